This design comes from an exercise in tuning for small area, a short achievable clock period and few clock cycles on the open sky130 flow, not from production work.
In this exercise RTL edits were held to simulation tests only and were not proved equivalent to the original.
Order is by start time. A run may have started before the one above it ended, and the first run may already hold edits.
Not every run is shown, and edits may drop behaviour that the tests do not exercise.

## run.sh

```bash
#!/bin/bash
# synth_recipe.tcl (not shown) runs the flow's synth.tcl, then flattens the netlist and writes it again
# the make line also repeats each setting of config.mk as NAME=value (left out here)
make -C /OpenROAD-flow-scripts/flow DESIGN_CONFIG=/design/flow/config.mk WORK_HOME=/design/flow/orfs CLKGATE_MAP_FILE= SYNTH_SCRIPT=/design/flow/synth_recipe.tcl finish
```

## config.mk

```make
export PLATFORM = sky130hd
export DESIGN_NAME = sector_cache_fifo_writeback
export DESIGN_NICKNAME = sector_cache_fifo_writeback
export VERILOG_FILES = /design/flow/design.v
export SDC_FILE = /design/flow/constraint.sdc
export NUM_CORES = 4
export LEC_CHECK = 0
export CAP_MARGIN = 20
export CORE_MARGIN = 2
export CORE_UTILIZATION = 40
export PLACE_DENSITY = 0.55
export SLEW_MARGIN = 20
```

## constraint.sdc

```tcl
create_clock -name core_clock -period 6.0 [get_ports {clock}]
set_input_delay 1.2000 -clock core_clock [delete_from_list [all_inputs] [get_ports {clock}]]
set_output_delay 1.2000 -clock core_clock [all_outputs]
set_load 0.01 [all_outputs]
```

## design.v

```verilog
package scfw_pkg;
   localparam int unsigned ENTRIES_DEF = 64;
   localparam int unsigned SLOT_W      = 6;
   localparam int unsigned SECTOR_W    = 32;
   localparam int unsigned OP_W        = 2;
   localparam logic [OP_W-1:0] OP_READ  = 2'd0;
   localparam logic [OP_W-1:0] OP_WRITE = 2'd1;
   localparam logic [OP_W-1:0] OP_FLUSH = 2'd2;
   typedef enum logic [5:0] {
      ST_IDLE      = 6'b000001,
      ST_SEARCH    = 6'b000010,
      ST_EVICT     = 6'b000100,
      ST_FLUSH_SCAN = 6'b001000,
      ST_FLUSH_RD  = 6'b010000,
      ST_RESP      = 6'b100000
   } state_type;
endpackage
module sector_cache_fifo_writeback
#(
   parameter int unsigned ENTRIES = scfw_pkg::ENTRIES_DEF
) (
   input  logic                clock,
   input  logic                reset,
   input  logic                req_valid,
   output logic                req_stall,
   input  logic [scfw_pkg::OP_W-1:0]     req_operation,
   input  logic [scfw_pkg::SECTOR_W-1:0] req_sector,
   output logic                rsp_valid,
   input  logic                rsp_stall,
   output logic                rsp_hit,
   output logic [scfw_pkg::SLOT_W-1:0]   rsp_slot,
   output logic                rsp_fill,
   output logic                rsp_writeback,
   output logic [scfw_pkg::SECTOR_W-1:0] rsp_writeback_sector,
   output logic                rsp_last
);
   localparam int unsigned IDX_W = $clog2(ENTRIES);
   localparam int unsigned CNT_W = $clog2(ENTRIES + 1);
   scfw_pkg::state_type            state_ff, state_in;
   logic [scfw_pkg::OP_W-1:0]      op_ff, op_in;
   logic [scfw_pkg::SECTOR_W-1:0]  sector_ff, sector_in;
   logic [ENTRIES-1:0]   dirty_ff, dirty_in;
   logic [CNT_W-1:0]     count_ff, count_in;
   logic [IDX_W-1:0]     oldest_ff, oldest_in;
   logic [CNT_W-1:0]     iss_ff, iss_in;
   logic                 cmp_vld_ff, cmp_vld_in;
   logic [IDX_W-1:0]     cmp_idx_ff, cmp_idx_in;
   logic [IDX_W-1:0]     ptr_ff, ptr_in;
   logic                 hit_ff, hit_in;
   logic [IDX_W-1:0]     slot_ff, slot_in;
   logic                 fill_ff, fill_in;
   logic                 wb_ff, wb_in;
   logic [scfw_pkg::SECTOR_W-1:0]  wbs_ff, wbs_in;
   logic                 last_ff, last_in;
   logic [scfw_pkg::SECTOR_W-1:0]  tag_mem_ff [ENTRIES];
   logic [scfw_pkg::SECTOR_W-1:0]  rd_data_ff;
   logic [IDX_W-1:0]     rd_addr;
   logic                 wr_en;
   logic [IDX_W-1:0]     wr_addr;
   logic                 req_take;
   logic                 tag_match;
   logic                 full;
   logic [ENTRIES-1:0]   ptr_bit;
   logic [IDX_W-1:0]     ptr_next;
   logic [IDX_W-1:0]     oldest_next;
   assign req_stall = (state_ff != scfw_pkg::ST_IDLE);
   assign req_take  = req_valid && !req_stall;
   assign rsp_valid = (state_ff == scfw_pkg::ST_RESP);
   assign rsp_hit              = hit_ff;
   assign rsp_slot             = scfw_pkg::SLOT_W'(slot_ff);
   assign rsp_fill             = fill_ff;
   assign rsp_writeback        = wb_ff;
   assign rsp_writeback_sector = wbs_ff;
   assign rsp_last             = last_ff;
   assign tag_match   = cmp_vld_ff && (rd_data_ff == sector_ff);
   assign full        = (count_ff == CNT_W'(ENTRIES));
   assign ptr_bit     = {{(ENTRIES-1){1'b0}}, 1'b1} << ptr_ff;
   assign ptr_next    = (ptr_ff == IDX_W'(ENTRIES - 1)) ? '0 : ptr_ff + 1'b1;
   assign oldest_next = (oldest_ff == IDX_W'(ENTRIES - 1)) ? '0 : oldest_ff + 1'b1;
   always_comb begin
      state_in   = state_ff;
      op_in      = op_ff;
      sector_in  = sector_ff;
      dirty_in   = dirty_ff;
      count_in   = count_ff;
      oldest_in  = oldest_ff;
      iss_in     = iss_ff;
      cmp_vld_in = 1'b0;
      cmp_idx_in = cmp_idx_ff;
      ptr_in     = ptr_ff;
      hit_in     = hit_ff;
      slot_in    = slot_ff;
      fill_in    = fill_ff;
      wb_in      = wb_ff;
      wbs_in     = wbs_ff;
      last_in    = last_ff;
      rd_addr    = ptr_ff;
      wr_en      = 1'b0;
      wr_addr    = oldest_ff;
      unique case (state_ff)
         scfw_pkg::ST_IDLE: begin
            if (req_take) begin
               op_in     = req_operation;
               sector_in = req_sector;
               iss_in    = '0;
               ptr_in    = oldest_ff;
               if (req_operation == scfw_pkg::OP_READ || req_operation == scfw_pkg::OP_WRITE) begin
                  state_in = scfw_pkg::ST_SEARCH;
               end else if (req_operation == scfw_pkg::OP_FLUSH) begin
                  if (dirty_ff == '0) begin
                     hit_in   = 1'b0;
                     slot_in  = '0;
                     fill_in  = 1'b0;
                     wb_in    = 1'b0;
                     wbs_in   = '0;
                     last_in  = 1'b1;
                     state_in = scfw_pkg::ST_RESP;
                  end else begin
                     state_in = scfw_pkg::ST_FLUSH_SCAN;
                  end
               end
            end
         end
         scfw_pkg::ST_SEARCH: begin
            if (tag_match) begin
               if (op_ff == scfw_pkg::OP_WRITE) begin
                  dirty_in[cmp_idx_ff] = 1'b1;
               end
               hit_in   = 1'b1;
               slot_in  = cmp_idx_ff;
               fill_in  = 1'b0;
               wb_in    = 1'b0;
               wbs_in   = '0;
               last_in  = 1'b1;
               state_in = scfw_pkg::ST_RESP;
            end else if (iss_ff < count_ff) begin
               rd_addr    = iss_ff[IDX_W-1:0];
               cmp_vld_in = 1'b1;
               cmp_idx_in = iss_ff[IDX_W-1:0];
               iss_in     = iss_ff + 1'b1;
            end else if (!cmp_vld_ff) begin
               if (!full) begin
                  wr_en    = 1'b1;
                  wr_addr  = count_ff[IDX_W-1:0];
                  dirty_in[count_ff[IDX_W-1:0]] = (op_ff == scfw_pkg::OP_WRITE);
                  count_in = count_ff + 1'b1;
                  hit_in   = 1'b0;
                  slot_in  = count_ff[IDX_W-1:0];
                  fill_in  = 1'b1;
                  wb_in    = 1'b0;
                  wbs_in   = '0;
                  last_in  = 1'b1;
                  state_in = scfw_pkg::ST_RESP;
               end else begin
                  rd_addr  = oldest_ff;
                  state_in = scfw_pkg::ST_EVICT;
               end
            end
         end
         scfw_pkg::ST_EVICT: begin
            wr_en     = 1'b1;
            wr_addr   = oldest_ff;
            hit_in    = 1'b0;
            slot_in   = oldest_ff;
            fill_in   = 1'b1;
            wb_in     = dirty_ff[oldest_ff];
            wbs_in    = dirty_ff[oldest_ff] ? rd_data_ff : '0;
            last_in   = 1'b1;
            dirty_in[oldest_ff] = (op_ff == scfw_pkg::OP_WRITE);
            oldest_in = oldest_next;
            state_in  = scfw_pkg::ST_RESP;
         end
         scfw_pkg::ST_FLUSH_SCAN: begin
            rd_addr = ptr_ff;
            if (dirty_ff[ptr_ff]) begin
               state_in = scfw_pkg::ST_FLUSH_RD;
            end else begin
               ptr_in = ptr_next;
            end
         end
         scfw_pkg::ST_FLUSH_RD: begin
            hit_in   = 1'b0;
            slot_in  = ptr_ff;
            fill_in  = 1'b0;
            wb_in    = 1'b1;
            wbs_in   = rd_data_ff;
            last_in  = ((dirty_ff & ~ptr_bit) == '0);
            dirty_in[ptr_ff] = 1'b0;
            ptr_in   = ptr_next;
            state_in = scfw_pkg::ST_RESP;
         end
         scfw_pkg::ST_RESP: begin
            if (!rsp_stall) begin
               state_in = last_ff ? scfw_pkg::ST_IDLE : scfw_pkg::ST_FLUSH_SCAN;
            end
         end
         default: begin
            state_in = scfw_pkg::ST_IDLE;
         end
      endcase
   end
   always_ff @(posedge clock) begin
      if (reset) begin
         state_ff   <= scfw_pkg::ST_IDLE;
         dirty_ff   <= '0;
         count_ff   <= '0;
         oldest_ff  <= '0;
         cmp_vld_ff <= 1'b0;
      end else begin
         state_ff   <= state_in;
         dirty_ff   <= dirty_in;
         count_ff   <= count_in;
         oldest_ff  <= oldest_in;
         cmp_vld_ff <= cmp_vld_in;
      end
   end
   always_ff @(posedge clock) begin
      op_ff      <= op_in;
      sector_ff  <= sector_in;
      iss_ff     <= iss_in;
      cmp_idx_ff <= cmp_idx_in;
      ptr_ff     <= ptr_in;
      hit_ff     <= hit_in;
      slot_ff    <= slot_in;
      fill_ff    <= fill_in;
      wb_ff      <= wb_in;
      wbs_ff     <= wbs_in;
      last_ff    <= last_in;
   end
   always_ff @(posedge clock) begin
      if (wr_en) begin
         tag_mem_ff[wr_addr] <= sector_ff;
      end
      rd_data_ff <= tag_mem_ff[rd_addr];
   end
endmodule
```

==> flow_summary.json, run 1 <==
{
  "worstSkewPairLatency_ps": 930,
  "dp_hpwl_um": 198000,
  "dp.cells": 10100,
  "synth_edf_count": 2143,
  "routedWlPerCell_um": 31.2,
  "min_path_type": "flip-flop to flip-flop",
  "start_kind": "flip-flop",
  "drc_errors": 0,
  "layout.nets": 7260,
  "cp-end-kind": "flip-flop",
  "yosysWarningCount": 1,
  "cts_made_buffers": 232,
  "slowest_stage": "nor4_1",
  "fmax_mhz": 170,
  "synthSimpleGateAreaFrac": 0.115,
  "fin_skew_ps": 89.2,
  "initial_core_util": 0.402,
  "viasPerCell": 6.15,
  "hold_buffers": 0,
  "synth_comb_area_leader": "simple AND/OR/NAND/NOR gates",
  "track_usage": 0.266,
  "overflow": 0,
  "clk_pin_slew_ps": 60,
  "path_cells": "xnor2_1 -> nand4_1 -> nor4_2 -> a31o_2 -> o21bai_4 -> nand2_8 -> buf_12 -> buf_4 -> a211oi_1 -> a311oi_1 -> nor4_1 -> buf_4 -> o22ai_1 -> a211o_1",
  "cpMostUsedCell": "buf_4",
  "grt_max_degree": 116,
  "cp.arrival_ps": 6680,
  "status": "finished clean",
  "synth_cell_type_count": 79,
  "coreArea_um2": 235000,
  "wirelength_um": 329000,
  "synth.avg_cell_area_um2": 13.3,
  "worstSetupPathType": "flip-flop to flip-flop",
  "grt_pass1_vias": 61300,
  "firstDrtPassIters": 8,
  "fp.dieArea_um2": 241000,
  "tns_ps": 0,
  "fp.dieH_um": 491,
  "synth_xor_area_frac": 0.00693,
  "ys_ff_latch": 2259,
  "rows": 178,
  "slew_headroom": 0.145,
  "synth_top_cell_by_area": "edfxtp_1",
  "setup-violations-final": 0,
  "slew_viol_final": 0,
  "die_w_um": 491,
  "min_period_over_period": 0.979,
  "gp_congestion": 0.953,
  "cts_buffer_depth": 3,
  "io_buffers": 81,
  "ant_nets": 0,
  "multi_input_area_um2": 26400,
  "synth_compound_area_frac": 0.110,
  "drtIter0Drc": 8354,
  "syn-num-nets": 7167,
  "cp.required_ps": 6810,
  "seq_area_frac_synth": 0.704,
  "synth_top_area_frac": 0.679,
  "cts.repair.resized": 0,
  "regArea_um2": 66700,
  "synth_fa_ha_area_frac": 0.00383,
  "cts_tree": "built",
  "cts_sinks": 2259,
  "tightestPinTransition_ps": 1270,
  "ioPinCount": 82,
  "area_growth_pct": 14.3,
  "cp_slowest_stage_delay_ps": 830,
  "syn_area_um2": 94700,
  "drive_above_1_share": 0.108,
  "htree_levels": 4,
  "grt_first_pass_wirelength_um": 465000,
  "vias": 65000,
  "rsz0062_at_grt": "false",
  "cts_root_buf": "clkbuf_16",
  "ys_top_cells_by_area": "edfxtp_1, nand2_1, a311oi_1, dfxtp_1, mux2i_1",
  "fin_cells": 10600,
  "min_period_ps": 5870,
  "fill_cells": 20800,
  "synthMuxAreaShare": 0.0351,
  "final_util": 0.460,
  "drv_cap": 0,
  "postSynth.asyncResetShare": 0,
  "post_cts_buffers": 0,
  "synth_ff_type": "edfxtp_1",
  "cp_max_fo": 56,
  "netlist_instances": 7100,
  "hold_violations": 0,
  "antenna_found_initial": 15
}
[area by class of cell]
type	instances	area share
clock inverter	130	0.0123
clock buffer	302	0.0566
sequential	2259	0.616
inverter	26	0.000901
timing repair buffer	394	0.0345
multi-input combinational	4280	0.243
antenna	13	0.000300
tap	3150	0.0364
[final timing paths]
check             cells after the start  slack, ps            end         start
setup / recovery                     14        130  rd_data_ff[4]  sector_ff[9]
hold / removal                        0        510  cmp_idx_ff[5]     iss_ff[5]
setup reg to reg                     14        130  rd_data_ff[4]  sector_ff[9]
hold reg to reg                       0        510  cmp_idx_ff[5]     iss_ff[5]
[per-stage QoR]
| step | setup slack, ps | instance area, um2 | hold slack [ps] |
|---|---|---|---|
| 3_5_place_dp | 319 | 101000 | 505 |
| 2_1_floorplan | 1020 | 94700 | 454 |
| 5_1_grt | 148 | 108000 | 526 |
| 4_1_cts | 364 | 108000 | 515 |
| 3_3_place_gp | 389 | 101000 | 500 |
| 6_report | 128 | 108000 | 514 |
[sequential cells by signal (all words and copies together) (netlist names)]
register    count
tag_mem_ff   2048
dirty_ff       64
rd_data_ff     32
sector_ff      32
wbs_ff         32
count_ff        7
iss_ff          7
cmp_idx_ff      6
oldest_ff       6
ptr_ff          6
slot_ff         6
state_ff        6
op_ff           2
cmp_vld_ff      1
fill_ff         1
hit_ff          1
last_ff         1
wb_ff           1
[worst max-delay path: cells and delay by family, from the launching register on]
family | cells | cell delay [ps]
flops | 1 | 510
xor+xnor | 1 | 300
compound gates | 6 | 1820
buf+inv | 3 | 800
simple gates | 4 | 2320
[synth_stat cells, drive strengths merged, types with 33 or more instances]
library cell  instances
a31oi                95
mux4                 42
dfxtp               116
xnor2                62
nand3               329
nor4                 83
mux2i               225
nand2              1274
clkbuf              304
a211o                33
o21ai               210
nor2                247
and3                264
nor3                 52
nand4                39
o22ai               140
a21oi               248
nor2b                39
a211oi              205
edfxtp             2143
buf                 231
a32oi                33
a311oi              279
[per-layer routing]
layer  wire length (um)  global-route usage  up-vias
met5                203                   0        -
met4              14500               0.111        4
met3              28500              0.0446      637
met2             150000               0.410     3493
met1             136000               0.371    33100
li1                   -                   -    27700
[kinds of logic after synthesis]
group | after synthesis
mux | 278
fa+ha+maj | 29
flops | 2259
compound gates | 1496
xor+xnor | 75
simple gates | 2402
buf+inv | 561
[cell usage in the layout (no fill, tap or decap), types with 29 or more instances in the layout]
master           synthesis  routed
a211o_1                 33      33
a211oi_1               205     204
a21oi_1                246     243
a311oi_1               279     279
a31oi_1                 95      95
a32oi_1                 33      33
and3_1                 264     264
buf_12                   0      46
buf_4                   20     267
clkbuf_1               303      65
clkbuf_16                0     233
clkdlybuf4s50_1          0      80
clkinv_1                 0      55
clkinv_2                 0      34
dfxtp_1                116     115
edfxtp_1              2143    2143
ha_1                    29      29
mux2i_1                225     224
mux4_2                  42      42
nand2_1               1271    1269
nand3_1                329     329
nand4_1                 38      38
nor2_1                 246     174
nor2_4                   0      66
nor2b_1                 39      39
nor3_1                  50      50
nor4_1                  80      73
o21ai_0                207     207
o22ai_1                139     139
o31ai_1                 32      32
xnor2_1                 62      61
Testbench counts, summed over its fixed seeds: cycles 168,749.
Power of run 1 is not shown: the default activity estimate is doubtful for this run.
==> run 2, diff against run 1 <==
==> design.v (replaced) <==
package scfw_pkg;
   localparam int unsigned ENTRIES_DEF = 64;
   localparam int unsigned SLOT_W      = 6;
   localparam int unsigned SECTOR_W    = 32;
   localparam int unsigned OP_W        = 2;
   localparam logic [OP_W-1:0] OP_READ  = 2'd0;
   localparam logic [OP_W-1:0] OP_WRITE = 2'd1;
   localparam logic [OP_W-1:0] OP_FLUSH = 2'd2;
   typedef enum logic [5:0] {
      ST_IDLE      = 6'b000001,
      ST_SEARCH    = 6'b000010,
      ST_EVICT     = 6'b000100,
      ST_FLUSH_SCAN = 6'b001000,
      ST_FLUSH_RD  = 6'b010000,
      ST_RESP      = 6'b100000
   } state_type;
endpackage
module sector_cache_fifo_writeback
#(
   parameter int unsigned ENTRIES = scfw_pkg::ENTRIES_DEF
) (
   input  logic                clock,
   input  logic                reset,
   input  logic                req_valid,
   output logic                req_stall,
   input  logic [scfw_pkg::OP_W-1:0]     req_operation,
   input  logic [scfw_pkg::SECTOR_W-1:0] req_sector,
   output logic                rsp_valid,
   input  logic                rsp_stall,
   output logic                rsp_hit,
   output logic [scfw_pkg::SLOT_W-1:0]   rsp_slot,
   output logic                rsp_fill,
   output logic                rsp_writeback,
   output logic [scfw_pkg::SECTOR_W-1:0] rsp_writeback_sector,
   output logic                rsp_last
);
   localparam int unsigned IDX_W = $clog2(ENTRIES);
   localparam int unsigned SW    = scfw_pkg::SECTOR_W;
   localparam int unsigned RW    = 3 + IDX_W + SW + 1;  
   logic                  s1_v;
   logic [1:0]            s1_op;
   logic [SW-1:0]         s1_sec;
   logic                  s2_v;
   logic                  s2_fl;         
   logic                  s2_w;          
   logic [SW-1:0]         s2_sec;
   logic [ENTRIES-1:0]    s2_eq;         
   logic                  s2_cv;         
   logic                  s2_eqp;        
   logic                  s3_v;
   logic                  s3_fl;
   logic                  s3_w;
   logic [SW-1:0]         s3_sec;
   logic [ENTRIES-1:0]    s3_match;
   logic                  s3_miss;
   logic [IDX_W-1:0]      s3_pv;         
   logic                  fl_any;        
   logic [IDX_W-1:0]      sel_idx;       
   logic                  sel_last;
   logic [ENTRIES*SW-1:0] tag_ff;
   logic [ENTRIES-1:0]    dirty_ff;
   logic [IDX_W:0]        dcnt_ff;       
   logic [IDX_W-1:0]      p_ff;
   logic                  full_ff;
   logic                  out_v, skid_v;
   logic [RW-1:0]         out_r, skid_r;
   logic                  stall_ff;
   assign req_stall = stall_ff;
   assign rsp_valid = out_v;
   assign {rsp_hit, rsp_slot, rsp_fill, rsp_writeback, rsp_writeback_sector, rsp_last} = out_r;
   logic [ENTRIES-1:0] lt, valid, eq, pend_oh;
   logic               pend_v, eq_pend, eq_prev;
   assign pend_v  = s3_v & ~s3_fl & s3_miss;
   assign eq_pend = (s3_sec == s1_sec);
   assign eq_prev = (s2_sec == s1_sec);
   always_comb begin
      for (int i = 0; i < ENTRIES; i++) begin
         lt[i]      = (IDX_W'(i) < p_ff);
         valid[i]   = full_ff | lt[i];
         pend_oh[i] = pend_v && (s3_pv == IDX_W'(i));
         eq[i]      = pend_oh[i] ? eq_pend
                                 : (valid[i] && (tag_ff[i*SW +: SW] == s1_sec));
      end
   end
   logic [ENTRIES-1:0] corr_oh, match;
   logic               corr_v, miss;
   assign corr_v = s2_cv & s3_miss;
   always_comb begin
      for (int i = 0; i < ENTRIES; i++) begin
         corr_oh[i] = corr_v && (s3_pv == IDX_W'(i));
         match[i]   = corr_oh[i] ? s2_eqp : s2_eq[i];
      end
   end
   assign miss = ~|match;
   logic [ENTRIES-1:0] pv_oh, sel_oh;
   logic [IDX_W-1:0]   hit_slot;
   always_comb begin
      hit_slot = '0;
      for (int i = 0; i < ENTRIES; i++) begin
         pv_oh[i]  = (s3_pv == IDX_W'(i));
         sel_oh[i] = (sel_idx == IDX_W'(i));
         if (s3_match[i]) hit_slot = hit_slot | IDX_W'(i);
      end
   end
   logic [IDX_W-1:0] rd_idx;
   logic [SW-1:0]    rd_data;
   assign rd_idx  = s3_fl ? sel_idx : s3_pv;
   assign rd_data = tag_ff[rd_idx*SW +: SW];
   logic room, rw_go, zero_go, emit_go, s3_done, s2_adv, s1_adv, push, wb;
   logic [RW-1:0] res;
   assign room    = ~skid_v;
   assign rw_go   = s3_v & ~s3_fl & room;
   assign zero_go = s3_v &  s3_fl & ~fl_any & room;
   assign emit_go = s3_v &  s3_fl &  fl_any & room;
   assign s3_done = rw_go | zero_go | (emit_go & sel_last);
   assign push    = rw_go | zero_go | emit_go;
   assign s2_adv  = s2_v & (~s3_v | s3_done);
   assign s1_adv  = s1_v & (~s2_v | s2_adv);
   assign wb      = s3_miss & dirty_ff[s3_pv];
   always_comb begin
      if (s3_fl)
         res = {1'b0, (fl_any ? sel_idx : IDX_W'(0)), 1'b0, fl_any,
                (fl_any ? rd_data : SW'(0)), (fl_any ? sel_last : 1'b1)};
      else
         res = {~s3_miss, (s3_miss ? s3_pv : hit_slot), s3_miss, wb,
                (wb ? rd_data : SW'(0)), 1'b1};
   end
   logic [ENTRIES-1:0] dirty_in;
   always_comb begin
      dirty_in = dirty_ff;
      if (rw_go) begin
         for (int i = 0; i < ENTRIES; i++) begin
            if (s3_miss && pv_oh[i]) dirty_in[i] = s3_w;
            else if (s3_w && s3_match[i]) dirty_in[i] = 1'b1;
         end
      end
      if (emit_go) dirty_in = dirty_ff & ~sel_oh;
   end
   logic old_d, d_inc, d_dec, c0, c1, c2, any_n, one_n;
   logic [IDX_W:0] dcnt_in;
   assign old_d = s3_miss ? dirty_ff[s3_pv] : |(s3_match & dirty_ff);
   assign d_inc = rw_go & s3_w & ~old_d;
   assign d_dec = (rw_go & s3_miss & ~s3_w & old_d) | emit_go;
   assign c0    = (dcnt_ff == '0);
   assign c1    = (dcnt_ff == (IDX_W+1)'(1));
   assign c2    = (dcnt_ff == (IDX_W+1)'(2));
   assign any_n = d_inc | (~c0 & ~(d_dec & c1));
   assign one_n = (d_inc & c0) | (~d_inc & ~d_dec & c1) | (d_dec & c2);
   always_comb begin
      dcnt_in = dcnt_ff;
      if (d_inc) dcnt_in = dcnt_ff + 1'b1;
      if (d_dec) dcnt_in = dcnt_ff - 1'b1;
   end
   logic [ENTRIES-1:0] fm;
   logic               any_d, any_m, sel_ld;
   logic [IDX_W-1:0]   enc_d, enc_m, next_sel;
   assign fm = dirty_in & ~(lt & {ENTRIES{full_ff}});
   scfw_lsb #(.N(ENTRIES), .W(IDX_W)) u_enc_d (.v(dirty_in), .any(any_d), .one(),      .idx(enc_d));
   scfw_lsb #(.N(ENTRIES), .W(IDX_W)) u_enc_m (.v(fm),       .any(any_m), .one(),      .idx(enc_m));
   assign next_sel = any_m ? enc_m : enc_d;
   assign sel_ld   = (s2_adv & s2_fl) | (emit_go & ~sel_last);
   logic s1_v_n, s2_v_n, s3_v_n, s3_fl_n, fl_any_n, sel_last_n, skid_v_n, out_v_n, pop;
   logic s3_done_n;
   assign pop = out_v & ~rsp_stall;
   always_comb begin
      s1_v_n = s1_v & ~s1_adv;
      if (~stall_ff) s1_v_n = req_valid & (req_operation != 2'd3);
      s2_v_n     = s1_adv | (s2_v & ~s2_adv);
      s3_v_n     = s2_adv | (s3_v & ~s3_done);
      s3_fl_n    = s2_adv ? s2_fl : s3_fl;
      fl_any_n   = sel_ld ? any_n : fl_any;
      sel_last_n = sel_ld ? one_n : sel_last;
      out_v_n  = out_v;
      skid_v_n = skid_v;
      if (~out_v | pop) begin
         if (skid_v) begin
            out_v_n  = 1'b1;
            skid_v_n = 1'b0;
         end else begin
            out_v_n  = push;
         end
      end else if (push) begin
         skid_v_n = 1'b1;
      end
      s3_done_n = ~skid_v_n & (~s3_fl_n | ~fl_any_n | sel_last_n);
   end
   always_ff @(posedge clock) begin
      if (reset) begin
         s1_v     <= 1'b0;
         s2_v     <= 1'b0;
         s3_v     <= 1'b0;
         dirty_ff <= '0;
         dcnt_ff  <= '0;
         p_ff     <= '0;
         full_ff  <= 1'b0;
         out_v    <= 1'b0;
         skid_v   <= 1'b0;
         stall_ff <= 1'b0;
      end else begin
         s1_v     <= s1_v_n;
         s2_v     <= s2_v_n;
         s3_v     <= s3_v_n;
         dirty_ff <= dirty_in;
         dcnt_ff  <= dcnt_in;
         if (s2_adv && !s2_fl && miss) begin
            p_ff <= p_ff + 1'b1;
            if (p_ff == IDX_W'(ENTRIES - 1)) full_ff <= 1'b1;
         end
         out_v    <= out_v_n;
         skid_v   <= skid_v_n;
         stall_ff <= s1_v_n & s2_v_n & ~(~s3_v_n | s3_done_n);
      end
   end
   always_ff @(posedge clock) begin
      if (~stall_ff) begin
         s1_op  <= req_operation;
         s1_sec <= req_sector;
      end
      if (s1_adv) begin
         s2_fl  <= s1_op[1];
         s2_w   <= s1_op[0];
         s2_sec <= s1_sec;
         s2_eq  <= eq;
         s2_cv  <= s2_v & ~s2_fl;
         s2_eqp <= eq_prev;
      end
      if (s2_adv) begin
         s3_fl    <= s2_fl;
         s3_w     <= s2_w;
         s3_sec   <= s2_sec;
         s3_match <= match;
         s3_miss  <= miss;
         s3_pv    <= p_ff;
      end
      fl_any   <= fl_any_n;
      sel_last <= sel_last_n;
      if (sel_ld) sel_idx <= next_sel;
      if (~out_v | pop) begin
         if (skid_v) out_r <= skid_r;
         else if (push) out_r <= res;
      end else if (push) begin
         skid_r <= res;
      end
   end
   for (genvar g = 0; g < ENTRIES; g++) begin : g_tag
      always_ff @(posedge clock) begin
         if (rw_go && s3_miss && pv_oh[g]) tag_ff[g*SW +: SW] <= s3_sec;
      end
   end
endmodule
module scfw_lsb
#(
   parameter int unsigned N = 64,
   parameter int unsigned W = 6
) (
   input  logic [N-1:0] v,
   output logic         any,
   output logic         one,
   output logic [W-1:0] idx
);
   logic [2*N-1:0]   a, m;
   logic [2*N*W-1:0] ix;
   always_comb begin
      a  = '0;
      m  = '0;
      ix = '0;
      for (int j = 0; j < N; j++) begin
         a[N+j]           = v[j];
         ix[(N+j)*W +: W] = W'(j);
      end
      for (int n = N - 1; n >= 1; n--) begin
         a[n]          = a[2*n] | a[2*n+1];
         m[n]          = m[2*n] | m[2*n+1] | (a[2*n] & a[2*n+1]);
         ix[n*W +: W]  = a[2*n] ? ix[2*n*W +: W] : ix[(2*n+1)*W +: W];
      end
   end
   assign any = a[1];
   assign one = a[1] & ~m[1];
   assign idx = ix[W +: W];
endmodule
--- a/config.mk
+++ b/config.mk
@@ -7,6 +7,6 @@
 export LEC_CHECK = 0
 export CAP_MARGIN = 20
 export CORE_MARGIN = 2
-export CORE_UTILIZATION = 40
-export PLACE_DENSITY = 0.55
+export CORE_UTILIZATION = 60
+export PLACE_DENSITY = 0.7
 export SLEW_MARGIN = 20
==> run 2 against run 1 <==
Compared with the run above: synthesized cell count up 26%; utilization up 22 points; first-iteration DRC count rose to 2.6 times the previous value; cell count up 15%; setup slack better by 510 ps; via count up 48%; die area down 12%; fmax up 9.5%.
==> flow_summary.json, run 2 <==
{
  "dp_hpwl_um": 408000,
  "min_path_type": "flip-flop to flip-flop",
  "dp.cells": 11600,
  "setup-violations-final": 0,
  "grt_first_pass_wirelength_um": 778000,
  "seq_area_frac_synth": 0.583,
  "clk_pin_slew_ps": 70,
  "overflow": 0,
  "synth_top_area_frac": 0.569,
  "vias": 96100,
  "largest-register": "tag_ff",
  "synth_edf_count": 2376,
  "hold_buffers": 0,
  "synth.most_common_cell": "edfxtp_1",
  "final_cell_mix": "edfxtp_1, xor2_1, xnor2_1",
  "synth_top_cell_by_area": "edfxtp_1",
  "drtIter0Drc": 21900,
  "ys_ff_latch": 2463,
  "antenna_found_initial": 83,
  "fin_skew_ps": 92.0,
  "hold_violations": 0,
  "area_growth_pct": 12.7,
  "slew_headroom": 0.0514,
  "cp-end-kind": "flip-flop",
  "syn-num-nets": 9013,
  "rows": 167,
  "cts_sinks": 2463,
  "synth_cell_type_count": 96,
  "fp.dieH_um": 461,
  "cts_buffer_depth": 4,
  "tns_ps": 0,
  "gp_congestion": 1.14,
  "post_cts_buffers": 0,
  "min_period_over_period": 0.894,
  "cp_max_fo": 66,
  "final_common_cell": "edfxtp_1",
  "fp.dieArea_um2": 213000,
  "grt_max_degree": 133,
  "worstSetupPathType": "flip-flop to flip-flop",
  "fin_cells": 12200,
  "initial_core_util": 0.605,
  "min_period_ps": 5360,
  "synth_common_cells": "edfxtp_1, xor2_1, xnor2_1",
  "cts_tree": "built",
  "fmax_mhz": 186,
  "htree_levels": 5,
  "io_buffers": 81,
  "track_usage": 0.549,
  "drive_above_1_share": 0.171,
  "wl_met2_um": 235000,
  "rsz0062_at_grt": "false",
  "slowest_stage": "a311o_1",
  "met3_length_um": 106000,
  "ys_top_cells_by_area": "edfxtp_1, mux4_2, xor2_1, xnor2_1, nor4_1",
  "start_kind": "flip-flop",
  "cts_root_buf": "clkbuf_16",
  "netlist_instances": 8967,
  "cp.arrival_ps": 6190,
  "routed.top_layer": "met5",
  "synth_ff_type": "edfxtp_1",
  "wirelength_um": 588000,
  "worstSkewPairLatency_ps": 980,
  "cts_made_buffers": 281,
  "largest_reg_flops": 2048,
  "ant_nets": 0,
  "cts.repair.resized": 0,
  "tightestPinTransition_ps": 1420,
  "cp_slowest_stage_delay_ps": 930,
  "viasPerCell": 7.89,
  "grt_pass1_vias": 89500,
  "status": "finished clean",
  "die_w_um": 461,
  "path_cells": "buf_4 -> buf_4 -> mux2i_4 -> buf_12 -> buf_12 -> mux4_2 -> nand2_1 -> and3_1 -> a311oi_1 -> a311o_1 -> o311a_1 -> mux2_2",
  "met1Wirelength_um": 180000,
  "coreArea_um2": 207000,
  "postSynth.asyncResetShare": 0,
  "cp.required_ps": 6830,
  "ioPinCount": 82,
  "layout.nets": 9193,
  "synth.avg_cell_area_um2": 14.0,
  "drc_errors": 0,
  "syn_area_um2": 125000,
  "yosysWarningCount": 2,
  "drv_cap": 0,
  "firstDrtPassIters": 10,
  "routedWlPerCell_um": 48.3,
  "slew_viol_final": 0
}
[run 2: layer usage]
| layer | vias to the layer above | track usage |
|---|---|---|
| met4 | 60 | 0.476 |
| met3 | 2888 | 0.262 |
| li1 | 34900 | - |
| met5 | - | 0.00482 |
| met2 | 11100 | 0.738 |
| met1 | 47200 | 0.655 |
[run 2: final timing paths]
path | to | cells past startpoint | startpoint | slack (ps)
setup reg to reg | out_r[20] | 12 | s3_fl | 640
setup / recovery | out_r[20] | 12 | s3_fl | 640
hold reg to reg | s2_w | 0 | s1_op[0] | 420
hold / removal | s2_w | 0 | s1_op[0] | 420
[run 2: area by class of cell]
type                            instances  area (um2)
Inverter                               41         156
Tap cell                             2788        3490
Sequential cell                      2463       73100
Fill cell                           14400       66100
Timing Repair Buffer                  571        5580
Clock buffer                          358        7480
Clock inverter                        122        1090
Antenna cell                           48         120
Multi-Input combinational cell       5789       50400
[run 2: critical path: cells and delay by family (launching register included)]
family	cells	cell delay, ps
compound gates	3	1840
flops	1	710
mux	3	840
simple gates	2	440
buf+inv	4	1300
[run 2: kinds of logic (layout without fill, tap and decap cells)]
family                     after synthesis  in the layout  synth area share
DFF                                   2463           2463             0.583
adders and majority gates                8              8          0.000798
buffers and inverters                  715           1092            0.0223
xor gates and xnor gates              2123           2123             0.148
muxes                                  642            642             0.105
other                                    0             48                 0
AOI/OAI and AO/OA                      850            850            0.0492
and+or+nand+nor                       2166           2166            0.0920
[run 2: per-stage QoR]
step	setup slack [ps]	util	cell area, um2	hold slack, ps
floorplan	298	-	125000	400
global placement	1190	0.636	132000	413
detailed placement	1100	0.638	132000	414
CTS	1120	0.679	141000	430
global route	814	0.681	141000	439
finish	636	0.682	141000	421
Testbench counts for the RTL of run 2, summed over its fixed seeds: cycles 5,133.
Power of run 2 is not shown: the default activity estimate is doubtful for this run.
==> run 3, diff against run 2 <==
--- a/design.v
+++ b/design.v
@@ -54,13 +54,20 @@
    logic [ENTRIES-1:0]    s3_match;
    logic                  s3_miss;
    logic [IDX_W-1:0]      s3_pv;         
+   logic [ENTRIES-1:0]    s3_fillm;      
+   logic [SW-1:0]         s3_data;       
    logic                  fl_any;        
-   logic [IDX_W-1:0]      sel_idx;       
-   logic                  sel_last;
+   logic                  r_v;           
+   logic [IDX_W-1:0]      r_sel;
+   logic                  r_last;
+   logic                  e_v;           
+   logic [IDX_W-1:0]      e_sel;
+   logic                  e_last;
    logic [ENTRIES*SW-1:0] tag_ff;
    logic [ENTRIES-1:0]    dirty_ff;
    logic [IDX_W:0]        dcnt_ff;       
    logic [IDX_W-1:0]      p_ff;
+   logic [ENTRIES-1:0]    lt_ff;         
    logic                  full_ff;
    logic                  out_v, skid_v;
    logic [RW-1:0]         out_r, skid_r;
@@ -68,79 +75,76 @@
    assign req_stall = stall_ff;
    assign rsp_valid = out_v;
    assign {rsp_hit, rsp_slot, rsp_fill, rsp_writeback, rsp_writeback_sector, rsp_last} = out_r;
-   logic [ENTRIES-1:0] lt, valid, eq, pend_oh;
+   logic [ENTRIES-1:0] valid, eq, p_oh;
    logic               pend_v, eq_pend, eq_prev;
-   assign pend_v  = s3_v & ~s3_fl & s3_miss;
+   assign pend_v  = s3_v & ~s3_fl;
    assign eq_pend = (s3_sec == s1_sec);
    assign eq_prev = (s2_sec == s1_sec);
    always_comb begin
       for (int i = 0; i < ENTRIES; i++) begin
-         lt[i]      = (IDX_W'(i) < p_ff);
-         valid[i]   = full_ff | lt[i];
-         pend_oh[i] = pend_v && (s3_pv == IDX_W'(i));
-         eq[i]      = pend_oh[i] ? eq_pend
-                                 : (valid[i] && (tag_ff[i*SW +: SW] == s1_sec));
-      end
-   end
-   logic [ENTRIES-1:0] corr_oh, match;
+         valid[i] = full_ff | lt_ff[i];
+         p_oh[i] = (p_ff == IDX_W'(i));
+         eq[i]   = (pend_v && s3_fillm[i]) ? eq_pend
+                                          : (valid[i] && (tag_ff[i*SW +: SW] == s1_sec));
+      end
+   end
+   logic [ENTRIES-1:0] match;
    logic               corr_v, miss;
    assign corr_v = s2_cv & s3_miss;
    always_comb begin
       for (int i = 0; i < ENTRIES; i++) begin
-         corr_oh[i] = corr_v && (s3_pv == IDX_W'(i));
-         match[i]   = corr_oh[i] ? s2_eqp : s2_eq[i];
-      end
-   end
-   assign miss = ~|match;
-   logic [ENTRIES-1:0] pv_oh, sel_oh;
+         match[i] = (s2_cv && s3_fillm[i]) ? s2_eqp : s2_eq[i];
+      end
+   end
+   assign miss = ~((|s2_eq & ~(s2_cv & |(s2_eq & s3_fillm))) | (corr_v & s2_eqp));
+   logic [IDX_W-1:0] rd_idx;      
+   logic [SW-1:0]    rd_data;
+   assign rd_data = tag_ff[rd_idx*SW +: SW];
+   logic [ENTRIES-1:0] r_oh;
    logic [IDX_W-1:0]   hit_slot;
    always_comb begin
       hit_slot = '0;
       for (int i = 0; i < ENTRIES; i++) begin
-         pv_oh[i]  = (s3_pv == IDX_W'(i));
-         sel_oh[i] = (sel_idx == IDX_W'(i));
+         r_oh[i] = (r_sel == IDX_W'(i));
          if (s3_match[i]) hit_slot = hit_slot | IDX_W'(i);
       end
    end
-   logic [IDX_W-1:0] rd_idx;
-   logic [SW-1:0]    rd_data;
-   assign rd_idx  = s3_fl ? sel_idx : s3_pv;
-   assign rd_data = tag_ff[rd_idx*SW +: SW];
-   logic room, rw_go, zero_go, emit_go, s3_done, s2_adv, s1_adv, push, wb;
+   logic room, rw_go, zero_go, emit_go, r_go, s3_done, s2_adv, s1_adv, push, wb;
    logic [RW-1:0] res;
    assign room    = ~skid_v;
    assign rw_go   = s3_v & ~s3_fl & room;
    assign zero_go = s3_v &  s3_fl & ~fl_any & room;
-   assign emit_go = s3_v &  s3_fl &  fl_any & room;
-   assign s3_done = rw_go | zero_go | (emit_go & sel_last);
+   assign emit_go = s3_v &  s3_fl & e_v & room;
+   assign r_go    = s3_v &  s3_fl & r_v & (~e_v | room);
+   assign s3_done = rw_go | zero_go | (emit_go & e_last);
    assign push    = rw_go | zero_go | emit_go;
    assign s2_adv  = s2_v & (~s3_v | s3_done);
    assign s1_adv  = s1_v & (~s2_v | s2_adv);
-   assign wb      = s3_miss & dirty_ff[s3_pv];
+   assign wb      = |(dirty_ff & s3_fillm);
    always_comb begin
       if (s3_fl)
-         res = {1'b0, (fl_any ? sel_idx : IDX_W'(0)), 1'b0, fl_any,
-                (fl_any ? rd_data : SW'(0)), (fl_any ? sel_last : 1'b1)};
+         res = {1'b0, (fl_any ? e_sel : IDX_W'(0)), 1'b0, fl_any,
+                (fl_any ? s3_data : SW'(0)), (fl_any ? e_last : 1'b1)};
       else
          res = {~s3_miss, (s3_miss ? s3_pv : hit_slot), s3_miss, wb,
-                (wb ? rd_data : SW'(0)), 1'b1};
-   end
-   logic [ENTRIES-1:0] dirty_in;
-   always_comb begin
+                (wb ? s3_data : SW'(0)), 1'b1};
+   end
+   logic [ENTRIES-1:0] dirty_sv, dirty_in;
+   always_comb begin
+      for (int i = 0; i < ENTRIES; i++) begin
+         if (~s3_fl)
+            dirty_sv[i] = s3_fillm[i] ? s3_w : (dirty_ff[i] | (s3_w & s3_match[i]));
+         else
+            dirty_sv[i] = dirty_ff[i] & ~(r_v & r_oh[i]);
+      end
       dirty_in = dirty_ff;
-      if (rw_go) begin
-         for (int i = 0; i < ENTRIES; i++) begin
-            if (s3_miss && pv_oh[i]) dirty_in[i] = s3_w;
-            else if (s3_w && s3_match[i]) dirty_in[i] = 1'b1;
-         end
-      end
-      if (emit_go) dirty_in = dirty_ff & ~sel_oh;
+      if (rw_go | r_go) dirty_in = dirty_sv;
    end
    logic old_d, d_inc, d_dec, c0, c1, c2, any_n, one_n;
    logic [IDX_W:0] dcnt_in;
-   assign old_d = s3_miss ? dirty_ff[s3_pv] : |(s3_match & dirty_ff);
+   assign old_d = |(dirty_ff & (s3_fillm | s3_match));
    assign d_inc = rw_go & s3_w & ~old_d;
-   assign d_dec = (rw_go & s3_miss & ~s3_w & old_d) | emit_go;
+   assign d_dec = (rw_go & s3_miss & ~s3_w & old_d) | r_go;
    assign c0    = (dcnt_ff == '0);
    assign c1    = (dcnt_ff == (IDX_W+1)'(1));
    assign c2    = (dcnt_ff == (IDX_W+1)'(2));
@@ -152,24 +156,32 @@
       if (d_dec) dcnt_in = dcnt_ff - 1'b1;
    end
    logic [ENTRIES-1:0] fm;
-   logic               any_d, any_m, sel_ld;
+   logic               any_d, any_m, r_ld;
    logic [IDX_W-1:0]   enc_d, enc_m, next_sel;
-   assign fm = dirty_in & ~(lt & {ENTRIES{full_ff}});
-   scfw_lsb #(.N(ENTRIES), .W(IDX_W)) u_enc_d (.v(dirty_in), .any(any_d), .one(),      .idx(enc_d));
-   scfw_lsb #(.N(ENTRIES), .W(IDX_W)) u_enc_m (.v(fm),       .any(any_m), .one(),      .idx(enc_m));
+   assign fm = dirty_sv & ~(lt_ff & {ENTRIES{full_ff}});
+   scfw_lsb #(.N(ENTRIES), .W(IDX_W)) u_enc_d (.v(dirty_sv), .any(any_d), .one(), .idx(enc_d));
+   scfw_lsb #(.N(ENTRIES), .W(IDX_W)) u_enc_m (.v(fm),       .any(any_m), .one(), .idx(enc_m));
    assign next_sel = any_m ? enc_m : enc_d;
-   assign sel_ld   = (s2_adv & s2_fl) | (emit_go & ~sel_last);
-   logic s1_v_n, s2_v_n, s3_v_n, s3_fl_n, fl_any_n, sel_last_n, skid_v_n, out_v_n, pop;
-   logic s3_done_n;
+   assign r_ld     = (s2_adv & s2_fl) | (r_go & ~r_last);
+   logic s1_v_n, s2_v_n, s3_v_n, s3_fl_n, fl_any_n, e_v_n, e_last_n, skid_v_n, out_v_n, pop;
+   logic s3_done_n, r_v_n, r_last_n;
+   logic [IDX_W-1:0] r_sel_n, p_n;
    assign pop = out_v & ~rsp_stall;
    always_comb begin
       s1_v_n = s1_v & ~s1_adv;
       if (~stall_ff) s1_v_n = req_valid & (req_operation != 2'd3);
-      s2_v_n     = s1_adv | (s2_v & ~s2_adv);
-      s3_v_n     = s2_adv | (s3_v & ~s3_done);
-      s3_fl_n    = s2_adv ? s2_fl : s3_fl;
-      fl_any_n   = sel_ld ? any_n : fl_any;
-      sel_last_n = sel_ld ? one_n : sel_last;
+      s2_v_n   = s1_adv | (s2_v & ~s2_adv);
+      s3_v_n   = s2_adv | (s3_v & ~s3_done);
+      s3_fl_n  = s2_adv ? s2_fl : s3_fl;
+      fl_any_n = (s2_adv & s2_fl) ? any_n : fl_any;
+      r_v_n    = r_v;
+      r_last_n = r_last;
+      if (r_go) r_v_n = ~r_last;
+      if (r_ld) r_last_n = one_n;
+      if (s2_adv & s2_fl) r_v_n = any_n;
+      e_v_n    = r_go | (e_v & ~emit_go);
+      e_last_n = r_go ? r_last : e_last;
+      if (s2_adv) e_v_n = 1'b0;
       out_v_n  = out_v;
       skid_v_n = skid_v;
       if (~out_v | pop) begin
@@ -182,7 +194,9 @@
       end else if (push) begin
          skid_v_n = 1'b1;
       end
-      s3_done_n = ~skid_v_n & (~s3_fl_n | ~fl_any_n | sel_last_n);
+      s3_done_n = ~skid_v_n & (~s3_fl_n | ~fl_any_n | (e_v_n & e_last_n));
+      r_sel_n   = r_ld ? next_sel : r_sel;
+      p_n       = (s2_adv & ~s2_fl & miss) ? p_ff + 1'b1 : p_ff;
    end
    always_ff @(posedge clock) begin
       if (reset) begin
@@ -192,6 +206,7 @@
          dirty_ff <= '0;
          dcnt_ff  <= '0;
          p_ff     <= '0;
+         lt_ff    <= '0;
          full_ff  <= 1'b0;
          out_v    <= 1'b0;
          skid_v   <= 1'b0;
@@ -203,8 +218,12 @@
          dirty_ff <= dirty_in;
          dcnt_ff  <= dcnt_in;
          if (s2_adv && !s2_fl && miss) begin
-            p_ff <= p_ff + 1'b1;
-            if (p_ff == IDX_W'(ENTRIES - 1)) full_ff <= 1'b1;
+            p_ff  <= p_ff + 1'b1;
+            lt_ff <= lt_ff | p_oh;
+            if (p_ff == IDX_W'(ENTRIES - 1)) begin
+               full_ff <= 1'b1;
+               lt_ff   <= '0;
+            end
          end
          out_v    <= out_v_n;
          skid_v   <= skid_v_n;
@@ -231,10 +250,17 @@
          s3_match <= match;
          s3_miss  <= miss;
          s3_pv    <= p_ff;
-      end
-      fl_any   <= fl_any_n;
-      sel_last <= sel_last_n;
-      if (sel_ld) sel_idx <= next_sel;
+         s3_fillm <= p_oh & {ENTRIES{miss}};
+      end
+      if ((s2_adv & ~s2_fl) | r_go) s3_data <= rd_data;
+      fl_any <= fl_any_n;
+      r_v    <= r_v_n;
+      r_last <= r_last_n;
+      e_v    <= e_v_n;
+      e_last <= e_last_n;
+      r_sel  <= r_sel_n;
+      rd_idx <= (s3_fl_n & r_v_n) ? r_sel_n : p_n;
+      if (r_go) e_sel <= r_sel;
       if (~out_v | pop) begin
          if (skid_v) out_r <= skid_r;
          else if (push) out_r <= res;
@@ -244,7 +270,7 @@
    end
    for (genvar g = 0; g < ENTRIES; g++) begin : g_tag
       always_ff @(posedge clock) begin
-         if (rw_go && s3_miss && pv_oh[g]) tag_ff[g*SW +: SW] <= s3_sec;
+         if (rw_go && s3_fillm[g]) tag_ff[g*SW +: SW] <= s3_sec;
       end
    end
 endmodule
--- a/config.mk
+++ b/config.mk
@@ -7,6 +7,7 @@
 export LEC_CHECK = 0
 export CAP_MARGIN = 20
 export CORE_MARGIN = 2
-export CORE_UTILIZATION = 60
-export PLACE_DENSITY = 0.7
+export CORE_UTILIZATION = 45
+export PLACE_DENSITY = 0.62
+export SETUP_SLACK_MARGIN = 3.2
 export SLEW_MARGIN = 20
==> run 3 against run 2 <==
Compared with the run above: first-iteration DRC count shrank 15%; non-clock buffer count grew 479; fmax grew 48%; critical path depth shrank 1; wire length grew 11%; critical path type unchanged; highest routed layer unchanged.
==> flow_summary.json, run 3 <==
{
  "rsz0062_at_grt": "true",
  "grt_first_pass_wirelength_um": 841000,
  "io_buffers": 81,
  "start_kind": "flip-flop",
  "synth_top_area_frac": 0.572,
  "yosysWarningCount": 2,
  "synth.avg_cell_area_um2": 15.0,
  "synth_top_cell_by_area": "edfxtp_1",
  "synth_fa_ha_area_frac": 0.000867,
  "fp.dieArea_um2": 293000,
  "reg2regPathDepth": 11,
  "htree_levels": 5,
  "hold_violations": 0,
  "area_growth_pct": 22.7,
  "syn-num-nets": 8700,
  "synth_compound_area_frac": 0.0445,
  "multi_input_area_um2": 54700,
  "die_w_um": 541,
  "ys_top_cells_by_area": "edfxtp_1, xor2_1, mux4_2, xnor2_1, dfxtp_1",
  "cts_buffer_depth": 4,
  "synth_comb_area_leader": "XOR/XNOR gates",
  "synth_common_cells": "edfxtp_1, xor2_1, mux4_2",
  "cts_made_buffers": 297,
  "rows": 197,
  "synth_cell_type_count": 106,
  "synth_xor_area_frac": 0.143,
  "clk_pin_slew_ps": 70,
  "ys_ff_latch": 2638,
  "min_to": "s3_sec[30]",
  "r2r-end": "rd_idx[2]",
  "cts_root_buf": "clkbuf_16",
  "hp-start": "s2_sec[30]",
  "hold_depth": 0,
  "seq_area_frac_synth": 0.597,
  "worstSetupPathType": "flip-flop to flip-flop",
  "final_cell_mix": "edfxtp_1, xor2_1, mux4_2",
  "cp.arrival_ps": 4480,
  "grt_pass1_vias": 88200,
  "synth_edf_count": 2473,
  "final_common_cell": "edfxtp_1",
  "grt_max_degree": 70,
  "synth.most_common_cell": "edfxtp_1",
  "worstSkewPairLatency_ps": 980,
  "antenna_found_initial": 135,
  "regArea_um2": 77600,
  "drv_cap": 0,
  "tns_ps": 0,
  "postSynth.asyncResetShare": 0,
  "drive_above_1_share": 0.295,
  "coreArea_um2": 288000,
  "cp-end-kind": "flip-flop",
  "netlist_instances": 8653,
  "min_path_type": "flip-flop to flip-flop",
  "ant_nets": 0,
  "final_util": 0.554,
  "status": "finished clean",
  "min_period_ps": 3620,
  "cts_sinks": 2638,
  "r2r_slack_ps": 2380,
  "tightestPinTransition_ps": 1280,
  "vias": 95100,
  "cp.required_ps": 6860,
  "fmax_mhz": 276,
  "cp_max_fo": 8,
  "largest-register": "tag_ff",
  "slew_viol_final": 0,
  "gp_congestion": 1.07,
  "fin_skew_ps": 92.2,
  "wirelength_um": 652000,
  "r2r_start": "s3_fillm[55]",
  "fp.dieH_um": 541,
  "layout.nets": 9426,
  "routedWlPerCell_um": 48.5,
  "min_period_over_period": 0.604,
  "largest_reg_flops": 2048,
  "synthMuxAreaShare": 0.126,
  "fill_cells": 22700,
  "firstDrtPassIters": 6,
  "dp_hpwl_um": 436000,
  "drtIter0Drc": 18700,
  "crit_path_start": "s3_fillm[55]",
  "synth_ff_type": "edfxtp_1",
  "track_usage": 0.432,
  "syn_area_um2": 130000,
  "ioPinCount": 82,
  "setup-violations-final": 0,
  "viasPerCell": 7.07,
  "slew_headroom": 0.145,
  "cts_tree": "built",
  "synthSimpleGateAreaFrac": 0.0681,
  "drc_errors": 0,
  "initial_core_util": 0.452,
  "hold_buffers": 0,
  "overflow": 0
}
[run 3: cell types whose count changed in the layout (fill, tap and decap cells not counted), moves of 92 or more]
cell and change:
edfxtp_1 +97, xor2_1 +454, and2_4 +92, nand4_1 -107, buf_6 +133, buf_4 +151, nand2_1 -438, xnor2_1 -466
nand3_1 -102, mux4_2 +133, o31ai_1 -116
[run 3: logic make-up (layout without fill, tap and decap cells)]
| family | after synthesis | after routing |
|---|---|---|
| xor+xnor | 2121 | 2121 |
| compound gates | 809 | 811 |
| buf+inv | 684 | 1626 |
| simple gates | 1603 | 1611 |
| mux | 789 | 789 |
| other cells | 0 | 71 |
| fa+ha+maj | 9 | 9 |
| flops | 2638 | 2638 |
[run 3: worst max-delay path, cell delays in order (launching register included)]
cell	delay [ps]
edfxtp_1	540
buf_4	220
o21ai_0	520
a21oi_1	160
buf_4	210
a21boi_1	240
nand4_2	260
nor4_4	370
and2_4	220
or4b_4	470
a31oi_4	180
o21a_1	130
[run 3: worst max-delay path by stage]
stage                 to  slack [ps]
2_1_floorplan   stall_ff        1960
3_3_place_gp   rd_idx[2]        1310
3_5_place_dp   rd_idx[2]        1190
4_1_cts        rd_idx[2]        2510
5_1_grt        rd_idx[2]        2450
6_report       rd_idx[2]        2380
[run 3: per-stage QoR]
| stage | setup slack (ps) | hold slack (ps) | instance area [um2] | std cells |
|---|---|---|---|---|
| floorplan | 1960 | 400 | 130000 | 8653 |
| global placement | 1310 | 445 | 137000 | 12300 |
| detailed placement | 1190 | 411 | 137000 | 12300 |
| CTS | 2510 | 454 | 157000 | 13300 |
| global route | 2450 | 461 | 159000 | 13400 |
| finish | 2380 | 450 | 159000 | 13500 |
[run 3: layer usage]
| metal | share of wire | vias up | GRT usage |
|---|---|---|---|
| li1 | - | 35100 | - |
| met3 | 0.17 | 1751 | 0.178 |
| met4 | 0.074 | 68 | 0.256 |
| met2 | 0.40 | 9027 | 0.587 |
| met1 | 0.36 | 49200 | 0.577 |
| met5 | 0.00074 | - | 0 |
[run 3: final cells by class]
type / instances / area share
sequential: 2638 / 0.487
tap: 3781 / 0.0297
clock buffer: 374 / 0.0499
inverter: 51 / 0.00127
clock inverter: 151 / 0.00865
multi-input combinational: 5341 / 0.343
antenna: 71 / 0.00111
timing repair buffer: 1050 / 0.0795
[run 3: repair_timing]
action,CTS,global route
pin swaps,176,136
setup endpoints to repair,2777,498
gates resized for setup,1046,347
gates cloned,73,10
setup buffers,412,102
Testbench counts for the RTL of run 3, summed over its fixed seeds: cycles 5,256.
Power of run 3 is not shown: the default activity estimate is doubtful for this run.
==> run 4, diff against run 3 <==
--- a/design.v
+++ b/design.v
@@ -158,7 +158,7 @@
    logic [ENTRIES-1:0] fm;
    logic               any_d, any_m, r_ld;
    logic [IDX_W-1:0]   enc_d, enc_m, next_sel;
-   assign fm = dirty_sv & ~(lt_ff & {ENTRIES{full_ff}});
+   assign fm = dirty_sv & ~({ENTRIES{full_ff}} & (lt_ff | ({ENTRIES{~s3_fl}} & s3_fillm)));
    scfw_lsb #(.N(ENTRIES), .W(IDX_W)) u_enc_d (.v(dirty_sv), .any(any_d), .one(), .idx(enc_d));
    scfw_lsb #(.N(ENTRIES), .W(IDX_W)) u_enc_m (.v(fm),       .any(any_m), .one(), .idx(enc_m));
    assign next_sel = any_m ? enc_m : enc_d;
@@ -218,12 +218,11 @@
          dirty_ff <= dirty_in;
          dcnt_ff  <= dcnt_in;
          if (s2_adv && !s2_fl && miss) begin
-            p_ff  <= p_ff + 1'b1;
-            lt_ff <= lt_ff | p_oh;
-            if (p_ff == IDX_W'(ENTRIES - 1)) begin
-               full_ff <= 1'b1;
-               lt_ff   <= '0;
-            end
+            p_ff <= p_ff + 1'b1;
+            if (p_ff == IDX_W'(ENTRIES - 1)) full_ff <= 1'b1;
+         end
+         if (s3_v && !s3_fl) begin
+            lt_ff <= s3_fillm[ENTRIES-1] ? '0 : (lt_ff | s3_fillm);
          end
          out_v    <= out_v_n;
          skid_v   <= skid_v_n;
--- a/config.mk
+++ b/config.mk
@@ -9,5 +9,5 @@
 export CORE_MARGIN = 2
 export CORE_UTILIZATION = 45
 export PLACE_DENSITY = 0.62
-export SETUP_SLACK_MARGIN = 3.2
+export SETUP_SLACK_MARGIN = 2.6
 export SLEW_MARGIN = 20
==> run 4 against run 3 <==
Compared with the run above: hold slack worse by 16 ps; die area up 0.27%; via count down 0.56%; sequential cell count unchanged; wire length up 1.8%; utilization down 2.6 points; area after synthesis up 0.27%; register-to-register slack worse by 50 ps; synthesized cell count up 1.3%; critical path type unchanged; critical endpoint is now s2_eq[44].
==> flow_summary.json, run 4 <==
{
  "r2r-end": "s2_eq[44]",
  "grt_max_degree": 119,
  "cts_tree": "built",
  "crit_end": "s2_eq[44]",
  "drive_above_1_share": 0.228,
  "final_common_cell": "edfxtp_1",
  "min_period_ps": 3670,
  "die_w_um": 542,
  "fmax_mhz": 272,
  "min_period_over_period": 0.612,
  "overflow": 0,
  "cp.required_ps": 6620,
  "synthMuxAreaShare": 0.126,
  "cts_sinks": 2638,
  "largest-register": "tag_ff",
  "gp_congestion": 1.13,
  "synth.most_common_cell": "edfxtp_1",
  "r2r_slack_ps": 2330,
  "syn-num-nets": 8810,
  "cpMostUsedCell": "buf_4",
  "tightestPinTransition_ps": 1290,
  "fin_skew_ps": 83.1,
  "synth_compound_area_frac": 0.0397,
  "ys_top_cells_by_area": "edfxtp_1, mux4_2, xor2_1, xnor2_1, dfxtp_1",
  "io_buffers": 81,
  "ioPinCount": 82,
  "syn_area_um2": 130000,
  "synth_cell_type_count": 95,
  "largest_reg_flops": 2048,
  "fin_area_um2": 152000,
  "drtIter0Drc": 18000,
  "rsz0062_at_grt": "true",
  "grt_pass1_vias": 86200,
  "grt_first_pass_wirelength_um": 850000,
  "min_path_type": "flip-flop to flip-flop",
  "slowest_stage": "edfxtp_1",
  "synth_xor_area_frac": 0.142,
  "synth_top_area_frac": 0.570,
  "cp_slowest_stage_delay_ps": 790,
  "dpl_cell_area_um2": 138000,
  "routedWlPerCell_um": 49.8,
  "seq_area_frac_synth": 0.595,
  "antenna_found_initial": 146,
  "synth_comb_area_leader": "XOR/XNOR gates",
  "cp_max_fo": 10,
  "final_util": 0.528,
  "rows": 197,
  "synthSimpleGateAreaFrac": 0.0782,
  "wirelength_um": 664000,
  "path_cells": "buf_4 -> buf_4 -> xor2_1 -> nor4_1 -> o2111ai_1 -> o22ai_2",
  "cts_made_buffers": 300,
  "cp-end-kind": "flip-flop",
  "final_cell_mix": "edfxtp_1, xor2_1, xnor2_1",
  "status": "finished clean",
  "synth_edf_count": 2473,
  "dp_slack_ps": 1030,
  "dp_hpwl_um": 475000,
  "area_growth_pct": 16.7,
  "cts_buffer_depth": 4,
  "setup-violations-final": 0,
  "synth_ff_type": "edfxtp_1",
  "r2r_start": "s1_sec[0]",
  "tns_ps": 0,
  "drv_cap": 0,
  "drc_errors": 0,
  "yosysWarningCount": 2,
  "cp.arrival_ps": 4290,
  "cts_root_buf": "clkbuf_16",
  "vias": 94600,
  "htree_levels": 5,
  "worstSkewPairLatency_ps": 970,
  "firstDrtPassIters": 6,
  "synth_fa_ha_area_frac": 0.000864,
  "fin_ws_ps": 2330,
  "layout.nets": 9226,
  "postSynth.asyncResetShare": 0,
  "hold_violations": 0,
  "synth_common_cells": "edfxtp_1, xor2_1, xnor2_1",
  "fill_cells": 23800,
  "netlist_instances": 8763,
  "initial_core_util": 0.452,
  "coreArea_um2": 288000,
  "track_usage": 0.440,
  "synth_top_cell_by_area": "edfxtp_1",
  "fp.dieArea_um2": 294000,
  "clk_pin_slew_ps": 70,
  "slew_viol_final": 0,
  "crit_path_start": "s1_sec[0]",
  "worstSetupPathType": "flip-flop to flip-flop",
  "ant_nets": 0,
  "ys_ff_latch": 2638,
  "viasPerCell": 7.10,
  "reg2regPathDepth": 6,
  "start_kind": "flip-flop",
  "fp.dieH_um": 542,
  "slew_headroom": 0.129,
  "synth.avg_cell_area_um2": 14.9
}
[run 4: changes by cell type in the layout (fill, tap and decap cells not counted), sizes merged, moves of 61 or more]
cell     previous run  this run
nand2             289       367
and2              132        61
o41ai              62         1
a2111oi            77         8
buf               946       574
nor2b              12        89
xnor2             391       842
a21oi             115       193
o22ai              14        87
nand4             189       287
xor2             1730      1266
[run 4: stage by stage]
step / hold WS (ps) / instances
detailed placement: 408 / 12400
CTS: 435 / 13100
floorplan: 400 / 8763
finish: 433 / 13300
global route: 457 / 13300
global placement: 419 / 12400
[run 4: final cells by class]
class | count | area, um2 | area share
sequential | 2638 | 77600 | 0.510
clock inverter | 162 | 1620 | 0.0106
timing repair buffer | 665 | 7190 | 0.0473
clock buffer | 380 | 8020 | 0.0527
inverter | 37 | 139 | 0.000913
multi-input combinational | 5537 | 52400 | 0.345
tap | 3781 | 4730 | 0.0311
antenna | 130 | 325 | 0.00214
[run 4: what timing repair did]
item | in CTS | in global routing
resized for setup | 209 | 193
hold buffers | 0 | 0
cloned | 10 | 7
setup buffers | 116 | 97
endpoints found under the setup margin | 657 | 144
pin swaps | 21 | 56
[run 4: worst max-delay path: cells and delay by family (launching register included)]
kind | cells | cell delay [ps]
simple gates | 1 | 590
xor+xnor | 1 | 140
buf+inv | 2 | 880
compound gates | 2 | 920
flops | 1 | 790
[run 4: metal layers]
| layer | wire (um) | track usage | up-vias |
|---|---|---|---|
| met4 | 40000 | 0.218 | 67 |
| met3 | 107000 | 0.179 | 1409 |
| met1 | 251000 | 0.610 | 49600 |
| li1 | - | - | 34900 |
| met2 | 266000 | 0.593 | 8652 |
| met5 | 717 | 0.00608 | - |
[run 4: kinds of logic after synthesis]
kind of cell | after synthesis
DFF | 2638
xor gates and xnor gates | 2108
and+or+nand+nor | 1851
muxes | 793
AOI/OAI and AO/OA | 771
buffers and inverters | 593
adders and majority gates | 9
[run 4: how the worst min path moves through the flow]
stage | from | to | slack (ps) | cells past startpoint
after floorplan | s1_op[1] | s2_fl | 400 | 0
final | s1_op[0] | s2_w | 430 | 0
after detailed placement | s1_op[1] | s2_fl | 410 | 0
after global routing | s1_op[1] | s2_fl | 460 | 0
after CTS | s1_op[1] | s2_fl | 440 | 0
after global placement | s1_op[0] | s2_w | 420 | 0
Testbench counts for the RTL of run 4, summed over its fixed seeds: cycles 5,256.
Power of run 4 is not shown: the default activity estimate is doubtful for this run.
==> run 5, diff against run 4 <==
--- a/design.v
+++ b/design.v
@@ -99,7 +99,12 @@
    assign miss = ~((|s2_eq & ~(s2_cv & |(s2_eq & s3_fillm))) | (corr_v & s2_eqp));
    logic [IDX_W-1:0] rd_idx;      
    logic [SW-1:0]    rd_data;
-   assign rd_data = tag_ff[rd_idx*SW +: SW];
+   always_comb begin
+      rd_data = '0;
+      for (int i = 0; i < ENTRIES; i++) begin
+         rd_data = rd_data | (tag_ff[i*SW +: SW] & {SW{rd_idx == IDX_W'(i)}});
+      end
+   end
    logic [ENTRIES-1:0] r_oh;
    logic [IDX_W-1:0]   hit_slot;
    always_comb begin
--- a/config.mk
+++ b/config.mk
@@ -9,5 +9,5 @@
 export CORE_MARGIN = 2
 export CORE_UTILIZATION = 45
 export PLACE_DENSITY = 0.62
-export SETUP_SLACK_MARGIN = 2.6
+export SETUP_SLACK_MARGIN = 2.5
 export SLEW_MARGIN = 20
==> run 5 against run 4 <==
Compared with the run above: area after synthesis down 4.0%; synthesized cell count increased by 6.4%; the flow now stops in 5_1_grt.
==> flow_summary.json, run 5 <==
{
  "track_usage": 0.884,
  "synth_xor_area_frac": 0.148,
  "htree_levels": 5,
  "seq_area_frac_synth": 0.620,
  "synthMuxAreaShare": 0.0100,
  "synth_compound_area_frac": 0.113,
  "synth_ff_type": "edfxtp_1",
  "cts_sinks": 2638,
  "error_line": "[ERROR GRT-0116] Global routing finished with congestion. Check the congestion regions in the DRC Viewer.",
  "rows": 193,
  "synth_top_cell_by_area": "edfxtp_1",
  "cts_buffer_depth": 4,
  "netlist_instances": 9320,
  "syn_area_um2": 125000,
  "synthSimpleGateAreaFrac": 0.0881,
  "haltStage": "5_1_grt",
  "synth_common_cells": "edfxtp_1, xor2_1, xnor2_1",
  "gp_congestion": 1.50,
  "fp.dieH_um": 531,
  "synth_cell_type_count": 88,
  "grt_max_degree": 137,
  "io_buffers": 81,
  "status": "aborted with a tool error",
  "dp_slack_ps": 508,
  "synth_edf_count": 2473,
  "overflow": 3880,
  "cts_root_buf": "clkbuf_16",
  "ys_top_cells_by_area": "edfxtp_1, xor2_1, xnor2_1, a22o_1, a221oi_1",
  "syn-num-nets": 9366,
  "synth_top_area_frac": 0.594,
  "cts_made_buffers": 300,
  "synth_fa_ha_area_frac": 0.000800,
  "dp.cells": 13200,
  "dp_hpwl_um": 785000,
  "yosysWarningCount": 2,
  "synth.avg_cell_area_um2": 13.4,
  "synth_comb_area_leader": "XOR/XNOR gates",
  "initial_core_util": 0.453,
  "synth.most_common_cell": "edfxtp_1",
  "hold_buffers": 0,
  "grt_first_pass_wirelength_um": 1660000,
  "ioPinCount": 82,
  "grt_pass1_vias": 135000,
  "postSynth.asyncResetShare": 0,
  "ys_ff_latch": 2638,
  "die_w_um": 531
}
## run 5: cell types whose count changed after synthesis, moves of 78 or more
cell	delta
mux4_2	-663
nor2_1	+78
a221oi_1	+508
a22o_1	+513
clkbuf_1	+93
nand4_1	+116
## run 5: cells by family after synthesis
logic type	after synthesis
muxes	112
AOI/OAI and AO/OA	1803
buffers and inverters	637
xor gates and xnor gates	2113
adders and majority gates	8
DFF	2638
and+or+nand+nor	2009
## run 5: layer usage
metal	overflow	GRT usage
met5	78	0.662
met4	1063	0.837
met3	515	0.821
met2	1707	0.961
met1	517	0.896
## run 5: how the worst min path moves through the flow
stage	slack, ps	startpoint	end	depth (start not counted)
after detailed placement	430	s1_op[0]	s2_w	0
after floorplan	400	s1_op[1]	s2_fl	0
after global placement	450	s2_sec[12]	s3_sec[12]	0
after CTS	460	lt_ff[63]	lt_ff[63]	2
## run 5: per-stage QoR
step | hold WS (ps) | utilization | cell area, um2
floorplan | 400 | - | 125000
global placement | 449 | 0.489 | 135000
detailed placement | 432 | 0.491 | 136000
CTS | 458 | 0.541 | 150000
## run 5: what timing repair did
item / in CTS
setup buffers: 204
gates resized for setup: 467
cloned: 9
pin swaps: 65
setup endpoints to repair: 320
hold endpoints to repair: 0
Testbench counts for the RTL of run 5, summed over its fixed seeds: cycles 5,256.
==> run 6, diff against run 5 <==
--- a/config.mk
+++ b/config.mk
@@ -8,6 +8,8 @@
 export CAP_MARGIN = 20
 export CORE_MARGIN = 2
 export CORE_UTILIZATION = 45
+export CTS_CLUSTER_DIAMETER = 100
+export CTS_CLUSTER_SIZE = 40
 export PLACE_DENSITY = 0.62
-export SETUP_SLACK_MARGIN = 2.5
+export SETUP_SLACK_MARGIN = 2.2
 export SLEW_MARGIN = 20
==> run 6 against run 5 <==
Compared with the run above: the run again fails in 5_1_grt; area after synthesis unchanged; synthesized cell count unchanged.
==> flow_summary.json, run 6 <==
{
  "status": "aborted with a tool error",
  "haltStage": "5_1_grt",
  "error_line": "[ERROR GRT-0116] Global routing finished with congestion. Check the congestion regions in the DRC Viewer.",
  "syn-num-nets": 9366,
  "synth_cell_type_count": 88,
  "htree_levels": 4,
  "syn_area_um2": 125000,
  "synth_top_area_frac": 0.594,
  "rows": 193,
  "seq_area_frac_synth": 0.620,
  "overflow": 2060,
  "netlist_instances": 9320,
  "grt_max_degree": 138,
  "grt_pass1_vias": 129000,
  "ys_top_cells_by_area": "edfxtp_1, xor2_1, xnor2_1, a22o_1, a221oi_1",
  "synth.most_common_cell": "edfxtp_1",
  "gp_congestion": 1.47,
  "synth_edf_count": 2473,
  "initial_core_util": 0.453,
  "cts_buffer_depth": 4,
  "ioPinCount": 82,
  "cts_root_buf": "clkbuf_16",
  "synth.avg_cell_area_um2": 13.4,
  "synth_common_cells": "edfxtp_1, xor2_1, xnor2_1",
  "cts_made_buffers": 134,
  "synth_top_cell_by_area": "edfxtp_1",
  "postSynth.asyncResetShare": 0,
  "die_w_um": 531,
  "io_buffers": 81,
  "hold_buffers": 0,
  "dp_hpwl_um": 780000,
  "grt_first_pass_wirelength_um": 1600000,
  "track_usage": 0.858,
  "fp.dieH_um": 531,
  "yosysWarningCount": 2,
  "ys_ff_latch": 2638,
  "cts_sinks": 2638,
  "synth_ff_type": "edfxtp_1"
}
run 6: cells by family after synthesis:
family                     after synthesis  share of synthesized area
DFF                                   2638                      0.620
AOI/OAI and AO/OA                     1803                      0.113
xor gates and xnor gates              2113                      0.148
adders and majority gates                8                   0.000800
and+or+nand+nor                       2009                     0.0881
muxes                                  112                     0.0100
buffers and inverters                  637                     0.0200
run 6: through the flow:
step | area (um2) | setup slack (ps) | std cells
after floorplan | 125000 | 2130 | 9320
after global placement | 135000 | 94.9 | 13200
after detailed placement | 136000 | 952 | 13200
after CTS | 142000 | 2050 | 13500
run 6: worst max path at each step:
stage	startpoint	endpoint	slack [ps]	cells past startpoint
after detailed placement	s3_fl	rd_idx[4]	950	12
after floorplan	s3_fl	rd_idx[1]	2130	13
after CTS	s3_fl	rd_idx[4]	2050	12
after global placement	s1_sec[6]	s2_eq[48]	90	6
run 6: layer usage:
metal	global-route usage	overflow
met1	0.877	303
met2	0.933	831
met3	0.799	334
met4	0.785	557
met5	0.659	35
run 6: timing repair:
item | 4_1_cts
pin swaps | 21
resized for setup | 190
setup endpoints to repair | 190
setup buffers | 70
gates cloned | 3
==> run 7, diff against run 6 <==
--- a/config.mk
+++ b/config.mk
@@ -7,9 +7,7 @@
 export LEC_CHECK = 0
 export CAP_MARGIN = 20
 export CORE_MARGIN = 2
-export CORE_UTILIZATION = 45
-export CTS_CLUSTER_DIAMETER = 100
-export CTS_CLUSTER_SIZE = 40
-export PLACE_DENSITY = 0.62
-export SETUP_SLACK_MARGIN = 2.2
+export CORE_UTILIZATION = 35
+export PLACE_DENSITY = 0.5
+export SETUP_SLACK_MARGIN = 2.6
 export SLEW_MARGIN = 20
==> run 7 against run 6 <==
Compared with the run above: the flow again stops in 5_1_grt; synthesized cell count did not move; area after synthesis did not move.
==> flow_summary.json, run 7 <==
{
  "synth_top_cell_by_area": "edfxtp_1",
  "dp_slack_ps": 710,
  "fp.dieH_um": 602,
  "syn_area_um2": 125000,
  "htree_levels": 5,
  "yosysWarningCount": 2,
  "grt_first_pass_wirelength_um": 1710000,
  "seq_area_frac_synth": 0.620,
  "io_buffers": 81,
  "ys_ff_latch": 2638,
  "cts_sinks": 2638,
  "cts_buffer_depth": 4,
  "rows": 219,
  "hold_buffers": 0,
  "syn-num-nets": 9366,
  "synth.most_common_cell": "edfxtp_1",
  "track_usage": 0.744,
  "grt_max_degree": 75,
  "ioPinCount": 82,
  "overflow": 31,
  "postSynth.asyncResetShare": 0,
  "netlist_instances": 9320,
  "dp.cells": 14300,
  "synth_edf_count": 2473,
  "synth_ff_type": "edfxtp_1",
  "initial_core_util": 0.352,
  "grt_pass1_vias": 126000,
  "synth_compound_area_frac": 0.113,
  "cts_root_buf": "clkbuf_16",
  "synth_top_area_frac": 0.594,
  "synthMuxAreaShare": 0.0100,
  "synth.avg_cell_area_um2": 13.4,
  "synth_xor_area_frac": 0.148,
  "ys_top_cells_by_area": "edfxtp_1, xor2_1, xnor2_1, a22o_1, a221oi_1",
  "cts_made_buffers": 315,
  "synthSimpleGateAreaFrac": 0.0881,
  "error_line": "[ERROR GRT-0116] Global routing finished with congestion. Check the congestion regions in the DRC Viewer.",
  "synth_comb_area_leader": "XOR/XNOR gates",
  "dpl_cell_area_um2": 139000,
  "status": "aborted with a tool error",
  "die_w_um": 602,
  "synth_fa_ha_area_frac": 0.000800,
  "synth_cell_type_count": 88,
  "haltStage": "5_1_grt",
  "gp_congestion": 1.40,
  "dp_hpwl_um": 890000,
  "synth_common_cells": "edfxtp_1, xor2_1, xnor2_1"
}
## run 7: stage by stage
step	setup TNS, ps	util	hold WS [ps]
3_3_place_gp	-15.8	0.388	449
4_1_cts	0	0.440	428
2_1_floorplan	0	-	400
3_5_place_dp	0	0.390	418
## run 7: worst max path at each step
stage,end,cells past startpoint
2_1_floorplan,rd_idx[1],13
3_3_place_gp,s2_eq[37],6
3_5_place_dp,s2_eq[29],7
4_1_cts,s3_data[0],8
## run 7: logic make-up after synthesis
kind of cell,count (synthesis)
XOR/XNOR,2113
adder cells (fa/ha/maj),8
AO/OA/AOI/OAI,1803
AND/OR/NAND/NOR,2009
multiplexers,112
flip-flops,2638
buffers and inverters,637
## run 7: repair_timing
item,4_1_cts
resized for setup,790
setup buffers,279
pin swaps,141
setup endpoints to repair,378
cloned,33
## run 7: routing by layer
layer / track usage / overflow
met2: 0.836 / 14
met4: 0.667 / 13
met3: 0.672 / 2
met1: 0.763 / 2
met5: 0.520 / 0
==> run 8, diff against run 7 <==
--- a/design.v
+++ b/design.v
@@ -99,12 +99,7 @@
    assign miss = ~((|s2_eq & ~(s2_cv & |(s2_eq & s3_fillm))) | (corr_v & s2_eqp));
    logic [IDX_W-1:0] rd_idx;      
    logic [SW-1:0]    rd_data;
-   always_comb begin
-      rd_data = '0;
-      for (int i = 0; i < ENTRIES; i++) begin
-         rd_data = rd_data | (tag_ff[i*SW +: SW] & {SW{rd_idx == IDX_W'(i)}});
-      end
-   end
+   assign rd_data = tag_ff[rd_idx*SW +: SW];
    logic [ENTRIES-1:0] r_oh;
    logic [IDX_W-1:0]   hit_slot;
    always_comb begin
--- a/config.mk
+++ b/config.mk
@@ -7,7 +7,8 @@
 export LEC_CHECK = 0
 export CAP_MARGIN = 20
 export CORE_MARGIN = 2
-export CORE_UTILIZATION = 35
-export PLACE_DENSITY = 0.5
+export CORE_UTILIZATION = 45
+export PLACE_DENSITY = 0.62
 export SETUP_SLACK_MARGIN = 2.6
 export SLEW_MARGIN = 20
+export TNS_END_PERCENT = 10
==> run 8 against run 7 <==
Compared with the run above: now clean on timing, DRC and antenna; area after synthesis rose by 4.1%; synthesized cell count fell by 6.0%.
==> flow_summary.json, run 8 <==
{
  "synth_top_cell_by_area": "edfxtp_1",
  "ys_ff_latch": 2638,
  "viasPerCell": 7.00,
  "cts_sinks": 2638,
  "largest_reg_flops": 2048,
  "cp.arrival_ps": 4440,
  "tightestPinTransition_ps": 1270,
  "ys_top_cells_by_area": "edfxtp_1, mux4_2, xor2_1, xnor2_1, dfxtp_1",
  "layout.nets": 9257,
  "htree_levels": 5,
  "ioPinCount": 82,
  "hold_buffers": 0,
  "grt_pass1_vias": 86400,
  "rsz0062_at_grt": "true",
  "synth.avg_cell_area_um2": 14.9,
  "syn_area_um2": 130000,
  "worstSetupPathType": "flip-flop to flip-flop",
  "slew_viol_final": 0,
  "drv_cap": 0,
  "min_to": "s2_fl",
  "initial_core_util": 0.452,
  "cts_made_buffers": 301,
  "status": "finished clean",
  "start_kind": "flip-flop",
  "dp_hpwl_um": 469000,
  "reg2regPathDepth": 7,
  "die_w_um": 542,
  "drive_above_1_share": 0.230,
  "drtIter0Drc": 17900,
  "synth_edf_count": 2473,
  "cts_buffer_depth": 4,
  "final_cell_mix": "edfxtp_1, xor2_1, xnor2_1",
  "cp_max_fo": 22,
  "clk_pin_slew_ps": 60,
  "fin_skew_ps": 87.6,
  "synth_top_area_frac": 0.570,
  "synthMuxAreaShare": 0.126,
  "multi_input_area_um2": 52600,
  "r2r-end": "s2_eq[50]",
  "hold_violations": 0,
  "area_growth_pct": 16.8,
  "synth_common_cells": "edfxtp_1, xor2_1, xnor2_1",
  "yosysWarningCount": 2,
  "r2r_start": "s1_sec[28]",
  "synth_comb_area_leader": "XOR/XNOR gates",
  "routedWlPerCell_um": 48.8,
  "netlist_instances": 8763,
  "hp-start": "s1_op[1]",
  "synthSimpleGateAreaFrac": 0.0782,
  "fp.dieH_um": 542,
  "grt_first_pass_wirelength_um": 837000,
  "rows": 197,
  "regArea_um2": 77600,
  "fill_cells": 23700,
  "wirelength_um": 649000,
  "min_period_over_period": 0.627,
  "vias": 93100,
  "slew_headroom": 0.154,
  "syn-num-nets": 8810,
  "postSynth.asyncResetShare": 0,
  "gp_congestion": 1.08,
  "synth_fa_ha_area_frac": 0.000864,
  "drc_errors": 0,
  "cts_root_buf": "clkbuf_16",
  "firstDrtPassIters": 6,
  "min_period_ps": 3760,
  "cts_tree": "built",
  "overflow": 0,
  "ant_nets": 0,
  "hold_depth": 0,
  "seq_area_frac_synth": 0.595,
  "cp-end-kind": "flip-flop",
  "largest-register": "tag_ff",
  "final_common_cell": "edfxtp_1",
  "fp.dieArea_um2": 294000,
  "synth_cell_type_count": 95,
  "setup-violations-final": 0,
  "r2r_slack_ps": 2240,
  "io_buffers": 81,
  "coreArea_um2": 288000,
  "synth_compound_area_frac": 0.0397,
  "synth.most_common_cell": "edfxtp_1",
  "tns_ps": 0,
  "antenna_found_initial": 126,
  "cp.required_ps": 6670,
  "fmax_mhz": 266,
  "synth_ff_type": "edfxtp_1",
  "min_path_type": "flip-flop to flip-flop",
  "track_usage": 0.432,
  "synth_xor_area_frac": 0.142,
  "worstSkewPairLatency_ps": 980,
  "grt_max_degree": 99
}
==> run 8: worst max-delay path by stage <==
stage                           from      endpoint  slack (ps)  cells past startpoint
after global placement      r_sel[2]     rd_idx[1]        1180                     12
after global routing       rd_idx[0]   s3_data[10]        2400                      9
after CTS                  s1_sec[5]      s2_eq[4]        2430                      7
after floorplan                s3_fl  tag_ff[2016]        2030                      6
final                     s1_sec[28]     s2_eq[50]        2240                      7
after detailed placement       s3_fl     rd_idx[1]        1240                     12
==> run 8: logic make-up after synthesis <==
family                     Yosys count
buffers and inverters              593
AOI/OAI and AO/OA                  771
xor gates and xnor gates          2108
adders and majority gates            9
and+or+nand+nor                   1851
DFF                               2638
muxes                              793
==> run 8: worst max-delay path, cell delays in order (launching register included) <==
cell	delay [ps]
edfxtp_1	720
buf_4	620
xor2_1	180
nor4_1	370
nand4_1	260
nor4_1	640
o2111ai_1	200
o22ai_1	430
==> run 8: layer usage <==
metal | vias to the layer above | part of all wire | GRT usage
met5 | - | 0.00065 | 0
met4 | 66 | 0.060 | 0.204
met3 | 1347 | 0.15 | 0.166
met2 | 7898 | 0.41 | 0.600
met1 | 49000 | 0.38 | 0.594
li1 | 34900 | - | -
==> run 8: timing repair <==
action,4_1_cts,5_1_grt
cloned,6,4
resized for setup,286,149
setup endpoints to repair,213,233
setup buffers,148,65
pin swaps,60,42
==> run 8: cell type report <==
cell class,count,share of cell area
diodes,71,0.00117
clock buffers,378,0.0523
clock inverters,161,0.0106
inverters,37,0.000912
multi-input cells,5534,0.345
flip-flops and latches,2638,0.510
well taps,3781,0.0311
repair buffers,698,0.0487
==> run 8: metrics by stage <==
step / instance area, um2 / std cells / worst slack (ps) / util / hold WS (ps)
3_3_place_gp: 138000 / 12400 / 1180 / 0.477 / 415
4_1_cts: 150000 / 13100 / 2430 / 0.522 / 451
5_1_grt: 152000 / 13300 / 2400 / 0.528 / 463
6_report: 152000 / 13300 / 2240 / 0.528 / 441
3_5_place_dp: 138000 / 12500 / 1240 / 0.479 / 419
2_1_floorplan: 130000 / 8763 / 2030 / - / 400
Testbench counts for the RTL of run 8, summed over its fixed seeds: cycles 5,256.
Power of run 8 is not shown: the default activity estimate is doubtful for this run.
==> run 9, diff against run 8 <==
--- a/design.v
+++ b/design.v
@@ -40,6 +40,7 @@
    logic                  s1_v;
    logic [1:0]            s1_op;
    logic [SW-1:0]         s1_sec;
+   logic [SW-1:0]         s1_secn;       
    logic                  s2_v;
    logic                  s2_fl;         
    logic                  s2_w;          
@@ -85,7 +86,8 @@
          valid[i] = full_ff | lt_ff[i];
          p_oh[i] = (p_ff == IDX_W'(i));
          eq[i]   = (pend_v && s3_fillm[i]) ? eq_pend
-                                          : (valid[i] && (tag_ff[i*SW +: SW] == s1_sec));
+                                          : (valid[i] && ((i < ENTRIES / 2) ? (tag_ff[i*SW +: SW] == s1_sec)
+                                                                            : (tag_ff[i*SW +: SW] == ~s1_secn)));
       end
    end
    logic [ENTRIES-1:0] match;
@@ -232,7 +234,8 @@
    always_ff @(posedge clock) begin
       if (~stall_ff) begin
          s1_op  <= req_operation;
-         s1_sec <= req_sector;
+         s1_sec  <= req_sector;
+         s1_secn <= ~req_sector;
       end
       if (s1_adv) begin
          s2_fl  <= s1_op[1];
@@ -258,7 +261,7 @@
       e_v    <= e_v_n;
       e_last <= e_last_n;
       r_sel  <= r_sel_n;
-      rd_idx <= (s3_fl_n & r_v_n) ? r_sel_n : p_n;
+      rd_idx <= (r_ld & any_n) ? next_sel : ((s3_fl_n & r_v_n) ? r_sel : p_n);
       if (r_go) e_sel <= r_sel;
       if (~out_v | pop) begin
          if (skid_v) out_r <= skid_r;
--- a/config.mk
+++ b/config.mk
@@ -11,4 +11,3 @@
 export PLACE_DENSITY = 0.62
 export SETUP_SLACK_MARGIN = 2.6
 export SLEW_MARGIN = 20
-export TNS_END_PERCENT = 10
==> run 9 against run 8 <==
Compared with the run above: still clean on timing, DRC and antenna; utilization up 0.32 points; area after synthesis grew 0.71%; via count is 2.0% higher; register-to-register slack about the same; synthesized cell count up 0.68%; clock-buffer cell count up 3; cell count is 1.8% higher; sequential share of layout area decreased by 0.081 points; die area rose by 0.71%; global-route usage decreased by 0.15 points.
==> flow_summary.json, run 9 <==
{
  "postSynth.asyncResetShare": 0,
  "synth.avg_cell_area_um2": 14.9,
  "r2r-end": "rd_idx[0]",
  "setup-violations-final": 0,
  "r2r_start": "s3_w",
  "yosysWarningCount": 2,
  "dp_hpwl_um": 467000,
  "crit_path_start": "s3_w",
  "fin_skew_ps": 59.0,
  "min_period_ps": 3760,
  "grt_max_degree": 103,
  "ys_ff_latch": 2670,
  "drive_above_1_share": 0.234,
  "hold_violations": 0,
  "synth_edf_count": 2511,
  "overflow": 0,
  "drtIter0Drc": 19400,
  "syn_area_um2": 131000,
  "fp.dieH_um": 544,
  "ant_nets": 0,
  "hp-start": "s1_op[0]",
  "syn-num-nets": 8870,
  "synth.most_common_cell": "edfxtp_1",
  "cp-end-kind": "flip-flop",
  "grt_pass1_vias": 87700,
  "slew_viol_final": 0,
  "worstSetupPathType": "flip-flop to flip-flop",
  "area_growth_pct": 17.7,
  "synth_top_cell_by_area": "edfxtp_1",
  "layout.nets": 9366,
  "die_w_um": 544,
  "firstDrtPassIters": 6,
  "synth_top_area_frac": 0.575,
  "min_path_type": "flip-flop to flip-flop",
  "synth_common_cells": "edfxtp_1, xor2_1, xnor2_1",
  "cts_tree": "built",
  "cts_root_buf": "clkbuf_16",
  "min_period_over_period": 0.626,
  "hold_depth": 0,
  "cts_made_buffers": 303,
  "cts_sinks": 2670,
  "synth_ff_type": "edfxtp_1",
  "fmax_mhz": 266,
  "htree_levels": 5,
  "gp_congestion": 1.11,
  "netlist_instances": 8823,
  "final_cell_mix": "edfxtp_1, xor2_1, xnor2_1",
  "largest-register": "tag_ff",
  "ys_top_cells_by_area": "edfxtp_1, mux4_2, xor2_1, xnor2_1, dfxtp_1",
  "initial_core_util": 0.452,
  "viasPerCell": 7.02,
  "rows": 198,
  "cts_buffer_depth": 4,
  "r2r_slack_ps": 2240,
  "clk_pin_slew_ps": 60,
  "reg2regPathDepth": 11,
  "seq_area_frac_synth": 0.599,
  "fp.dieArea_um2": 296000,
  "tns_ps": 0,
  "ioPinCount": 82,
  "antenna_found_initial": 113,
  "drc_errors": 0,
  "grt_first_pass_wirelength_um": 840000,
  "track_usage": 0.431,
  "start_kind": "flip-flop",
  "io_buffers": 81,
  "cp_max_fo": 4,
  "cp.required_ps": 6830,
  "routedWlPerCell_um": 48.0,
  "tightestPinTransition_ps": 1340,
  "hold_buffers": 0,
  "status": "finished clean",
  "final_common_cell": "edfxtp_1",
  "largest_reg_flops": 2048,
  "worstSkewPairLatency_ps": 970,
  "synth_cell_type_count": 90,
  "vias": 95000,
  "rsz0062_at_grt": "true",
  "wirelength_um": 650000,
  "min_to": "s2_w",
  "slew_headroom": 0.0987,
  "coreArea_um2": 291000,
  "cp.arrival_ps": 4590,
  "drv_cap": 0
}
==> run 9: cell types whose count changed after synthesis, moves of 30 or more <==
cell | previous run | this run
buf_1 | 184 | 135
clkbuf_1 | 321 | 395
edfxtp_1 | 2473 | 2511
nand2_1 | 366 | 336
xnor2_1 | 842 | 1010
xor2_1 | 1266 | 1107
==> run 9: cells by family (layout without fill, tap and decap cells) <==
kind of cell / count (synthesis) / count (layout) / share of synthesized area
AO/OA/AOI/OAI: 798 / 798 / 0.0399
XOR/XNOR: 2117 / 2117 / 0.141
AND/OR/NAND/NOR: 1793 / 1796 / 0.0748
buffers and inverters: 635 / 1363 / 0.0192
other: 0 / 86 / 0
flip-flops: 2670 / 2670 / 0.599
multiplexers: 801 / 801 / 0.125
adder cells (fa/ha/maj): 9 / 9 / 0.000858
==> run 9: worst max-delay path by stage <==
stage                end  depth (start not counted)
6_report       rd_idx[0]                         11
5_1_grt        rd_idx[0]                         14
4_1_cts        rd_idx[0]                         12
3_5_place_dp   rd_idx[0]                         11
3_3_place_gp    r_sel[2]                         12
2_1_floorplan  rd_idx[4]                         15
==> run 9: layout make-up <==
class,instances,area [um2]
antenna,86,215
timing repair buffer,758,8540
multi-input combinational,5521,52300
clock inverter,159,1470
tap,3900,4880
sequential,2670,78600
fill,24000,136000
inverter,65,253
clock buffer,381,8140
==> run 9: per-layer routing <==
layer / up-vias / share of wire / global-route usage
li1: 35200 / - / -
met1: 49100 / 0.36 / 0.575
met2: 9007 / 0.40 / 0.582
met3: 1643 / 0.17 / 0.182
met4: 52 / 0.072 / 0.252
met5: - / 0.00071 / 0
==> run 9: worst max-delay path, cell delays in order, from the launching register on <==
cell,delay (ps)
edfxtp_1,520
buf_4,220
nor2b_2,200
buf_4,200
o21ai_0,250
a22oi_1,420
nor4_4,320
nand2_2,210
nor3_4,320
nand3b_1,220
a211o_1,450
mux2_4,300
==> run 9: what timing repair did <==
action,4_1_cts,5_1_grt
gates cloned,14,8
endpoints found under the setup margin,556,172
pin swaps,51,33
gates resized for setup,305,100
setup buffers,176,76
==> run 9: through the flow <==
step	hold slack, ps	instance area [um2]	std cells	utilization	setup WS [ps]
3_5_place_dp	405	139000	12600	0.480	958
3_3_place_gp	408	138000	12600	0.476	940
4_1_cts	423	153000	13400	0.526	2380
5_1_grt	438	154000	13500	0.531	2320
6_report	422	154000	13500	0.531	2240
2_1_floorplan	400	131000	8823	-	950
Testbench counts for the RTL of run 9, summed over its fixed seeds: cycles 5,256.
Power of run 9 is not shown: the default activity estimate is doubtful for this run.
==> run 10, diff against run 9 <==
--- a/design.v
+++ b/design.v
@@ -40,7 +40,6 @@
    logic                  s1_v;
    logic [1:0]            s1_op;
    logic [SW-1:0]         s1_sec;
-   logic [SW-1:0]         s1_secn;       
    logic                  s2_v;
    logic                  s2_fl;         
    logic                  s2_w;          
@@ -86,8 +85,7 @@
          valid[i] = full_ff | lt_ff[i];
          p_oh[i] = (p_ff == IDX_W'(i));
          eq[i]   = (pend_v && s3_fillm[i]) ? eq_pend
-                                          : (valid[i] && ((i < ENTRIES / 2) ? (tag_ff[i*SW +: SW] == s1_sec)
-                                                                            : (tag_ff[i*SW +: SW] == ~s1_secn)));
+                                          : (valid[i] && (tag_ff[i*SW +: SW] == s1_sec));
       end
    end
    logic [ENTRIES-1:0] match;
@@ -234,8 +232,7 @@
    always_ff @(posedge clock) begin
       if (~stall_ff) begin
          s1_op  <= req_operation;
-         s1_sec  <= req_sector;
-         s1_secn <= ~req_sector;
+         s1_sec <= req_sector;
       end
       if (s1_adv) begin
          s2_fl  <= s1_op[1];
@@ -261,7 +258,7 @@
       e_v    <= e_v_n;
       e_last <= e_last_n;
       r_sel  <= r_sel_n;
-      rd_idx <= (r_ld & any_n) ? next_sel : ((s3_fl_n & r_v_n) ? r_sel : p_n);
+      rd_idx <= (s3_fl_n & r_v_n) ? r_sel_n : p_n;
       if (r_go) e_sel <= r_sel;
       if (~out_v | pop) begin
          if (skid_v) out_r <= skid_r;
--- a/config.mk
+++ b/config.mk
@@ -9,5 +9,5 @@
 export CORE_MARGIN = 2
 export CORE_UTILIZATION = 45
 export PLACE_DENSITY = 0.62
-export SETUP_SLACK_MARGIN = 2.6
+export SETUP_SLACK_MARGIN = 2.2
 export SLEW_MARGIN = 20
==> run 10 against run 9 <==
Compared with the run above: still clean on timing, DRC and antenna; synthesized cell count fell by 0.68%; setup slack got worse by 190 ps; critical path depth fell by 3; area after synthesis fell by 0.70%; sequential cell count fell by 32; utilization fell by 1.2 points.
==> flow_summary.json, run 10 <==
{
  "reg2regPathDepth": 8,
  "fin_area_um2": 150000,
  "track_usage": 0.437,
  "largest-register": "tag_ff",
  "cp-end-kind": "flip-flop",
  "start_kind": "flip-flop",
  "vias": 92400,
  "cts_root_buf": "clkbuf_16",
  "grt_first_pass_wirelength_um": 843000,
  "antenna_found_initial": 141,
  "synth_top_cell_by_area": "edfxtp_1",
  "cp.arrival_ps": 4650,
  "hold_depth": 0,
  "rsz0062_at_grt": "true",
  "r2r_start": "s1_sec[24]",
  "initial_core_util": 0.452,
  "wirelength_um": 654000,
  "dp_hpwl_um": 483000,
  "layout.nets": 9093,
  "cp_max_fo": 22,
  "fin_cells": 13200,
  "io_buffers": 81,
  "r2r_slack_ps": 2050,
  "synth.most_common_cell": "edfxtp_1",
  "postSynth.asyncResetShare": 0,
  "cts_sinks": 2638,
  "firstDrtPassIters": 5,
  "grt_max_degree": 124,
  "area_growth_pct": 15.0,
  "fill_cells": 24000,
  "seq_area_frac_synth": 0.595,
  "cts_made_buffers": 300,
  "fp.dieArea_um2": 294000,
  "yosysWarningCount": 2,
  "drv_cap": 0,
  "min_period_over_period": 0.658,
  "worstSkewPairLatency_ps": 960,
  "ys_ff_latch": 2638,
  "min_period_ps": 3950,
  "gp_congestion": 1.11,
  "synth.avg_cell_area_um2": 14.9,
  "cts_tree": "built",
  "cts_buffer_depth": 4,
  "worstSetupPathType": "flip-flop to flip-flop",
  "overflow": 0,
  "drtIter0Drc": 18100,
  "syn_area_um2": 130000,
  "viasPerCell": 7.03,
  "status": "finished clean",
  "r2r-end": "s2_eq[50]",
  "min_to": "s2_w",
  "drive_above_1_share": 0.204,
  "setup-violations-final": 0,
  "hold_buffers": 0,
  "largest_reg_flops": 2048,
  "drc_errors": 0,
  "clk_pin_slew_ps": 70,
  "final_common_cell": "edfxtp_1",
  "synth_edf_count": 2473,
  "grt_pass1_vias": 84900,
  "regArea_um2": 77600,
  "multi_input_area_um2": 51500,
  "netlist_instances": 8763,
  "dp.cells": 12400,
  "tightestPinTransition_ps": 1270,
  "synth_common_cells": "edfxtp_1, xor2_1, xnor2_1",
  "slew_viol_final": 0,
  "fin_skew_ps": 64.9,
  "synth_top_area_frac": 0.570,
  "routedWlPerCell_um": 49.7,
  "synth_ff_type": "edfxtp_1",
  "cp.required_ps": 6700,
  "ys_top_cells_by_area": "edfxtp_1, mux4_2, xor2_1, xnor2_1, dfxtp_1",
  "hp-start": "s1_op[0]",
  "synth_cell_type_count": 95,
  "dpl_cell_area_um2": 138000,
  "tns_ps": 0,
  "final_cell_mix": "edfxtp_1, xor2_1, xnor2_1",
  "die_w_um": 542,
  "hold_violations": 0,
  "fp.dieH_um": 542,
  "fmax_mhz": 253,
  "rows": 197,
  "htree_levels": 5,
  "min_path_type": "flip-flop to flip-flop",
  "ant_nets": 0,
  "syn-num-nets": 8810,
  "slew_headroom": 0.145,
  "ioPinCount": 82,
  "coreArea_um2": 288000
}
==> run 10: changes by cell type after synthesis, moves of 30 or more <==
cell      delta
xnor2_1    -168
buf_1       +49
nand2_1     +30
xor2_1     +159
clkbuf_1    -74
edfxtp_1    -38
==> run 10: critical path, cell delays in order (launching register included) <==
cell and delay, ps:
edfxtp_1 730, buf_4 360, buf_4 550, xor2_1 140, nor4_1 330, nand4_1 180, nor4_1 570, o2111ai_1 270
o22ai_1 450
==> run 10: what timing repair did <==
| action | in CTS | in global routing |
|---|---|---|
| setup buffers | 41 | 22 |
| pin swaps | 17 | 16 |
| endpoints found under the setup margin | 134 | 74 |
| resized for setup | 105 | 48 |
| gates cloned | 3 | 0 |
==> run 10: layout make-up <==
class | count | share of cell area
Antenna cell | 90 | 0.00150
Clock buffer | 382 | 0.0537
Clock inverter | 156 | 0.0112
Inverter | 37 | 0.000927
Multi-Input combinational cell | 5533 | 0.344
Sequential cell | 2638 | 0.518
Tap cell | 3781 | 0.0316
Timing Repair Buffer | 536 | 0.0393
==> run 10: worst max path at each step <==
| stage | startpoint | endpoint |
|---|---|---|
| floorplan | rsp_stall | out_r[0] |
| global placement | r_sel[2] | rd_idx[1] |
| detailed placement | r_sel[2] | rd_idx[1] |
| CTS | r_sel[0] | rd_idx[1] |
| global route | s3_w | rd_idx[2] |
| finish | s1_sec[24] | s2_eq[50] |
==> run 10: layer usage <==
layer	global-route usage	share of wire	vias to the layer above
li1	-	-	34500
met1	0.612	0.39	48600
met2	0.593	0.40	7955
met3	0.164	0.15	1231
met4	0.216	0.057	80
met5	0.00658	0.0015	-
==> run 10: cell families after synthesis <==
| family | Yosys count | synth area share |
|---|---|---|
| AO/OA/AOI/OAI | 771 | 0.0397 |
| XOR/XNOR | 2108 | 0.142 |
| adder cells (fa/ha/maj) | 9 | 0.000864 |
| buffers and inverters | 593 | 0.0184 |
| flip-flops | 2638 | 0.595 |
| multiplexers | 793 | 0.126 |
| AND/OR/NAND/NOR | 1851 | 0.0782 |
==> run 10: metrics by stage <==
step	setup slack, ps	utilization	hold WS [ps]
global route	2100	0.520	440
floorplan	2260	-	400
global placement	1100	0.476	418
detailed placement	1190	0.480	407
CTS	2090	0.516	434
finish	2050	0.520	430
Testbench counts for the RTL of run 10, summed over its fixed seeds: cycles 5,256.
Power of run 10 is not shown: the default activity estimate is doubtful for this run.

-- static timing again, ports no longer ideal --
The flow's constraints put no driver on any port. The routed layouts listed below were extracted and timed again, unchanged, in two steps.
Step 1: set_driving_cell puts a clkbuf_16 on clock and a buf_2 on each other input, an assumption about the parent block.
Step 2 also shifts input and output timing later by t, the mid clock arrival at the registers, as if the neighbouring blocks saw the same clock.
Three values: no drivers, after step 1, after step 2; two values: the first two.
run | t, ns | setup slack, ns | hold slack, ns | clock arrival spread, ns
run 1 | 0.969 | 0.128 / 0.128 / 0.128 | 0.514 / 0.514 / 0.514 | 0.095 / 0.095
run 2 | 1.030 | 0.636 / 0.636 / 0.636 | 0.421 / 0.421 / 0.421 | 0.093 / 0.093
run 3 | 1.030 | 2.377 / 2.377 / 2.377 | 0.450 / 0.450 / 0.450 | 0.093 / 0.093
run 4 | 1.035 | 2.330 / 2.330 / 2.330 | 0.433 / 0.433 / 0.433 | 0.087 / 0.088
run 8 | 1.055 | 2.236 / 2.236 / 2.236 | 0.441 / 0.441 / 0.441 | 0.101 / 0.102
run 9 | 1.038 | 2.241 / 2.241 / 2.241 | 0.422 / 0.422 / 0.422 | 0.061 / 0.061
run 10 | 1.026 | 2.051 / 2.051 / 2.051 | 0.430 / 0.430 / 0.430 | 0.069 / 0.070
After both steps every run listed still meets setup and hold.
